This is an optimization exercise on Yosys and OpenROAD, whose aim is small area, a short achievable clock period and few clock cycles, not a production implementation. In this exercise RTL edits were held to simulation tests only and were not proved equivalent to the original. The runs stand in the order in which they began. Some may have run side by side, so a run need not build on the results above it, and the first need not be the original design. Not every run is shown, and edits may drop behaviour that the tests do not exercise. Power is estimated from default activity; no workload was simulated.

## design/flow/design.v

```verilog
`timescale 1ns/1ps
package core_pkg;
    typedef enum logic [3:0] {
        OP_SYS   = 4'd0,
        OP_ARITH = 4'd1,
        OP_LOGIC = 4'd2,
        OP_STORE = 4'd3,
        OP_MOVLL = 4'd4,
        OP_MOVLH = 4'd5,
        OP_MOVHL = 4'd6,
        OP_MOVHH = 4'd7,
        OP_ADDB  = 4'd8,
        OP_SUBB  = 4'd9,
        OP_MULB  = 4'd10
    } op_e;
    typedef enum logic [4:0] {
        F_END    = 5'd0,
        F_RET    = 5'd1,
        F_NOP    = 5'd3,
        F_OUT    = 5'd12,
        F_PUSHL  = 5'd13,
        F_PUSHH  = 5'd14,
        F_MOV    = 5'd16,
        F_NOT    = 5'd17,
        F_NEG    = 5'd18,
        F_LDRAML = 5'd24,
        F_LDRAMH = 5'd25,
        F_POPL   = 5'd26,
        F_POPH   = 5'd27,
        F_MOVL   = 5'd29,
        F_MOVH   = 5'd30,
        F_MOVD   = 5'd31
    } func_e;
    typedef enum logic [2:0] {
        C_CALL, C_JMP, C_JEZ, C_JNZ, C_JAZ, C_JBZ, C_JAEZ, C_JBEZ
    } cond_e;
    typedef enum logic [3:0] {
        ALU_PASS, ALU_NOT, ALU_NEG, ALU_ADD, ALU_SUB, ALU_MUL, ALU_AND, ALU_OR, ALU_XOR
    } alu_op_e;
    typedef union packed {
        struct packed {
            logic                    kind;
            op_e                     op;
            logic [3-1:0] rd;
            logic [3-1:0] ra;
            logic [3-1:0] rb;
            logic [1:0]              sub;
        } reg_f;
        struct packed {
            logic                    kind;
            op_e                     op;
            logic [3-1:0] rd;
            logic [7:0]              imm;
        } imm_f;
        struct packed {
            logic                    kind;   
            cond_e                   cond;
            logic [12-1:0] addr;
        } jmp_f;
    } instr_u;
endpackage
`timescale 1ns/1ps
module core_regfile (
    input  logic                    CLK,
    input  logic                    arst_n,
    input  logic [3-1:0] rd_idx0,
    input  logic [3-1:0] rd_idx1,
    input  logic [3-1:0] wr_idx,
    input  logic                    wr_en_h,
    input  logic                    wr_en_l,
    input  logic [32-1:0] wr_data,
    output logic [32-1:0] rd_data0,
    output logic [32-1:0] rd_data1
);
    localparam int NREGS = 1 << 3;
    localparam int HALF  = 32 / 2;
    logic [32-1:0] regs [NREGS];
    always_ff @(posedge CLK or negedge arst_n) begin
        if (!arst_n) begin
            for (int i = 0; i < NREGS; i++) begin
                regs[i] <= '0;
            end
        end else begin
            if (wr_en_h) begin
                regs[wr_idx][32-1:HALF] <= wr_data[32-1:HALF];
            end
            if (wr_en_l) begin
                regs[wr_idx][HALF-1:0] <= wr_data[HALF-1:0];
            end
        end
    end
    assign rd_data0 = regs[rd_idx0];
    assign rd_data1 = regs[rd_idx1];
endmodule
`timescale 1ns/1ps
module core_alu (
    input  core_pkg::alu_op_e       alu_op,
    input  logic [32-1:0] arg0,
    input  logic [32-1:0] arg1,
    output logic [32-1:0] ans
);
    always_comb begin
        case (alu_op)
            core_pkg::ALU_PASS: begin
                ans = arg0;
            end
            core_pkg::ALU_NOT: begin
                ans = ~arg0;
            end
            core_pkg::ALU_NEG: begin
                ans = -arg0;
            end
            core_pkg::ALU_ADD: begin
                ans = arg0 + arg1;
            end
            core_pkg::ALU_SUB: begin
                ans = arg0 - arg1;
            end
            core_pkg::ALU_MUL: begin
                ans = arg0 * arg1;   
            end
            core_pkg::ALU_AND: begin
                ans = arg0 & arg1;
            end
            core_pkg::ALU_OR: begin
                ans = arg0 | arg1;
            end
            core_pkg::ALU_XOR: begin
                ans = arg0 ^ arg1;
            end
            default: begin
                ans = arg0;
            end
        endcase
    end
endmodule
`timescale 1ns/1ps
module core_control (
    input  logic                     CLK,
    input  logic                     arst_n,
    input  logic [16-1:0] ram_q,
    input  logic [32-1:0]  rd_data0,
    input  logic [32-1:0]  rd_data1,
    input  logic [32-1:0]  alu_ans,
    output logic [3-1:0]  rd_idx0,
    output logic [3-1:0]  rd_idx1,
    output logic [3-1:0]  wr_idx,
    output logic                     wr_en_h,
    output logic                     wr_en_l,
    output logic [32-1:0]  wr_data,
    output core_pkg::alu_op_e        alu_op,
    output logic [32-1:0]  alu_arg1,
    output logic [12-1:0]  ram_addr,
    output logic                     ram_wren,
    output logic [16-1:0] ram_data,
    output logic                     [32-1:0] out_data,
    output logic                     running
);
    localparam int HALF   = 32 / 2;
    localparam int PAGE_W = 12 - 10;
    typedef enum logic [2:0] {
        S_ISSUE, S_WAIT, S_EXEC, S_MADDR, S_MHIGH, S_MDATA, S_STORE, S_HALT
    } state_e;
    state_e                  state;
    logic [16-1:0] ir;
    logic [3-1:0] ir_rd;
    logic [3-1:0] ir_ra;
    logic [3-1:0] ir_rb;
    logic [1:0]              ir_sub;
    logic [7:0]              ir_imm;
    logic [12-1:0] ir_addr;
    logic [12-1:0] ip;
    logic [10-1:0]   sp;
    logic [3-1:0] pend_idx;
    logic                    pend_h;
    logic                    pend_l;
    core_pkg::op_e                     op;
    core_pkg::func_e                   func;
    core_pkg::cond_e                   cond;
    logic                    is_jump;
    logic                    is_sys;
    logic                    is_imm;
    logic                    is_movd;
    logic                    is_ret;
    logic                    exec_wr;
    logic                    write_high;
    logic                    taken;
    logic [32-1:0] ex_data;
    logic [12-1:0] ip_inc;
    logic [12-1:0] ip_inc2;
    logic [12-1:0] jmp_target;
    logic [10-1:0]   sp_inc;
    logic [10-1:0]   sp_dec;
    assign ir_rd   = ir[10:8];
    assign ir_ra   = ir[7:5];
    assign ir_rb   = ir[4:2];
    assign ir_sub  = ir[1:0];
    assign ir_imm  = ir[7:0];
    assign ir_addr = ir[11:0];
    assign op      = core_pkg::op_e'(ir[14:11]);
    assign func    = core_pkg::func_e'({ir_rb, ir_sub});
    assign cond    = core_pkg::cond_e'(ir[14:12]);
    assign is_jump = ir[15];
    assign is_sys  = !is_jump && (op == core_pkg::OP_SYS);
    assign is_imm  = !is_jump && (op >= core_pkg::OP_MOVLL) && (op <= core_pkg::OP_MULB);
    assign is_movd = is_sys && (func == core_pkg::F_MOVD);
    assign is_ret  = is_sys && (func == core_pkg::F_RET);
    assign ip_inc     = ip + 1'b1;
    assign ip_inc2    = ip + 2'd2;
    assign sp_inc     = sp + 1'b1;
    assign sp_dec     = sp - 1'b1;
    assign jmp_target = taken ? ir_addr : ip_inc;
    assign rd_idx0  = is_jump ? 3'(5) :
                      (is_imm ? ir_rd : ir_ra);
    assign rd_idx1  = ir_rb;
    assign alu_arg1 = (!is_jump && (op == core_pkg::OP_ARITH || op == core_pkg::OP_LOGIC)) ?
                      rd_data1 : 32'(ir_imm);
    assign write_high = (is_sys && func == core_pkg::F_PUSHH) ||
                        (!is_jump && op == core_pkg::OP_STORE && ir_sub == 2'd1);
    always_comb begin
        alu_op = core_pkg::ALU_PASS;
        if (!is_jump) begin
            case (op)
                core_pkg::OP_ARITH: begin
                    case (ir_sub)
                        2'd0: alu_op = core_pkg::ALU_ADD;
                        2'd1: alu_op = core_pkg::ALU_SUB;
                        default: alu_op = core_pkg::ALU_MUL;
                    endcase
                end
                core_pkg::OP_LOGIC: begin
                    case (ir_sub)
                        2'd0: alu_op = core_pkg::ALU_AND;
                        2'd1: alu_op = core_pkg::ALU_OR;
                        default: alu_op = core_pkg::ALU_XOR;
                    endcase
                end
                core_pkg::OP_ADDB: alu_op = core_pkg::ALU_ADD;
                core_pkg::OP_SUBB: alu_op = core_pkg::ALU_SUB;
                core_pkg::OP_MULB: alu_op = core_pkg::ALU_MUL;
                core_pkg::OP_SYS: begin
                    if (func == core_pkg::F_NOT) begin
                        alu_op = core_pkg::ALU_NOT;
                    end else if (func == core_pkg::F_NEG) begin
                        alu_op = core_pkg::ALU_NEG;
                    end
                end
                default: alu_op = core_pkg::ALU_PASS;
            endcase
        end
    end
    always_comb begin
        ex_data = alu_ans;
        case (op)
            core_pkg::OP_MOVLL: ex_data[7:0]   = ir_imm;
            core_pkg::OP_MOVLH: ex_data[15:8]  = ir_imm;
            core_pkg::OP_MOVHL: ex_data[23:16] = ir_imm;
            core_pkg::OP_MOVHH: ex_data[31:24] = ir_imm;
            default: ;
        endcase
    end
    always_comb begin
        exec_wr = 1'b0;
        if (!is_jump) begin
            case (op)
                core_pkg::OP_ARITH, core_pkg::OP_LOGIC: exec_wr = (ir_sub != 2'd3);
                core_pkg::OP_SYS: exec_wr = (func == core_pkg::F_MOV) || (func == core_pkg::F_NOT) ||
                                  (func == core_pkg::F_NEG);
                default: exec_wr = is_imm;
            endcase
        end
    end
    always_comb begin
        case (cond)
            core_pkg::C_CALL, core_pkg::C_JMP: taken = 1'b1;
            core_pkg::C_JEZ: taken = ~|rd_data0;
            core_pkg::C_JNZ: taken = |rd_data0;
            core_pkg::C_JAZ: taken = !rd_data0[32-1] && |rd_data0;
            core_pkg::C_JBZ: taken = rd_data0[32-1];
            core_pkg::C_JAEZ: taken = !rd_data0[32-1];
            core_pkg::C_JBEZ: taken = rd_data0[32-1] || ~|rd_data0;
            default: taken = 1'b0;
        endcase
    end
    always_comb begin
        wr_idx  = ir_rd;
        wr_en_h = 1'b0;
        wr_en_l = 1'b0;
        wr_data = ex_data;
        case (state)
            S_EXEC: begin
                wr_en_h = exec_wr;
                wr_en_l = exec_wr;
            end
            S_MHIGH: begin   
                wr_idx  = pend_idx;
                wr_en_h = 1'b1;
                wr_data = {ram_q, ram_q};
            end
            S_MDATA: begin
                wr_idx  = pend_idx;
                wr_en_h = pend_h;
                wr_en_l = pend_l;
                wr_data = {ram_q, ram_q};
            end
            default: ;
        endcase
    end
    always_ff @(posedge CLK) begin
        if (state == S_WAIT) begin
            ir <= ram_q;
        end
        if (state == S_EXEC) begin
            pend_idx <= ir_rd;
            if (is_jump) begin
                ram_data <= 16'(ip_inc);   
            end else if (write_high) begin
                ram_data <= rd_data0[32-1:HALF];
            end else begin
                ram_data <= rd_data0[HALF-1:0];
            end
        end
    end
    always_ff @(posedge CLK or negedge arst_n) begin
        if (!arst_n) begin
            state    <= S_ISSUE;
            ip       <= 12'(8);
            ram_addr <= 12'(8);
            sp       <= '1;
            ram_wren <= 1'b0;
            out_data <= '0;
            running  <= 1'b1;
            pend_h   <= 1'b0;
            pend_l   <= 1'b0;
        end else begin
            case (state)
                S_ISSUE: state <= S_WAIT;
                S_WAIT: state <= S_EXEC;
                S_EXEC: begin
                    state    <= S_ISSUE;
                    ip       <= ip_inc;
                    ram_addr <= ip_inc;
                    pend_h   <= 1'b0;
                    pend_l   <= 1'b0;
                    if (is_jump) begin
                        if (cond == core_pkg::C_CALL) begin
                            sp       <= sp_dec;
                            ram_addr <= {{PAGE_W{1'b1}}, sp};
                            ram_wren <= 1'b1;
                            ip       <= ir_addr;
                            state    <= S_STORE;
                        end else begin
                            ip       <= jmp_target;
                            ram_addr <= jmp_target;
                        end
                    end else if (op == core_pkg::OP_STORE && !ir_sub[1]) begin
                        ram_addr <= rd_data1[12-1:0];
                        ram_wren <= 1'b1;
                        state    <= S_STORE;
                    end else if (is_sys) begin
                        case (func)
                            core_pkg::F_END: begin
                                running <= 1'b0;
                                state   <= S_HALT;
                            end
                            core_pkg::F_RET: begin
                                sp       <= sp_inc;
                                ram_addr <= {{PAGE_W{1'b1}}, sp_inc};
                                state    <= S_MADDR;
                            end
                            core_pkg::F_NOP: ;
                            core_pkg::F_OUT: out_data <= alu_ans;
                            core_pkg::F_PUSHL, core_pkg::F_PUSHH: begin
                                sp       <= sp_dec;
                                ram_addr <= {{PAGE_W{1'b1}}, sp};
                                ram_wren <= 1'b1;
                                state    <= S_STORE;
                            end
                            core_pkg::F_LDRAML, core_pkg::F_LDRAMH: begin
                                ram_addr <= rd_data0[12-1:0];
                                pend_l   <= (func == core_pkg::F_LDRAML);
                                pend_h   <= (func == core_pkg::F_LDRAMH);
                                state    <= S_MADDR;
                            end
                            core_pkg::F_POPL, core_pkg::F_POPH: begin
                                sp       <= sp_inc;
                                ram_addr <= {{PAGE_W{1'b1}}, sp_inc};
                                pend_l   <= (func == core_pkg::F_POPL);
                                pend_h   <= (func == core_pkg::F_POPH);
                                state    <= S_MADDR;
                            end
                            core_pkg::F_MOVL, core_pkg::F_MOVH, core_pkg::F_MOVD: begin
                                ip       <= ip_inc2;   
                                pend_l   <= (func != core_pkg::F_MOVH);
                                pend_h   <= (func == core_pkg::F_MOVH);
                                state    <= S_MADDR;
                            end
                            default: ;
                        endcase
                    end
                end
                S_MADDR: begin
                    if (is_movd) begin
                        ram_addr <= ip;
                        ip       <= ip_inc;
                        state    <= S_MHIGH;
                    end else begin
                        state    <= S_MDATA;
                    end
                end
                S_MHIGH: state <= S_MDATA;
                S_MDATA: begin
                    state <= S_ISSUE;
                    if (is_ret) begin
                        ip       <= ram_q[12-1:0];
                        ram_addr <= ram_q[12-1:0];
                    end else begin
                        ram_addr <= ip;
                    end
                end
                S_STORE: begin
                    ram_wren <= 1'b0;
                    ram_addr <= ip;
                    state    <= S_ISSUE;
                end
                S_HALT: state <= S_HALT;
                default: state <= S_ISSUE;
            endcase
        end
    end
endmodule
`timescale 1ns/1ps
module core_top (
    input  logic                     CLK,
    input  logic                     arst_n,
    input  logic [16-1:0] ram_q,
    output logic [12-1:0]  ram_addr,
    output logic                     ram_wren,
    output logic [16-1:0] ram_data,
    output logic [32-1:0]  out_data,
    output logic                     running
);
    logic [3-1:0] rd_idx0;
    logic [3-1:0] rd_idx1;
    logic [3-1:0] wr_idx;
    logic                    wr_en_h;
    logic                    wr_en_l;
    logic [32-1:0] wr_data;
    logic [32-1:0] rd_data0;
    logic [32-1:0] rd_data1;
    logic [32-1:0] alu_arg1;
    logic [32-1:0] alu_ans;
    core_pkg::alu_op_e                 alu_op;
    core_control u_control (
        .CLK      (CLK),
        .arst_n   (arst_n),
        .ram_q    (ram_q),
        .rd_data0 (rd_data0),
        .rd_data1 (rd_data1),
        .alu_ans  (alu_ans),
        .rd_idx0  (rd_idx0),
        .rd_idx1  (rd_idx1),
        .wr_idx   (wr_idx),
        .wr_en_h  (wr_en_h),
        .wr_en_l  (wr_en_l),
        .wr_data  (wr_data),
        .alu_op   (alu_op),
        .alu_arg1 (alu_arg1),
        .ram_addr (ram_addr),
        .ram_wren (ram_wren),
        .ram_data (ram_data),
        .out_data (out_data),
        .running  (running)
    );
    core_regfile u_regfile (
        .CLK      (CLK),
        .arst_n   (arst_n),
        .rd_idx0  (rd_idx0),
        .rd_idx1  (rd_idx1),
        .wr_idx   (wr_idx),
        .wr_en_h  (wr_en_h),
        .wr_en_l  (wr_en_l),
        .wr_data  (wr_data),
        .rd_data0 (rd_data0),
        .rd_data1 (rd_data1)
    );
    core_alu u_alu (
        .alu_op (alu_op),
        .arg0   (rd_data0),
        .arg1   (alu_arg1),
        .ans    (alu_ans)
    );
endmodule
```

## design/flow/run.sh

```bash
#!/bin/bash
# synth_recipe.tcl (not shown) runs the flow's synth.tcl, then flattens the netlist and writes it again
# the make line also repeats each setting of config.mk as NAME=value (left out here)
make -C /OpenROAD-flow-scripts/flow DESIGN_CONFIG=/design/flow/config.mk WORK_HOME=/design/flow/orfs CLKGATE_MAP_FILE= SYNTH_SCRIPT=/design/flow/synth_recipe.tcl finish
```

## design/flow/config.mk

```make
export PLATFORM = sky130hd
export DESIGN_NAME = core_top
export DESIGN_NICKNAME = core_top
export VERILOG_FILES = /design/flow/design.v
export SDC_FILE = /design/flow/constraint.sdc
export NUM_CORES = 4
export LEC_CHECK = 0
export CAP_MARGIN = 20
export CORE_MARGIN = 2
export CORE_UTILIZATION = 40
export SLEW_MARGIN = 20
```

## design/flow/constraint.sdc

```tcl
create_clock -name core_clock -period 12.0 [get_ports {CLK}]
set_input_delay 2.4000 -clock core_clock [delete_from_list [all_inputs] [get_ports {CLK}]]
set_output_delay 2.4000 -clock core_clock [all_outputs]
set_load 0.01 [all_outputs]
```

==> results of run 1 <==
-- worst paths after layout --
path,endpoint,from,slack (ns)
worst max-delay path,u_regfile.regs[0][31],u_control.ir[13],0.30
worst min-delay path,u_control.out_data[3],u_control.out_data[3],0.49
worst max register to register,u_regfile.regs[0][31],u_control.ir[13],0.30
worst min register to register,u_control.out_data[3],u_control.out_data[3],0.49
max in group asynchronous,u_regfile.regs[7][3],arst_n,8.14
min in group asynchronous,u_regfile.regs[1][26],arst_n,1.82
-- what timing repair did --
| action | 4_1_cts | 5_1_grt |
|---|---|---|
| resized for setup | 0 | 2 |
| setup buffers | 0 | 0 |
| endpoints found under the setup margin | 0 | 26 |
-- state kept, by name (all words and copies together), names as in the netlist --
| register | count |
|---|---|
| u_control.state | 3 |
| u_control.ram_wren | 1 |
| u_control.pend_h | 1 |
| u_control.ir | 16 |
| u_control.sp | 10 |
| u_regfile.regs | 256 |
| u_control.ram_addr | 12 |
| u_control.pend_idx | 3 |
| u_control.ram_data | 16 |
| u_control.out_data | 32 |
| u_control.ip | 12 |
| u_control.pend_l | 1 |
| u_control.running | 1 |
-- metrics by stage --
step	cells	hold slack (ns)	area [sq um]	util, %
3_3_place_gp	6564	0.4675	46390	44.00
5_1_grt	6637	0.5131	47680	45.23
2_1_floorplan	5129	0.4457	42620	-
6_report	6645	0.4860	47700	45.25
4_1_cts	6635	0.4857	47650	45.20
3_5_place_dp	6564	0.4736	46390	44.01
-- logic make-up after synthesis --
| family | synth area share [%] |
|---|---|
| AO/OA/AOI/OAI | 20.97 |
| XOR/XNOR | 3.452 |
| adder cells (fa/ha/maj) | 25.81 |
| buffers and inverters | 8.292 |
| flip-flops | 21.82 |
| multiplexers | 3.088 |
| AND/OR/NAND/NOR | 16.57 |
-- synth_stat cells (all sizes together) (73+ instances only) --
master	count
a21oi	261
buf	101
clkbuf	249
dfrtp	316
fa	409
ha	224
inv	538
mux2i	73
nand2	688
nand3	100
nor2	509
o21ai	450
xnor2	112
-- metal layers --
metal / share of wire (%) / GRT usage [%] / routed length [um] / up-vias
met5: 0.035 / 0 / 79 / -
met4: 8.7 / 28.72 / 19330 / 12
met3: 11 / 11.05 / 24410 / 754
met2: 42 / 60.83 / 94550 / 2825
met1: 38 / 50.89 / 84240 / 21020
li1: - / - / - / 17680
-- cell type report --
class	instances	area, sq um
antenna	9	22.52
clock buffer	55	1119
clock inverter	16	136.4
fill	10580	57720
inverter	555	2083
multi-input combinational	3860	29980
sequential	364	9300
tap	1391	1740
timing repair buffer	395	3318
-- cell usage in the layout, fill, tap and decap left out, types with 30 or more instances in the layout --
master	n
nand2_1	686
edfxtp_1	35
nor2b_1	33
a211oi_1	47
and3_1	39
fa_1	409
buf_4	304
dfrtp_1	316
o211ai_1	34
ha_1	224
a21oi_1	256
inv_1	527
o21ai_0	436
clkbuf_16	41
mux2_2	48
nor3_1	50
clkdlybuf4s50_1	78
nand2b_1	46
mux2i_1	71
xnor2_1	112
o221ai_1	38
a221oi_1	55
xor2_1	30
nand3_1	99
a22oi_1	47
nor2_1	498
o31ai_1	34
a21o_1	54
-- worst min-delay path: cells and delay by family (launching register included) --
| kind | cells | cell delay (ns) |
|---|---|---|
| compound gates | 1 | 0.06 |
| flops | 1 | 0.34 |
| simple gates | 1 | 0.04 |
==> reports/summary.json, run 1 <==
{
  "status": "finished clean",
  "synth_seq_area_share_pct": 21.82,
  "cp_num_cells": 36,
  "ys.flop_type": "dfrtp_1",
  "cts_made_buffers": 40,
  "final-max-slew-violation-count": 0,
  "critPathKind": "reg2reg",
  "final.setup.worst_slack_ns": 0.3027,
  "setup-violations-final": 0,
  "areaGrowthSynthToFinish_pct": 11.91,
  "path_max_fanout": 22,
  "worst_ep_arrival_time_ns": 12.15,
  "cts_root_buf": "clkbuf_16",
  "ioPinCount": 80,
  "final_period_minus_worst_setup_slack_ns": 11.70,
  "drt_pre_antenna_iters": 6,
  "avgRoutedWirePerCell_um": 33.50,
  "ys_async_sr_fraction_pct": 90.38,
  "row_count": 119,
  "synth_fp_nets": 5780,
  "cp_num_buf_inv": 8,
  "final.period_utilization_pct": 97.48,
  "synth.top_cells.by_area": "fa_1 (19%), dfrtp_1 (19%), ha_1 (6.6%), nand2_1 (6.1%), o21ai_0 (5.2%)",
  "hold-path-cell-count": 2,
  "cts_tree": "done",
  "cts_buffer_depth": 3,
  "post_drt_via_cell_ratio": 6.364,
  "skew_ns": 0.03054,
  "drt-initial-drc-count": 5934,
  "worst_ep_required_time_ns": 12.45,
  "die_w_um": 330.4,
  "unrepaired_setup_endpoints_after_global_routing": "no",
  "grt_remaining_overflow": 0,
  "cts.clk_slew.worst_paths_ns": 0.07,
  "final.setup.tns_ns": 0,
  "port_buffers": 79,
  "cts.htree.levels": 2,
  "critical_path.slowest_cell": "nor4_1",
  "summed_instance_area_of_the_synthesized_netlist_sq_mm": 0.04262,
  "first_pass_grt_wire_length_um": 314700,
  "hold_buffers": 0,
  "worstSkewPairLatency_ns": 0.57,
  "synth_area_per_cell_sq_um": 8.311,
  "route.final.wire_length_um": 222600,
  "postRouteAntennaNets": 0,
  "slew_headroom_pct": 16.07,
  "die-height_um": 330.4,
  "drive_gt1_share_pct": 10.58,
  "synth-warning-count": 4,
  "worst_margin_slew_ns": 1.248,
  "grt_util_all_layers_pct": 40.68,
  "hold_path.class": "reg2reg",
  "post-route-drc-count": 0,
  "worst-r2r-cell-count": 36,
  "synth-edff-count": 35,
  "cp_slowest_stage_delay_ns": 0.81,
  "design.final.nets": 5867,
  "syn_inst": 5129,
  "design.die.area_sq_mm": 0.1092,
  "netlist.area_leader.share_pct": 19.21,
  "vias_in_the_first_global_route": 41660,
  "final_hold_viol_count": 0,
  "synth-seq-cells": 364,
  "final_gp_congestion": 1.092,
  "yosys.area.top_type": "fa_1",
  "design.core.area_sq_mm": 0.1054,
  "timing.max_cap.violations": 0,
  "dp.final_hpwl_um": 172600,
  "clock.fmax_ghz": 0.08549,
  "routed-via-count": 42290,
  "critical-path-top-delay-family": "adder cells",
  "worst_setup_path_start_kind": "flop",
  "worst_setup_path_end_kind": "flop",
  "grt_start_max_net_pins": 147,
  "cts_num_sinks": 364,
  "cp_common_cell": "fa_1",
  "initial_core_utilization_pct": 40.43,
  "pre_cts_setup_slack_ns": 0.4838,
  "initial_antenna_violation_count": 17,
  "post_synth_num_cell_types": 108
}
Testbench counts, summed over its fixed seeds: cycles 202,911.
Power of run 1 is left out: the tool's default activity adds up to more than one toggle a clock period on the data nets, which glitch-free logic cannot reach.
==> run 2, diff against run 1 <==
==> design/flow/design.v (replaced) <==
`timescale 1ns/1ps
package core_pkg;
    typedef enum logic [3:0] {
        OP_SYS   = 4'd0,
        OP_ARITH = 4'd1,
        OP_LOGIC = 4'd2,
        OP_STORE = 4'd3,
        OP_MOVLL = 4'd4,
        OP_MOVLH = 4'd5,
        OP_MOVHL = 4'd6,
        OP_MOVHH = 4'd7,
        OP_ADDB  = 4'd8,
        OP_SUBB  = 4'd9,
        OP_MULB  = 4'd10
    } op_e;
    typedef enum logic [4:0] {
        F_END    = 5'd0,
        F_RET    = 5'd1,
        F_NOP    = 5'd3,
        F_OUT    = 5'd12,
        F_PUSHL  = 5'd13,
        F_PUSHH  = 5'd14,
        F_MOV    = 5'd16,
        F_NOT    = 5'd17,
        F_NEG    = 5'd18,
        F_LDRAML = 5'd24,
        F_LDRAMH = 5'd25,
        F_POPL   = 5'd26,
        F_POPH   = 5'd27,
        F_MOVL   = 5'd29,
        F_MOVH   = 5'd30,
        F_MOVD   = 5'd31
    } func_e;
    typedef enum logic [2:0] {
        C_CALL, C_JMP, C_JEZ, C_JNZ, C_JAZ, C_JBZ, C_JAEZ, C_JBEZ
    } cond_e;
    typedef enum logic [3:0] {
        ALU_PASS, ALU_NOT, ALU_NEG, ALU_ADD, ALU_SUB, ALU_MUL, ALU_AND, ALU_OR, ALU_XOR
    } alu_op_e;
    typedef union packed {
        struct packed {
            logic                    kind;
            op_e                     op;
            logic [3-1:0] rd;
            logic [3-1:0] ra;
            logic [3-1:0] rb;
            logic [1:0]              sub;
        } reg_f;
        struct packed {
            logic                    kind;
            op_e                     op;
            logic [3-1:0] rd;
            logic [7:0]              imm;
        } imm_f;
        struct packed {
            logic                    kind;   
            cond_e                   cond;
            logic [12-1:0] addr;
        } jmp_f;
    } instr_u;
endpackage
`timescale 1ns/1ps
module core_regfile (
    input  logic        CLK,
    input  logic        arst_n,
    input  logic [2:0]  rd_idx0,
    input  logic [2:0]  rd_idx1,
    input  logic [2:0]  wr_idx,
    input  logic        wr_en_h,
    input  logic        wr_en_l,
    input  logic [31:0] wr_data,
    output logic [31:0] rd_data0,
    output logic [31:0] rd_data1,
    output logic [31:0] r5
);
    logic [31:0] regs [8];
    always_ff @(posedge CLK or negedge arst_n) begin
        if (!arst_n) begin
            for (int i = 0; i < 8; i++) regs[i] <= '0;
        end else begin
            for (int i = 0; i < 8; i++) begin
                if (wr_en_h && wr_idx == 3'(i)) regs[i][31:16] <= wr_data[31:16];
                if (wr_en_l && wr_idx == 3'(i)) regs[i][15:0]  <= wr_data[15:0];
            end
        end
    end
    assign rd_data0 = regs[rd_idx0];
    assign rd_data1 = regs[rd_idx1];
    assign r5       = regs[5];
endmodule
`timescale 1ns/1ps
module core_alu (
    input  logic [3:0]  op,       
    input  logic [1:0]  sub,      
    input  logic [4:0]  func,     
    input  logic [7:0]  imm,
    input  logic [31:0] a,        
    input  logic [31:0] b,        
    output logic [31:0] ans
);
    logic        is_sub, is_neg, reg_form;
    logic [31:0] opb, bx, sum;
    logic        unused_c;
    assign reg_form = (op == 4'd1) || (op == 4'd2);
    assign is_neg   = (op == 4'd0);   
    assign is_sub   = (reg_form && sub == 2'd1) || (op == 4'd9);
    assign opb      = reg_form ? b : {24'd0, imm};
    assign bx       = (is_sub ? ~opb : opb) | {32{is_neg}};
    assign {sum, unused_c} = {a, 1'b1} + {bx, is_sub};
    always_comb begin
        ans = a;
        case (op)
            4'd0: begin
                case (func)
                    5'd17: ans = ~a;
                    5'd18: ans = ~sum;    
                    default: ans = a;
                endcase
            end
            4'd1, 4'd8, 4'd9: ans = sum;
            4'd2: begin
                case (sub)
                    2'd0: ans = a & b;
                    2'd1: ans = a | b;
                    default: ans = a ^ b;
                endcase
            end
            4'd4: ans[7:0]   = imm;
            4'd5: ans[15:8]  = imm;
            4'd6: ans[23:16] = imm;
            4'd7: ans[31:24] = imm;
            default: ans = a;
        endcase
    end
endmodule
module core_mulstep (
    input  logic [31:0] acc,
    input  logic [31:0] a,
    input  logic [7:0]  b,
    output logic [31:0] res
);
    assign res = acc + a * {24'd0, b};
endmodule
`timescale 1ns/1ps
`timescale 1ns/1ps
module core_top (
    input  logic        CLK,
    input  logic        arst_n,
    input  logic [15:0] ram_q,
    output logic [11:0] ram_addr,
    output logic        ram_wren,
    output logic [15:0] ram_data,
    output logic [31:0] out_data,
    output logic        running
);
    logic        a_fetch;    
    logic [11:0] fpc;        
    logic [11:0] spc;        
    logic        q_valid;    
    logic        sb_v;       
    logic [15:0] sb_d;
    logic [15:0] ir;
    logic        ir_valid;
    logic        ir_pt;      
    logic [11:0] ir_ret;     
    logic [9:0]  sp;
    logic        ld_a, ld_wb, ret_a, ret_wb;
    logic [2:0]  ld_rd, wb_rd;
    logic        ld_h, wb_h;
    logic        m_busy, m_wb;
    logic [2:0]  m_rd;
    logic [31:0] acc, ma, mb;
    logic        movd2;
    logic        j;
    logic [3:0]  op;
    logic [2:0]  rd, ra, rb, cond;
    logic [1:0]  sub;
    logic [4:0]  func;
    logic [7:0]  imm;
    logic [11:0] taddr;
    assign j     = ir[15];
    assign op    = ir[14:11];
    assign rd    = ir[10:8];
    assign ra    = ir[7:5];
    assign rb    = ir[4:2];
    assign sub   = ir[1:0];
    assign func  = ir[4:0];
    assign imm   = ir[7:0];
    assign cond  = ir[14:12];
    assign taddr = ir[11:0];
    logic is_mul, alu_wr, is_imm;
    assign is_imm = (op >= 4'd4) && (op <= 4'd10);
    assign is_mul = !j && (((op == 4'd1) && (sub == 2'd2)) || (op == 4'd10));
    assign alu_wr = !j && (((op == 4'd1) && !sub[1]) || ((op == 4'd2) && (sub != 2'd3)) ||
                           ((op >= 4'd4) && (op <= 4'd9)) ||
                           ((op == 4'd0) && ((func == 5'd16) || (func == 5'd17) || (func == 5'd18))));
    logic [2:0]  idx0;
    logic [31:0] p0, p1, r5;
    logic [2:0]  wr_idx;
    logic        wr_en_h, wr_en_l;
    logic [31:0] wr_data;
    assign idx0 = j ? 3'd5 : (is_imm ? rd : ra);
    core_regfile u_rf (
        .CLK(CLK), .arst_n(arst_n),
        .rd_idx0(idx0), .rd_idx1(rb),
        .wr_idx(wr_idx), .wr_en_h(wr_en_h), .wr_en_l(wr_en_l), .wr_data(wr_data),
        .rd_data0(p0), .rd_data1(p1), .r5(r5)
    );
    logic [31:0] alu_ans;
    core_alu u_alu (
        .op(op), .sub(sub), .func(func), .imm(imm), .a(p0), .b(p1), .ans(alu_ans)
    );
    logic [31:0] mres;
    core_mulstep u_mul (
        .acc(acc), .a(ma), .b(mb[7:0]), .res(mres)
    );
    logic z5, n5;
    assign z5 = (r5 == 32'd0);
    assign n5 = r5[31];
    function automatic logic cond_true(input logic [2:0] c, input logic z, input logic n);
        case (c)
            3'd2:    cond_true = z;
            3'd3:    cond_true = !z;
            3'd4:    cond_true = !n && !z;
            3'd5:    cond_true = n;
            3'd6:    cond_true = !n;
            3'd7:    cond_true = n || z;
            default: cond_true = 1'b1;
        endcase
    endfunction
    logic taken;
    assign taken = cond_true(cond, z5, n5);
    function automatic logic touches(input logic [15:0] w, input logic [2:0] r);
        logic [3:0] o;
        logic [4:0] f;
        logic       use_rd, use_ra, use_rb;
        o = w[14:11];
        f = w[4:0];
        use_rd = (o == 4'd1) || (o == 4'd2) || ((o >= 4'd4) && (o <= 4'd10)) ||
                 ((o == 4'd0) && f[4]);
        use_ra = ((o >= 4'd1) && (o <= 4'd3)) ||
                 ((o == 4'd0) && ((f[4:2] == 3'b011) || (f[4:2] == 3'b100) || (f[4:1] == 4'b1100)));
        use_rb = (o >= 4'd1) && (o <= 4'd3);
        if (w[15]) touches = (r == 3'd5) && (w[14:13] != 2'b00);
        else       touches = (use_rd && (r == w[10:8])) || (use_ra && (r == w[7:5])) ||
                             (use_rb && (r == w[4:2]));
    endfunction
    logic hz;
    assign hz = (ld_a && touches(ir, ld_rd)) ||
                ((m_busy || m_wb) && (touches(ir, m_rd) || is_mul));
    logic        frz, go, e_done, const_take, redirect, kill;
    logic [11:0] tgt;
    logic        req, req_wr;
    logic [11:0] req_addr;
    logic [15:0] req_data;
    logic        set_ld, set_ret, ld_h_n;
    logic        sp_inc, sp_dec, out_we, halt;
    logic        m_start, movd2_n;
    logic [9:0]  sp_p1;
    logic [15:0] hw;         
    logic        hv;
    assign hv    = sb_v || q_valid;
    assign hw    = sb_v ? sb_d : ram_q;
    assign sp_p1 = sp + 10'd1;
    assign frz   = ld_wb || m_wb;
    assign go    = ir_valid && running && !frz && !hz;
    always_comb begin
        e_done = 1'b0; const_take = 1'b0; redirect = 1'b0; kill = 1'b0; tgt = taddr;
        req = 1'b0; req_wr = 1'b0; req_addr = p1[11:0];
        req_data = sub[0] ? p0[31:16] : p0[15:0];
        set_ld = 1'b0; set_ret = 1'b0; ld_h_n = func[0];
        sp_inc = 1'b0; sp_dec = 1'b0; out_we = 1'b0; halt = 1'b0;
        m_start = 1'b0; movd2_n = movd2;
        wr_idx = rd; wr_en_h = 1'b0; wr_en_l = 1'b0; wr_data = alu_ans;
        if (ld_wb) begin
            wr_idx  = wb_rd;
            wr_en_h = wb_h;
            wr_en_l = !wb_h;
            wr_data = {ram_q, ram_q};
        end else if (m_wb) begin
            wr_idx  = m_rd;
            wr_en_h = 1'b1;
            wr_en_l = 1'b1;
            wr_data = acc;
        end
        if (ret_wb) begin
            redirect = 1'b1;
            tgt      = ram_q[11:0];
        end else if (go) begin
            if (j) begin
                e_done = 1'b1;
                if (cond == 3'd0) begin    
                    req      = 1'b1;
                    req_wr   = 1'b1;
                    req_addr = {2'b11, sp};
                    req_data = {4'd0, ir_ret};
                    sp_dec   = 1'b1;
                end else if (taken != ir_pt) begin
                    redirect = 1'b1;
                    tgt      = taken ? taddr : ir_ret;
                end
            end else if (is_mul) begin
                m_start = 1'b1;
                e_done  = 1'b1;
            end else if (alu_wr) begin
                wr_en_h = 1'b1;
                wr_en_l = 1'b1;
                e_done  = 1'b1;
            end else if (op == 4'd3) begin
                e_done = 1'b1;
                if (!sub[1]) begin
                    req    = 1'b1;
                    req_wr = 1'b1;
                end
            end else if (op == 4'd0) begin
                e_done = 1'b1;
                case (func)
                    5'd0: halt = 1'b1;
                    5'd1: begin                        
                        if (!ir_pt) begin
                            req      = 1'b1;
                            req_addr = {2'b11, sp_p1};
                            sp_inc   = 1'b1;
                            set_ret  = 1'b1;
                            kill     = 1'b1;
                        end
                    end
                    5'd12: out_we = 1'b1;
                    5'd13, 5'd14: begin                
                        req      = 1'b1;
                        req_wr   = 1'b1;
                        req_addr = {2'b11, sp};
                        req_data = func[0] ? p0[15:0] : p0[31:16];
                        sp_dec   = 1'b1;
                    end
                    5'd24, 5'd25: begin                
                        req      = 1'b1;
                        req_addr = p0[11:0];
                        set_ld   = 1'b1;
                    end
                    5'd26, 5'd27: begin                
                        req      = 1'b1;
                        req_addr = {2'b11, sp_p1};
                        sp_inc   = 1'b1;
                        set_ld   = 1'b1;
                    end
                    5'd29, 5'd30: begin                
                        wr_data = {hw, hw};
                        if (hv) begin
                            const_take = 1'b1;
                            wr_en_l    = (func == 5'd29);
                            wr_en_h    = (func == 5'd30);
                        end else begin
                            e_done = 1'b0;
                        end
                    end
                    5'd31: begin                       
                        wr_data = {hw, hw};
                        e_done  = 1'b0;
                        if (hv) begin
                            const_take = 1'b1;
                            wr_en_h    = !movd2;
                            wr_en_l    = movd2;
                            movd2_n    = !movd2;
                            e_done     = movd2;
                        end
                    end
                    default: ;
                endcase
            end else begin
                e_done = 1'b1;
            end
        end
    end
    logic        accept, drop, consume, pd_jump, pd_ret, pd_redirect, r5_busy, pd_taken;
    logic [11:0] nf;
    assign accept  = hv && !const_take && !redirect && !kill && running &&
                     (!ir_valid || e_done);
    assign consume = accept || const_take;
    assign drop    = sb_v && q_valid && !consume;
    assign r5_busy = (ir_valid && !j && (rd == 3'd5)) || (ld_a && ld_rd == 3'd5) ||
                     (ld_wb && wb_rd == 3'd5) || ((m_busy || m_wb) && m_rd == 3'd5);
    assign pd_taken = (hw[14:13] == 2'b00) ? 1'b1 :
                      (r5_busy ? (hw[11:0] <= spc) : cond_true(hw[14:12], z5, n5));
    assign pd_jump  = accept && hw[15];
    assign pd_redirect = pd_jump && pd_taken;
    assign pd_ret   = accept && !req && (hw[15:11] == 5'd0) && (hw[4:0] == 5'd1);
    assign nf = redirect ? tgt : (pd_redirect ? hw[11:0] : (drop ? spc + 12'd1 : fpc));
    always_ff @(posedge CLK) begin
        if (accept) begin
            ir     <= hw;
            ir_pt  <= hw[15] ? pd_taken : pd_ret;
            ir_ret <= spc + 12'd1;
        end
        if (consume) sb_d <= ram_q;
        else if (!sb_v) sb_d <= ram_q;
        if (set_ld) begin
            ld_rd <= rd;
            ld_h  <= ld_h_n;
        end
        wb_rd <= ld_rd;
        wb_h  <= ld_h;
        if (m_start) begin
            ma   <= p0;
            mb   <= (op == 4'd10) ? {24'd0, imm} : p1;
            acc  <= 32'd0;
            m_rd <= rd;
        end else if (m_busy) begin
            ma  <= {ma[23:0], 8'd0};
            mb  <= {8'd0, mb[31:8]};
            acc <= mres;
        end
        if (req) ram_data <= req_data;
    end
    logic stream_kill;
    assign stream_kill = redirect || kill || pd_redirect || pd_ret;
    always_ff @(posedge CLK or negedge arst_n) begin
        if (!arst_n) begin
            ram_addr <= 12'd8;
            a_fetch  <= 1'b1;
            fpc      <= 12'd9;
            spc      <= 12'd8;
            q_valid  <= 1'b0;
            sb_v     <= 1'b0;
            ir_valid <= 1'b0;
            sp       <= 10'h3ff;
            running  <= 1'b1;
            out_data <= 32'd0;
            ram_wren <= 1'b0;
            ld_a     <= 1'b0;
            ld_wb    <= 1'b0;
            ret_a    <= 1'b0;
            ret_wb   <= 1'b0;
            m_busy   <= 1'b0;
            m_wb     <= 1'b0;
            movd2    <= 1'b0;
        end else begin
            q_valid <= a_fetch && !drop && !stream_kill && running;
            if (stream_kill)  sb_v <= 1'b0;
            else if (consume) sb_v <= sb_v && q_valid;
            else              sb_v <= sb_v || q_valid;
            if (accept)      ir_valid <= 1'b1;
            else if (e_done) ir_valid <= 1'b0;
            if (redirect)         spc <= tgt;
            else if (pd_redirect) spc <= hw[11:0];
            else if (consume)     spc <= spc + 12'd1;
            if (req) begin
                ram_addr <= req_addr;
                a_fetch  <= 1'b0;
                fpc      <= nf;
            end else if (pd_ret) begin
                ram_addr <= {2'b11, sp_p1};
                a_fetch  <= 1'b0;
                fpc      <= nf;
            end else begin
                ram_addr <= nf;
                a_fetch  <= running && !halt;
                fpc      <= nf + 12'd1;
            end
            ram_wren <= req && req_wr;
            if (sp_inc || pd_ret) sp <= sp_p1;
            if (sp_dec)           sp <= sp - 10'd1;
            if (halt)   running <= 1'b0;
            if (out_we) out_data <= p0;
            ld_a   <= set_ld;
            ld_wb  <= ld_a;
            ret_a  <= set_ret || pd_ret;
            ret_wb <= ret_a;
            if (m_start) m_busy <= 1'b1;
            else if (m_busy && ((mb[31:8] == 24'd0) || (ma[23:0] == 24'd0))) m_busy <= 1'b0;
            if (m_busy && ((mb[31:8] == 24'd0) || (ma[23:0] == 24'd0))) m_wb <= 1'b1;
            else if (m_wb && !ld_wb) m_wb <= 1'b0;
            movd2 <= movd2_n;
        end
    end
endmodule
--- a/design/flow/config.mk
+++ b/design/flow/config.mk
@@ -5,7 +5,9 @@
 export SDC_FILE = /design/flow/constraint.sdc
 export NUM_CORES = 4
 export LEC_CHECK = 0
+export ABC_AREA = 1
 export CAP_MARGIN = 20
 export CORE_MARGIN = 2
-export CORE_UTILIZATION = 40
+export CORE_UTILIZATION = 55
+export SETUP_SLACK_MARGIN = 5
 export SLEW_MARGIN = 20
==> reports/summary.json, run 2 <==
{
  "worst_ep_required_time": {"value": 12.55, "unit": "ns", "change": "was 12.45 ns"},
  "synthTopCellsByCount": {"value": "nand2_1 (1,623), inv_1 (832), o21ai_0 (468), dfrtp_1 (331), nor2_1 (256)", "change": "was nand2_1 (688), inv_1 (527), nor2_1 (502), o21ai_0 (439), fa_1 (409)"},
  "cts_num_sinks": {"value": 515, "change": "was 364"},
  "worst_setup_path_start_kind": {"value": "flop", "change": "unchanged"},
  "avgRoutedWirePerCell": {"value": 26.46, "unit": "um", "change": "was 33.50 um"},
  "netlist.area_leader.share": {"value": 20.54, "unit": "%", "change": "was 19.21%"},
  "final_period_minus_worst_setup_slack": {"value": 6.930, "unit": "ns", "change": "was 11.70 ns"},
  "most_common_library_cell_in_the_layout_ignoring_fill_and_taps": {"value": "nand2_1", "change": "unchanged"},
  "grt_start_max_net_pins": {"value": 157, "change": "was 147"},
  "cts.htree.levels": {"value": 2, "change": "unchanged"},
  "clock.fmax": {"value": 0.1443, "unit": "GHz", "change": "was 0.08549 GHz"},
  "synth-seq-cells": {"value": 515, "change": "was 364"},
  "final_hold_viol_count": {"value": 0, "change": "unchanged"},
  "synth-edff-count": {"value": 116, "change": "was 35"},
  "worstSkewPairLatency": {"value": 0.68, "unit": "ns", "change": "was 0.57 ns"},
  "drt_pre_antenna_iters": {"value": 7, "change": "was 6"},
  "synth_seq_area_share": {"value": 32.79, "unit": "%", "change": "was 21.82%"},
  "setup-violations-final": {"value": 0, "change": "unchanged"},
  "synth_fp_nets": {"value": 5860, "change": "was 5,780"},
  "synth_area_per_cell": {"value": 7.327, "unit": "sq um", "change": "was 8.311 sq um"},
  "cp_capture_point": {"value": "u_rf.regs[4][27]", "change": "was u_regfile.regs[0][31]"},
  "critPathKind": {"value": "reg2reg", "change": "unchanged"},
  "p_per_area_mw_per_mm2": 92.26,
  "syn_inst": {"value": 5505, "change": "was 5,129"},
  "slew_headroom": {"value": 15.77, "unit": "%", "change": "was 16.07%"},
  "ioPinCount": {"value": 80, "change": "unchanged"},
  "final.fill_count": {"value": 6957, "change": "was 10,580"},
  "initial_core_utilization": {"value": 55.38, "unit": "%", "change": "was 40.43%"},
  "grt_util_all_layers": {"value": 45.30, "unit": "%", "change": "was 40.68%"},
  "design.die.area": {"value": 0.07552, "unit": "sq mm", "change": "was 0.1092 sq mm"},
  "final_gp_congestion": {"value": 1.069, "change": "was 1.092"},
  "critical-path-top-delay-family": {"value": "simple AND/OR/NAND/NOR gates", "change": "was adder cells"},
  "dp.final_hpwl": {"value": 123500, "unit": "um", "change": "was 172,600 um"},
  "first_pass_grt_wire_length": {"value": 251600, "unit": "um", "change": "was 314,700 um"},
  "worst-r2r-cell-count": {"value": 26, "change": "was 36"},
  "critical_path.slowest_cell": {"value": "edfxtp_1", "change": "was nor4_1"},
  "worstReg2RegEnd": {"value": "u_rf.regs[4][27]", "change": "was u_regfile.regs[0][31]"},
  "status": {"value": "finished clean", "change": "unchanged"},
  "final.period_utilization": {"value": 57.75, "unit": "%", "change": "was 97.48%"},
  "row_count": {"value": 99, "change": "was 119"},
  "post_synth_num_cell_types": {"value": 67, "change": "was 108"},
  "die-height": {"value": 274.8, "unit": "um", "change": "was 330.4 um"},
  "synth.top_cells.by_area": {"value": "dfrtp_1 (21%), nand2_1 (15%), fa_1 (9.3%), edfxtp_1 (8.6%), inv_1 (7.7%)", "change": "was fa_1 (19%), dfrtp_1 (19%), ha_1 (6.6%), nand2_1 (6.1%), o21ai_0 (5.2%)"},
  "cp_slowest_stage_delay": {"value": 0.95, "unit": "ns", "change": "was 0.81 ns"},
  "placed_cells": {"value": 6364, "change": "was 6,564"},
  "leakagePower_nw": 22.30,
  "largest-register": {"value": "u_rf.regs", "change": "was u_regfile.regs"},
  "cts.clk_slew.worst_paths": {"value": 0.06, "unit": "ns", "change": "was 0.07 ns"},
  "ys_async_sr_fraction": {"value": 67.38, "unit": "%", "change": "was 90.38%"},
  "area_used_by_multi_input_combinational_logic": {"value": 0.02280, "unit": "sq mm", "change": "was 0.02998 sq mm"},
  "die_w": {"value": 274.8, "unit": "um", "change": "was 330.4 um"},
  "synth-warning-count": {"value": 4, "change": "unchanged"},
  "final_core_area_utilization": {"value": 60.60, "unit": "%", "change": "was 45.25%"},
  "port_buffers": {"value": 79, "change": "unchanged"},
  "cp_num_buf_inv": {"value": 3, "change": "was 8"},
  "hold_path.class": {"value": "reg2reg", "change": "unchanged"},
  "post_layout_nonfiller_instances": {"value": 6494, "change": "was 6,645"},
  "cts_root_buf": {"value": "clkbuf_16", "change": "unchanged"},
  "route.final.wire_length": {"value": 171900, "unit": "um", "change": "was 222,600 um"},
  "timing.max_cap.violations": {"value": 0, "change": "unchanged"},
  "post-route-drc-count": {"value": 0, "change": "unchanged"},
  "routed-via-count": {"value": 40780, "change": "was 42,290"},
  "worst_setup_path_end_kind": {"value": "flop", "change": "unchanged"},
  "ys.flop_type": {"value": "dfrtp_1", "change": "unchanged"},
  "drive_gt1_share": {"value": 6.227, "unit": "%", "change": "was 10.58%"},
  "worst_margin_slew": {"value": 1.250, "unit": "ns", "change": "was 1.248 ns"},
  "cp_common_cell": {"value": "nand2_1", "change": "was fa_1"},
  "layout.area.seq": {"value": 0.01323, "unit": "sq mm", "change": "was 0.009300 sq mm"},
  "path_max_fanout": {"value": 18, "change": "was 22"},
  "vias_in_the_first_global_route": {"value": 38490, "change": "was 41,660"},
  "cp_num_cells": {"value": 26, "change": "was 36"},
  "drt-initial-drc-count": {"value": 6302, "change": "was 5,934"},
  "grt_remaining_overflow": {"value": 0, "change": "unchanged"},
  "startpoint": {"value": "ir[6]", "change": "was u_control.ir[13]"},
  "initial_antenna_violation_count": {"value": 17, "change": "unchanged"},
  "most_frequent_cell_after_synthesis": {"value": "nand2_1", "change": "unchanged"},
  "rr_startpoint": {"value": "ir[6]", "change": "was u_control.ir[13]"},
  "worst_ep_arrival_time": {"value": 7.48, "unit": "ns", "change": "was 12.15 ns"},
  "postRouteAntennaNets": {"value": 0, "change": "unchanged"},
  "design.core.area": {"value": 0.07283, "unit": "sq mm", "change": "was 0.1054 sq mm"},
  "post_drt_via_cell_ratio": {"value": 6.280, "change": "was 6.364"},
  "setup.reg_to_reg.worst_slack": {"value": 5.07, "unit": "ns", "change": "was 0.30 ns"},
  "cts_made_buffers": {"value": 59, "change": "was 40"},
  "areaGrowthSynthToFinish": {"value": 9.421, "unit": "%", "change": "was 11.91%"},
  "number_of_flip_flops_under_the_largest_register_name": {"value": 256, "change": "unchanged"},
  "final-max-slew-violation-count": {"value": 0, "change": "unchanged"},
  "yosys.area.top_type": {"value": "dfrtp_1", "change": "was fa_1"},
  "cts_tree": {"value": "done", "change": "unchanged"},
  "summed_instance_area_of_the_synthesized_netlist": {"value": 0.04033, "unit": "sq mm", "change": "was 0.04262 sq mm"},
  "cts_buffer_depth": {"value": 3, "change": "unchanged"},
  "ir_drop_mv": 0.1407,
  "final.setup.tns": {"value": 0, "unit": "ns", "change": "unchanged"},
  "unrepaired_setup_endpoints_after_global_routing": {"value": "no", "change": "unchanged"},
  "final_cell_mix": {"value": "nand2_1 (1,622), inv_1 (829), o21ai_0 (466), dfrtp_1 (331), nor2_1 (254)", "change": "was nand2_1 (686), inv_1 (527), nor2_1 (498), o21ai_0 (436), fa_1 (409)"},
  "design.final.nets": {"value": 5829, "change": "was 5,867"},
  "skew": {"value": 0.03880, "unit": "ns", "change": "was 0.03054 ns"}
}
-- run 2: cell types whose count changed in the layout (fill, tap and decap cells not counted), sizes merged, moves of 92 or more --
cell	change
nand2	+968
buf	-221
fa	-222
o22ai	+114
inv	+314
nor2	-234
xnor2	-92
nand3	+104
-- run 2: cell families (layout without fill, tap and decap cells) --
kind of cell / count (synthesis) / after routing / synth area share [%]
and+or+nand+nor: 2275 / 2275 / 23.35
AOI/OAI and AO/OA: 1147 / 1147 / 17.11
xor gates and xnor gates: 89 / 89 / 1.933
adders and majority gates: 337 / 337 / 13.93
other: 0 / 11 / 0
DFF: 515 / 515 / 32.79
buffers and inverters: 1140 / 1159 / 10.83
muxes: 2 / 2 / 0.04963
-- run 2: worst min path at each step --
| stage | start | to | slack [ns] | cells after the start |
|---|---|---|---|---|
| after floorplan | ld_h | wb_h | 0.32 | 0 |
| after global placement | ld_h | wb_h | 0.33 | 0 |
| after detailed placement | ret_a | ret_wb | 0.35 | 0 |
| after CTS | ret_a | ret_wb | 0.35 | 0 |
| after global routing | ret_a | ret_wb | 0.35 | 0 |
| final | ret_a | ret_wb | 0.35 | 0 |
-- run 2: cell type report --
class | count | share of cell area (%)
antenna | 11 | 0.06237
clock buffer | 86 | 3.873
clock inverter | 25 | 0.7881
inverter | 874 | 7.479
multi-input combinational | 3850 | 51.66
sequential | 515 | 29.97
tap | 959 | 2.719
timing repair buffer | 174 | 3.447
-- run 2: repair_timing --
item / CTS / global route
setup buffers: 1 / 7
pin swaps: 0 / 0
resized for setup: 2 / 9
hold buffers: 0 / 0
setup endpoints to repair: 62 / 190
-- run 2: where the power goes --
group          switching, mW  internal [mW]  leakage [nW]
Clock                  0.815           1.12          1.02
Sequential            0.0134           1.83          4.71
Combinational          0.199         0.0951          16.6
Total                   1.03           3.04          22.3
-- run 2: routing by layer --
layer  share of wire (%)  track usage, %
met1                  37           58.37
met3                  13           13.53
met4                 8.0           30.14
met2                  42           65.99
met5               0.047               0
-- run 2: per-stage QoR --
step | power [mW] | hold WS [ns] | setup WS, ns | cell area, sq um
floorplan | 2.018 | 0.3233 | 6.728 | 40330
global placement | 2.157 | 0.3252 | 4.613 | 41940
detailed placement | 2.156 | 0.3457 | 4.884 | 41940
CTS | 4.072 | 0.3472 | 5.150 | 44010
global route | 4.174 | 0.3494 | 5.012 | 44110
finish | 4.072 | 0.3517 | 5.070 | 44130
Testbench counts for the RTL of run 2, summed over its fixed seeds: cycles 89,494.
==> run 3, diff against run 2 <==
--- a/design/flow/design.v
+++ b/design/flow/design.v
@@ -63,8 +63,8 @@
 module core_regfile (
     input  logic        CLK,
     input  logic        arst_n,
-    input  logic [2:0]  rd_idx0,
-    input  logic [2:0]  rd_idx1,
+    input  logic [7:0]  rd_sel0,    
+    input  logic [7:0]  rd_sel1,
     input  logic [2:0]  wr_idx,
     input  logic        wr_en_h,
     input  logic        wr_en_l,
@@ -84,8 +84,14 @@
             end
         end
     end
-    assign rd_data0 = regs[rd_idx0];
-    assign rd_data1 = regs[rd_idx1];
+    always_comb begin
+        rd_data0 = '0;
+        rd_data1 = '0;
+        for (int i = 0; i < 8; i++) begin
+            rd_data0 = rd_data0 | (regs[i] & {32{rd_sel0[i]}});
+            rd_data1 = rd_data1 | (regs[i] & {32{rd_sel1[i]}});
+        end
+    end
     assign r5       = regs[5];
 endmodule
 `timescale 1ns/1ps
@@ -136,10 +142,10 @@
 module core_mulstep (
     input  logic [31:0] acc,
     input  logic [31:0] a,
-    input  logic [7:0]  b,
+    input  logic [3:0]  b,
     output logic [31:0] res
 );
-    assign res = acc + a * {24'd0, b};
+    assign res = acc + a * {28'd0, b};
 endmodule
 `timescale 1ns/1ps
 `timescale 1ns/1ps
@@ -154,7 +160,8 @@
     output logic        running
 );
     logic        a_fetch;    
-    logic [11:0] fpc;        
+    logic [11:0] lfa;        
+    logic        pend;
     logic [11:0] spc;        
     logic        q_valid;    
     logic        sb_v;       
@@ -171,6 +178,8 @@
     logic [2:0]  m_rd;
     logic [31:0] acc, ma, mb;
     logic        movd2;
+    logic [15:0] hw;         
+    logic        hv;
     logic        j;
     logic [3:0]  op;
     logic [2:0]  rd, ra, rb, cond;
@@ -194,15 +203,17 @@
     assign alu_wr = !j && (((op == 4'd1) && !sub[1]) || ((op == 4'd2) && (sub != 2'd3)) ||
                            ((op >= 4'd4) && (op <= 4'd9)) ||
                            ((op == 4'd0) && ((func == 5'd16) || (func == 5'd17) || (func == 5'd18))));
-    logic [2:0]  idx0;
+    logic [7:0]  sel0, sel1;
     logic [31:0] p0, p1, r5;
     logic [2:0]  wr_idx;
     logic        wr_en_h, wr_en_l;
     logic [31:0] wr_data;
-    assign idx0 = j ? 3'd5 : (is_imm ? rd : ra);
+    logic [2:0] idx0_n;
+    assign idx0_n = hw[15] ? 3'd5 :
+                    (((hw[14:11] >= 4'd4) && (hw[14:11] <= 4'd10)) ? hw[10:8] : hw[7:5]);
     core_regfile u_rf (
         .CLK(CLK), .arst_n(arst_n),
-        .rd_idx0(idx0), .rd_idx1(rb),
+        .rd_sel0(sel0), .rd_sel1(sel1),
         .wr_idx(wr_idx), .wr_en_h(wr_en_h), .wr_en_l(wr_en_l), .wr_data(wr_data),
         .rd_data0(p0), .rd_data1(p1), .r5(r5)
     );
@@ -212,7 +223,7 @@
     );
     logic [31:0] mres;
     core_mulstep u_mul (
-        .acc(acc), .a(ma), .b(mb[7:0]), .res(mres)
+        .acc(acc), .a(ma), .b(mb[3:0]), .res(mres)
     );
     logic z5, n5;
     assign z5 = (r5 == 32'd0);
@@ -257,8 +268,6 @@
     logic        sp_inc, sp_dec, out_we, halt;
     logic        m_start, movd2_n;
     logic [9:0]  sp_p1;
-    logic [15:0] hw;         
-    logic        hv;
     assign hv    = sb_v || q_valid;
     assign hw    = sb_v ? sb_d : ram_q;
     assign sp_p1 = sp + 10'd1;
@@ -381,14 +390,16 @@
     assign r5_busy = (ir_valid && !j && (rd == 3'd5)) || (ld_a && ld_rd == 3'd5) ||
                      (ld_wb && wb_rd == 3'd5) || ((m_busy || m_wb) && m_rd == 3'd5);
     assign pd_taken = (hw[14:13] == 2'b00) ? 1'b1 :
-                      (r5_busy ? (hw[11:0] <= spc) : cond_true(hw[14:12], z5, n5));
+                      (r5_busy ? (hw[14:12] == 3'd3) : cond_true(hw[14:12], z5, n5));
     assign pd_jump  = accept && hw[15];
     assign pd_redirect = pd_jump && pd_taken;
     assign pd_ret   = accept && !req && (hw[15:11] == 5'd0) && (hw[4:0] == 5'd1);
-    assign nf = redirect ? tgt : (pd_redirect ? hw[11:0] : (drop ? spc + 12'd1 : fpc));
+    assign nf = redirect ? tgt : (pd_redirect ? hw[11:0] : (drop ? spc + 12'd1 : lfa + {11'd0, !pend}));
     always_ff @(posedge CLK) begin
         if (accept) begin
             ir     <= hw;
+            sel0   <= 8'd1 << idx0_n;
+            sel1   <= 8'd1 << hw[4:2];
             ir_pt  <= hw[15] ? pd_taken : pd_ret;
             ir_ret <= spc + 12'd1;
         end
@@ -406,8 +417,8 @@
             acc  <= 32'd0;
             m_rd <= rd;
         end else if (m_busy) begin
-            ma  <= {ma[23:0], 8'd0};
-            mb  <= {8'd0, mb[31:8]};
+            ma  <= {ma[27:0], 4'd0};
+            mb  <= {4'd0, mb[31:4]};
             acc <= mres;
         end
         if (req) ram_data <= req_data;
@@ -418,7 +429,8 @@
         if (!arst_n) begin
             ram_addr <= 12'd8;
             a_fetch  <= 1'b1;
-            fpc      <= 12'd9;
+            lfa      <= 12'd8;
+            pend     <= 1'b0;
             spc      <= 12'd8;
             q_valid  <= 1'b0;
             sb_v     <= 1'b0;
@@ -447,15 +459,18 @@
             if (req) begin
                 ram_addr <= req_addr;
                 a_fetch  <= 1'b0;
-                fpc      <= nf;
+                lfa      <= nf;
+                pend     <= 1'b1;
             end else if (pd_ret) begin
                 ram_addr <= {2'b11, sp_p1};
                 a_fetch  <= 1'b0;
-                fpc      <= nf;
+                lfa      <= nf;
+                pend     <= 1'b1;
             end else begin
                 ram_addr <= nf;
                 a_fetch  <= running && !halt;
-                fpc      <= nf + 12'd1;
+                lfa      <= nf;
+                pend     <= 1'b0;
             end
             ram_wren <= req && req_wr;
             if (sp_inc || pd_ret) sp <= sp_p1;
@@ -467,8 +482,8 @@
             ret_a  <= set_ret || pd_ret;
             ret_wb <= ret_a;
             if (m_start) m_busy <= 1'b1;
-            else if (m_busy && ((mb[31:8] == 24'd0) || (ma[23:0] == 24'd0))) m_busy <= 1'b0;
-            if (m_busy && ((mb[31:8] == 24'd0) || (ma[23:0] == 24'd0))) m_wb <= 1'b1;
+            else if (m_busy && ((mb[31:4] == 28'd0) || (ma[27:0] == 28'd0))) m_busy <= 1'b0;
+            if (m_busy && ((mb[31:4] == 28'd0) || (ma[27:0] == 28'd0))) m_wb <= 1'b1;
             else if (m_wb && !ld_wb) m_wb <= 1'b0;
             movd2 <= movd2_n;
         end
==> design/flow/flow/run.sh (new file) <==
#!/bin/bash
set -euo pipefail
bash standard.sh SETUP_SLACK_MARGIN=7.5 finish > make_finish.log 2>&1
==> design/flow/standard.sh (new file) <==
#!/bin/bash
# synth_recipe.tcl (not shown) runs the flow's synth.tcl, then flattens the netlist and writes it again
# the make line also repeats each setting of config.mk as NAME=value (left out here)
make -C /OpenROAD-flow-scripts/flow DESIGN_CONFIG=/design/flow/config.mk WORK_HOME=/design/flow/orfs CLKGATE_MAP_FILE= SYNTH_SCRIPT=/design/flow/synth_recipe.tcl "${@:-finish}"
--- a/design/flow/config.mk
+++ b/design/flow/config.mk
@@ -9,5 +9,4 @@
 export CAP_MARGIN = 20
 export CORE_MARGIN = 2
 export CORE_UTILIZATION = 55
-export SETUP_SLACK_MARGIN = 5
 export SLEW_MARGIN = 20
removed: design/flow/run.sh
==> reports/summary.json, run 3 <==
{
  "yosys.area.top_type": {"value": "dfrtp_1", "change": "unchanged"},
  "startpoint": {"value": "sel0[3]", "change": "was ir[6]"},
  "synth_seq_area_share": {"value": 36.22, "unit": "%", "change": "was 32.79%"},
  "placement.cell_area": {"value": 0.03958, "unit": "sq mm", "change": "was 0.04194 sq mm"},
  "grt_util_all_layers": {"value": 44.45, "unit": "%", "change": "was 45.30%"},
  "cts_num_sinks": {"value": 532, "change": "was 515"},
  "skew": {"value": 0.03753, "unit": "ns", "change": "was 0.03880 ns"},
  "antenna_cells": {"value": 0, "change": "was 11"},
  "cp_num_buf_inv": {"value": 3, "change": "unchanged"},
  "cp_num_cells": {"value": 20, "change": "was 26"},
  "synth_area_per_cell": {"value": 7.344, "unit": "sq um", "change": "was 7.327 sq um"},
  "most_common_library_cell_in_the_layout_ignoring_fill_and_taps": {"value": "nand2_1", "change": "unchanged"},
  "ys_async_sr_fraction": {"value": 65.41, "unit": "%", "change": "was 67.38%"},
  "final_gp_congestion": {"value": 1.026, "change": "was 1.069"},
  "cp_common_cell": {"value": "nor2_1", "change": "was nand2_1"},
  "hold-path-cell-count": {"value": 0, "change": "unchanged"},
  "clock.fmax": {"value": 0.2247, "unit": "GHz", "change": "was 0.1443 GHz"},
  "syn_inst": {"value": 5162, "change": "was 5,505"},
  "synth-seq-cells": {"value": 532, "change": "was 515"},
  "post_layout_nonfiller_instances": {"value": 6180, "change": "was 6,494"},
  "port_buffers": {"value": 79, "change": "unchanged"},
  "post-layout-total-power": {"value": 4.011, "unit": "mW", "change": "was 4.072 mW"},
  "final_hold_viol_count": {"value": 0, "change": "unchanged"},
  "vias_in_the_first_global_route": {"value": 35950, "change": "was 38,490"},
  "critical-path-top-delay-family": {"value": "simple AND/OR/NAND/NOR gates", "change": "unchanged"},
  "cp_capture_point": {"value": "u_rf.regs[1][21]", "change": "was u_rf.regs[4][27]"},
  "post-route-drc-count": {"value": 0, "change": "unchanged"},
  "path_cells": "buf_4, clkinvlp_4, o22ai_1, a221oi_1, nand2_1, ha_1, nand2_1, nor2_1, inv_1, nor3_1, nand3_1, nand3_4, nor2_1, nor3_1, o22ai_1, nor2_1, nor2_1, o21bai_2, nand3_1, o21ai_0",
  "final_period_minus_worst_setup_slack": {"value": 4.451, "unit": "ns", "change": "was 6.930 ns"},
  "initial_core_utilization": {"value": 55.37, "unit": "%", "change": "was 55.38%"},
  "slew_headroom": {"value": 31.47, "unit": "%", "change": "was 15.77%"},
  "worstSkewPairLatency": {"value": 0.68, "unit": "ns", "change": "about the same"},
  "synth-warning-count": {"value": 4, "change": "unchanged"},
  "drt_pre_antenna_iters": {"value": 7, "change": "unchanged"},
  "rr_startpoint": {"value": "sel0[3]", "change": "was ir[6]"},
  "leakagePower": {"value": 20.75, "unit": "nW", "change": "was 22.30 nW"},
  "critical_path.slowest_cell": {"value": "ha_1", "change": "was edfxtp_1"},
  "grt_start_max_net_pins": {"value": 128, "change": "was 157"},
  "design.core.area": {"value": 0.06847, "unit": "sq mm", "change": "was 0.07283 sq mm"},
  "first_pass_grt_wire_length": {"value": 235100, "unit": "um", "change": "was 251,600 um"},
  "die_w": {"value": 266.5, "unit": "um", "change": "was 274.8 um"},
  "worst_setup_path_start_kind": {"value": "flop", "change": "unchanged"},
  "unrepaired_setup_endpoints_after_global_routing": {"value": "yes", "change": "was no"},
  "most_frequent_cell_after_synthesis": {"value": "nand2_1", "change": "unchanged"},
  "design.final.nets": {"value": 5487, "change": "was 5,829"},
  "design_area": {"value": 0.04360, "unit": "sq mm", "change": "was 0.04413 sq mm"},
  "setup-violations-final": {"value": 0, "change": "unchanged"},
  "hold_path.class": {"value": "reg2reg", "change": "unchanged"},
  "die-height": {"value": 266.5, "unit": "um", "change": "was 274.8 um"},
  "cts.clk_slew.worst_paths": {"value": 0.06, "unit": "ns", "change": "about the same"},
  "ir_drop": {"value": 0.1178, "unit": "mV", "change": "was 0.1407 mV"},
  "status": {"value": "finished clean", "change": "unchanged"},
  "largest-register": {"value": "u_rf.regs", "change": "unchanged"},
  "worst_ep_required_time": {"value": 12.59, "unit": "ns", "change": "was 12.55 ns"},
  "final.setup.tns": {"value": 0, "unit": "ns", "change": "unchanged"},
  "drt-initial-drc-count": {"value": 5602, "change": "was 6,302"},
  "setup.reg_to_reg.worst_slack": {"value": 7.55, "unit": "ns", "change": "was 5.07 ns"},
  "post_drt_via_cell_ratio": {"value": 6.368, "change": "was 6.280"},
  "placed_cells": {"value": 5962, "change": "was 6,364"},
  "synth.top_cells.by_area": {"value": "dfrtp_1 (22%), nand2_1 (15%), edfxtp_1 (10%), inv_1 (6.0%), o21ai_0 (5.9%)", "change": "was dfrtp_1 (21%), nand2_1 (15%), fa_1 (9.3%), edfxtp_1 (8.6%), inv_1 (7.7%)"},
  "post_synth_num_cell_types": {"value": 65, "change": "was 67"},
  "ioPinCount": {"value": 80, "change": "unchanged"},
  "final_cell_mix": {"value": "nand2_1 (1,478), inv_1 (591), o21ai_0 (426), nand3_1 (356), dfrtp_1 (333)", "change": "was nand2_1 (1,622), inv_1 (829), o21ai_0 (466), dfrtp_1 (331), nor2_1 (254)"},
  "dp.final_hpwl": {"value": 110700, "unit": "um", "change": "was 123,500 um"},
  "grt_remaining_overflow": {"value": 0, "change": "unchanged"},
  "avgRoutedWirePerCell": {"value": 26.18, "unit": "um", "change": "was 26.46 um"},
  "synthTopCellsByCount": {"value": "nand2_1 (1,521), inv_1 (606), o21ai_0 (447), nand3_1 (361), dfrtp_1 (333)", "change": "was nand2_1 (1,623), inv_1 (832), o21ai_0 (468), dfrtp_1 (331), nor2_1 (256)"},
  "ys.flop_type": {"value": "dfrtp_1", "change": "unchanged"},
  "row_count": {"value": 96, "change": "was 99"},
  "path_max_fanout": {"value": 28, "change": "was 18"},
  "routed-via-count": {"value": 39350, "change": "was 40,780"},
  "cts_buffer_depth": {"value": 3, "change": "unchanged"},
  "cts_made_buffers": {"value": 60, "change": "was 59"},
  "initial_antenna_violation_count": {"value": 4, "change": "was 17"},
  "critPathKind": {"value": "reg2reg", "change": "unchanged"},
  "synth-edff-count": {"value": 132, "change": "was 116"},
  "design.die.area": {"value": 0.07104, "unit": "sq mm", "change": "was 0.07552 sq mm"},
  "number_of_flip_flops_under_the_largest_register_name": {"value": 256, "change": "unchanged"},
  "worstReg2RegEnd": {"value": "u_rf.regs[1][21]", "change": "was u_rf.regs[4][27]"},
  "p_per_area": {"value": 91.99, "unit": "mW/mm^2", "change": "was 92.26 mW/mm^2"},
  "route.final.wire_length": {"value": 161800, "unit": "um", "change": "was 171,900 um"},
  "netlist.area_leader.share": {"value": 21.98, "unit": "%", "change": "was 20.54%"},
  "cts.htree.levels": {"value": 2, "change": "unchanged"},
  "drive_gt1_share": {"value": 10.97, "unit": "%", "change": "was 6.227%"},
  "cts_tree": {"value": "done", "change": "unchanged"},
  "worst_ep_arrival_time": {"value": 5.04, "unit": "ns", "change": "was 7.48 ns"},
  "worst-r2r-cell-count": {"value": 20, "change": "was 26"},
  "final.period_utilization": {"value": 37.09, "unit": "%", "change": "was 57.75%"},
  "worst_margin_slew": {"value": 1.020, "unit": "ns", "change": "was 1.250 ns"},
  "summed_instance_area_of_the_synthesized_netlist": {"value": 0.03791, "unit": "sq mm", "change": "was 0.04033 sq mm"},
  "worst_setup_path_end_kind": {"value": "flop", "change": "unchanged"},
  "cts_root_buf": {"value": "clkbuf_16", "change": "unchanged"},
  "synth_fp_nets": {"value": 5402, "change": "was 5,860"},
  "areaGrowthSynthToFinish": {"value": 15.01, "unit": "%", "change": "was 9.421%"},
  "timing.max_cap.violations": {"value": 0, "change": "unchanged"},
  "postRouteAntennaNets": {"value": 0, "change": "unchanged"},
  "final.fill_count": {"value": 6121, "change": "was 6,957"},
  "final-max-slew-violation-count": {"value": 0, "change": "unchanged"},
  "cp_slowest_stage_delay": {"value": 0.54, "unit": "ns", "change": "was 0.95 ns"}
}
==> run 3: cells by family (layout without fill, tap and decap cells) <==
logic type	count (synthesis)	count (layout)	synth area share (%)
simple gates	2349	2349	26.14
xor+xnor	92	92	2.126
fa+ha+maj	222	222	9.050
compound gates	1080	1080	17.42
buf+inv	887	1023	9.034
flops	532	532	36.22
==> run 3: stage by stage <==
step	worst slack [ns]	utilization (%)	hold WS [ns]
floorplan	7.652	-	0.3233
global placement	6.201	57.79	0.3292
detailed placement	6.104	57.81	0.3308
CTS	7.454	61.55	0.3496
global route	7.428	63.68	0.3606
finish	7.549	63.68	0.3451
==> run 3: worst register-to-register path: cells and delay by family (launching register included) <==
family	cells	cell delay (ns)
DFF	1	0.37
AOI/OAI and AO/OA	5	1.05
and+or+nand+nor	11	1.70
buffers and inverters	3	0.72
adders and majority gates	1	0.54
==> run 3: repair_timing <==
item / 4_1_cts / 5_1_grt
resized for setup: 82 / 213
hold endpoints to repair: 0 / 0
endpoints found under the setup margin: 336 / 326
setup buffers: 43 / 55
pin swaps: 11 / 37
hold buffers: 0 / 0
gates cloned: 1 / 6
==> run 3: power breakdown <==
group          leakage [nW]  internal, mW  switching, mW  total (mW)
Clock                 0.951          1.05          0.815        1.86
Sequential             4.86          1.89         0.0284        1.92
Combinational          14.9        0.0896          0.136       0.226
==> run 3: routing by layer <==
layer  GRT usage, %  up-vias  wire length, um
li1               -    17360                -
met1          59.39    18530            60430
met2          64.57     2791            66820
met3          11.52      668            22300
met4          27.15        6            12220
met5              0        -               35
==> run 3: layout make-up <==
| type | count | area [sq um] | share of cell area, % |
|---|---|---|---|
| Multi-Input combinational cell | 3743 | 21860 | 50.14 |
| Sequential cell | 532 | 13730 | 31.50 |
| Inverter | 646 | 2496 | 5.725 |
| Timing Repair Buffer | 261 | 2434 | 5.582 |
| Clock buffer | 100 | 1813 | 4.158 |
| Tap cell | 882 | 1104 | 2.531 |
| Clock inverter | 13 | 135.1 | 0.3099 |
| Timing Repair inverter | 3 | 22.52 | 0.05166 |
==> run 3: how the worst min path moves through the flow <==
stage,end,startpoint,slack (ns)
global route,ret_wb,ret_a,0.36
CTS,ret_wb,ret_a,0.35
floorplan,wb_h,ld_h,0.32
global placement,wb_h,ld_h,0.33
detailed placement,wb_h,ld_h,0.33
finish,wb_h,ld_h,0.35
Testbench counts for the RTL of run 3, summed over its fixed seeds: cycles 93,022.
==> run 4, diff against run 3 <==
--- a/design/flow/design.v
+++ b/design/flow/design.v
@@ -74,25 +74,38 @@
     output logic [31:0] r5
 );
     logic [31:0] regs [8];
+    logic [7:0]  vh, vl;
+    always_ff @(posedge CLK) begin
+        for (int i = 0; i < 8; i++) begin
+            if (wr_en_h && wr_idx == 3'(i)) regs[i][31:16] <= wr_data[31:16];
+            if (wr_en_l && wr_idx == 3'(i)) regs[i][15:0]  <= wr_data[15:0];
+        end
+    end
     always_ff @(posedge CLK or negedge arst_n) begin
         if (!arst_n) begin
-            for (int i = 0; i < 8; i++) regs[i] <= '0;
+            vh <= '0;
+            vl <= '0;
         end else begin
             for (int i = 0; i < 8; i++) begin
-                if (wr_en_h && wr_idx == 3'(i)) regs[i][31:16] <= wr_data[31:16];
-                if (wr_en_l && wr_idx == 3'(i)) regs[i][15:0]  <= wr_data[15:0];
+                if (wr_en_h && wr_idx == 3'(i)) vh[i] <= 1'b1;
+                if (wr_en_l && wr_idx == 3'(i)) vl[i] <= 1'b1;
             end
         end
     end
+    logic [7:0] s0h, s0l, s1h, s1l;
+    assign s0h = rd_sel0 & vh;
+    assign s0l = rd_sel0 & vl;
+    assign s1h = rd_sel1 & vh;
+    assign s1l = rd_sel1 & vl;
     always_comb begin
         rd_data0 = '0;
         rd_data1 = '0;
         for (int i = 0; i < 8; i++) begin
-            rd_data0 = rd_data0 | (regs[i] & {32{rd_sel0[i]}});
-            rd_data1 = rd_data1 | (regs[i] & {32{rd_sel1[i]}});
+            rd_data0 = rd_data0 | (regs[i] & {{16{s0h[i]}}, {16{s0l[i]}}});
+            rd_data1 = rd_data1 | (regs[i] & {{16{s1h[i]}}, {16{s1l[i]}}});
         end
     end
-    assign r5       = regs[5];
+    assign r5 = regs[5] & {{16{vh[5]}}, {16{vl[5]}}};
 endmodule
 `timescale 1ns/1ps
 module core_alu (
==> reports/summary.json, run 4 <==
{
  "ys.flop_type": {"value": "edfxtp_1", "change": "was dfrtp_1"},
  "switching_share": {"value": 23.53, "unit": "%", "change": "was 24.41%"},
  "synth_area_per_cell": {"value": 8.220, "unit": "sq um", "change": "was 7.344 sq um"},
  "final_period_minus_worst_setup_slack": {"value": 4.683, "unit": "ns", "change": "was 4.451 ns"},
  "leakagePower": {"value": 19.15, "unit": "nW", "change": "was 20.75 nW"},
  "critical_path.slowest_cell": {"value": "nor2_1", "change": "was ha_1"},
  "postRouteAntennaNets": {"value": 0, "change": "unchanged"},
  "die_w": {"value": 260.5, "unit": "um", "change": "was 266.5 um"},
  "timing.max_cap.violations": {"value": 0, "change": "unchanged"},
  "areaGrowthSynthToFinish": {"value": 20.91, "unit": "%", "change": "was 15.01%"},
  "clock.fmax": {"value": 0.2135, "unit": "GHz", "change": "was 0.2247 GHz"},
  "cts_tree": {"value": "done", "change": "unchanged"},
  "number_of_flip_flops_under_the_largest_register_name": {"value": 256, "change": "unchanged"},
  "final_core_area_utilization": {"value": 66.90, "unit": "%", "change": "was 63.68%"},
  "synth_comb_area_leader": {"value": "simple AND/OR/NAND/NOR gates", "change": "unchanged"},
  "unrepaired_setup_endpoints_after_global_routing": {"value": "yes", "change": "unchanged"},
  "wirelength_met1": {"value": 57490, "unit": "um", "change": "was 60,430 um"},
  "drt_pre_antenna_iters": {"value": 7, "change": "unchanged"},
  "cellInternalPower": {"value": 3.184, "unit": "mW", "change": "was 3.032 mW"},
  "first_pass_grt_wire_length": {"value": 214600, "unit": "um", "change": "was 235,100 um"},
  "initial_core_utilization": {"value": 55.33, "unit": "%", "change": "was 55.37%"},
  "ys_async_sr_fraction": {"value": 19.71, "unit": "%", "change": "was 65.41%"},
  "post-route-drc-count": {"value": 0, "change": "unchanged"},
  "ioPinCount": {"value": 80, "change": "unchanged"},
  "worst_ep_arrival_time": {"value": 5.09, "unit": "ns", "change": "was 5.04 ns"},
  "pre_cts_setup_slack": {"value": 5.814, "unit": "ns", "change": "was 6.104 ns"},
  "dr_wl_met2": {"value": 63130, "unit": "um", "change": "was 66,820 um"},
  "final.setup.tns": {"value": 0, "unit": "ns", "change": "unchanged"},
  "grt_remaining_overflow": {"value": 0, "change": "unchanged"},
  "worst_margin_slew": {"value": 1.056, "unit": "ns", "change": "was 1.020 ns"},
  "ir_drop": {"value": 0.1346, "unit": "mV", "change": "was 0.1178 mV"},
  "post_drt_via_cell_ratio": {"value": 6.389, "change": "was 6.368"},
  "power_frac_comb": {"value": 5.6, "unit": "%", "change": "about the same"},
  "worst_setup_path_start_kind": {"value": "flop", "change": "unchanged"},
  "p_per_area": {"value": 95.18, "unit": "mW/mm^2", "change": "was 91.99 mW/mm^2"},
  "largest-register": {"value": "u_rf.regs", "change": "unchanged"},
  "syn_inst": {"value": 4402, "change": "was 5,162"},
  "netSwitchingPower": {"value": 0.9799, "unit": "mW", "change": "was 0.9791 mW"},
  "cts_num_sinks": {"value": 548, "change": "was 532"},
  "summed_instance_area_of_the_synthesized_netlist": {"value": 0.03618, "unit": "sq mm", "change": "was 0.03791 sq mm"},
  "yosys.area.top_type": {"value": "edfxtp_1", "change": "was dfrtp_1"},
  "setup.reg_to_reg.worst_slack": {"value": 7.32, "unit": "ns", "change": "was 7.55 ns"},
  "post_synth_xor_area_fraction": {"value": 2.275, "unit": "%", "change": "was 2.126%"},
  "final-max-slew-violation-count": {"value": 0, "change": "unchanged"},
  "final_cell_mix": {"value": "nand2_1 (882), inv_1 (551), edfxtp_1 (388), o21ai_0 (364), nor2_1 (311)", "change": "was nand2_1 (1,478), inv_1 (591), o21ai_0 (426), nand3_1 (356), dfrtp_1 (333)"},
  "cts_made_buffers": {"value": 59, "change": "was 60"},
  "cts.clk_slew.worst_paths": {"value": 0.06, "unit": "ns", "change": "about the same"},
  "worst_setup_path_end_kind": {"value": "flop", "change": "unchanged"},
  "slew_headroom": {"value": 29.35, "unit": "%", "change": "was 31.47%"},
  "synthTopCellsByCount": {"value": "nand2_1 (969), inv_1 (588), o21ai_0 (419), edfxtp_1 (388), nor2_1 (349)", "change": "was nand2_1 (1,521), inv_1 (606), o21ai_0 (447), nand3_1 (361), dfrtp_1 (333)"},
  "highest-signal-layer": {"value": "met5", "change": "unchanged"},
  "cts_root_buf": {"value": "clkbuf_16", "change": "unchanged"},
  "post_synth_fa_ha_maj_area_fraction": {"value": 9.482, "unit": "%", "change": "was 9.050%"},
  "critPathKind": {"value": "reg2reg", "change": "unchanged"},
  "final_hold_viol_count": {"value": 0, "change": "unchanged"},
  "port_buffers": {"value": 79, "change": "unchanged"},
  "cp_common_cell": {"value": "nand2_1", "change": "was nor2_1"},
  "seq_power_share": {"value": 49.8, "unit": "%", "change": "was 47.9%"},
  "synth_fp_nets": {"value": 4642, "change": "was 5,402"},
  "design_area": {"value": 0.04375, "unit": "sq mm", "change": "was 0.04360 sq mm"},
  "post_synth_num_cell_types": {"value": 70, "change": "was 65"},
  "netlist.area_leader.share": {"value": 32.20, "unit": "%", "change": "was 21.98%"},
  "final.fill_count": {"value": 5542, "change": "was 6,121"},
  "synth-edff-count": {"value": 388, "change": "was 132"},
  "hold_path.class": {"value": "reg2reg", "change": "unchanged"},
  "die-height": {"value": 260.5, "unit": "um", "change": "was 266.5 um"},
  "detailroute.wirelength.met3": {"value": 21560, "unit": "um", "change": "was 22,300 um"},
  "synth-warning-count": {"value": 4, "change": "unchanged"},
  "worst_ep_required_time": {"value": 12.41, "unit": "ns", "change": "was 12.59 ns"},
  "final_gp_congestion": {"value": 1.106, "change": "was 1.026"},
  "routed-via-count": {"value": 35690, "change": "was 39,350"},
  "avgRoutedWirePerCell": {"value": 27.19, "unit": "um", "change": "was 26.18 um"},
  "most_frequent_cell_after_synthesis": {"value": "nand2_1", "change": "unchanged"},
  "synth-seq-cells": {"value": 548, "change": "was 532"},
  "cts.htree.levels": {"value": 2, "change": "unchanged"},
  "cts_buffer_depth": {"value": 3, "change": "unchanged"},
  "path_cells": {"value": "nor2_4, nand2_4, inv_2, buf_6, nand2_1, nand2_1, nand2_1, nand3_1, nand2_2, nand4_4, nor3_4, inv_2, buf_4, nor2_1, a21oi_4, buf_12", "change": "was buf_4, clkinvlp_4, o22ai_1, a221oi_1, nand2_1, ha_1, nand2_1, nor2_1, inv_1, nor3_1, nand3_1, nand3_4, nor2_1, nor3_1, o22ai_1, nor2_1, nor2_1, o21bai_2, nand3_1, o21ai_0"},
  "synth_seq_area_share": {"value": 42.60, "unit": "%", "change": "was 36.22%"},
  "placed_cells": {"value": 5257, "change": "was 5,962"},
  "worstSkewPairLatency": {"value": 0.68, "unit": "ns", "change": "about the same"},
  "clkPwrFrac": {"value": 44.6, "unit": "%", "change": "was 46.5%"},
  "final.setup.worst_slack": {"value": 7.317, "unit": "ns", "change": "was 7.549 ns"},
  "final.period_utilization": {"value": 39.03, "unit": "%", "change": "was 37.09%"},
  "grt_util_all_layers": {"value": 43.38, "unit": "%", "change": "was 44.45%"},
  "placement.cell_area": {"value": 0.03814, "unit": "sq mm", "change": "was 0.03958 sq mm"},
  "design.core.area": {"value": 0.06539, "unit": "sq mm", "change": "was 0.06847 sq mm"},
  "skew": {"value": 0.06180, "unit": "ns", "change": "was 0.03753 ns"},
  "hold_buffers": {"value": 0, "change": "unchanged"},
  "row_count": {"value": 94, "change": "was 96"},
  "design.die.area": {"value": 0.06786, "unit": "sq mm", "change": "was 0.07104 sq mm"},
  "fraction_of_the_mapped_netlist_area_in_compound_gates": {"value": 18.00, "unit": "%", "change": "was 17.42%"},
  "drt-initial-drc-count": {"value": 5533, "change": "was 5,602"},
  "drive_gt1_share": {"value": 17.17, "unit": "%", "change": "was 10.97%"},
  "initial_antenna_violation_count": {"value": 6, "change": "was 4"},
  "status": {"value": "finished clean", "change": "unchanged"},
  "post_synth_mux_area_share": {"value": 0.06224, "unit": "%", "change": "was 0%"},
  "most_common_library_cell_in_the_layout_ignoring_fill_and_taps": {"value": "nand2_1", "change": "unchanged"},
  "design.final.nets": {"value": 4906, "change": "was 5,487"},
  "synthSimpleGateAreaFrac": {"value": 19.34, "unit": "%", "change": "was 26.14%"},
  "dp.final_hpwl": {"value": 108200, "unit": "um", "change": "was 110,700 um"},
  "route.final.wire_length": {"value": 151900, "unit": "um", "change": "was 161,800 um"},
  "setup-violations-final": {"value": 0, "change": "unchanged"},
  "cp_num_buf_inv": {"value": 5, "change": "was 3"},
  "critical-path-top-delay-family": {"value": "simple AND/OR/NAND/NOR gates", "change": "unchanged"},
  "path_max_fanout": {"value": 41, "change": "was 28"},
  "cp_slowest_stage_delay": {"value": 0.84, "unit": "ns", "change": "was 0.54 ns"},
  "synth.top_cells.by_area": {"value": "edfxtp_1 (32%), nand2_1 (10%), dfrtp_1 (6.4%), inv_1 (6.1%), o21ai_0 (5.8%)", "change": "was dfrtp_1 (22%), nand2_1 (15%), edfxtp_1 (10%), inv_1 (6.0%), o21ai_0 (5.9%)"},
  "grt_start_max_net_pins": {"value": 82, "change": "was 128"},
  "vias_in_the_first_global_route": {"value": 32510, "change": "was 35,950"},
  "post_layout_nonfiller_instances": {"value": 5586, "change": "was 6,180"}
}
run 4: cell count changes after synthesis, sizes merged, moves of 25 or more:
cell	change
a21oi	+37
a221oi	+25
a22o	-38
buf	-70
dfrtp	-240
edfxtp	+256
inv	-31
nand2	-552
nand3	-190
nor2	+69
o211ai	-37
o21ai	-40
o221ai	-31
o22ai	+48
run 4: power groups by stage:
stage | Combinational, mW | Clock [mW] | Sequential [mW]
floorplan | 0.111 | 0 | 2.12
global placement | 0.225 | 0 | 2.11
detailed placement | 0.227 | 0 | 2.11
CTS | 0.229 | 1.86 | 2.07
global route | 0.255 | 1.93 | 2.08
finish | 0.232 | 1.86 | 2.07
run 4: worst reg2reg max path, delay by kind of cell (launching register included):
family | cells | cell delay, ns
simple gates | 10 | 2.77
buf+inv | 5 | 1.13
flops | 1 | 0.49
compound gates | 1 | 0.05
run 4: cell families after synthesis:
kind of cell / Yosys count
and+or+nand+nor: 1672
buffers and inverters: 786
AOI/OAI and AO/OA: 1078
xor gates and xnor gates: 94
adders and majority gates: 222
muxes: 2
DFF: 548
run 4: per-layer routing:
layer | GRT usage [%] | vias up
met3 | 13.15 | 606
met2 | 63.13 | 2642
met5 | 0 | -
met1 | 58.76 | 16840
met4 | 21.79 | 6
li1 | - | 15600
run 4: repair_timing:
action | in CTS | in global routing
gates cloned | 4 | 5
pin swaps | 28 | 94
resized for setup | 214 | 289
setup endpoints to repair | 671 | 371
setup buffers | 91 | 112
run 4: final timing paths:
check	start	endpoint	cells past startpoint
worst max-delay path	ir[14]	u_rf.regs[3][12]	16
min in group asynchronous	arst_n	out_data[19]	1
worst max register to register	ir[14]	u_rf.regs[3][12]	16
max in group asynchronous	arst_n	spc[9]	2
worst min-delay path	ret_a	ret_wb	0
worst min register to register	ret_a	ret_wb	0
run 4: stage by stage:
stage	power (mW)	hold WS, ns
finish	4.164	0.3495
global route	4.265	0.3539
CTS	4.163	0.3513
detailed placement	2.340	0.3386
global placement	2.338	0.3242
floorplan	2.230	0.3233
run 4: area by class of cell:
class,count,area [sq um],area share [%]
repair buffers,365,3294,7.530
multi-input cells,3070,19470,44.50
well taps,864,1081,2.471
clock inverters,35,350.3,0.8008
inverters,622,2505,5.726
diodes,5,12.51,0.02860
clock buffers,77,1615,3.692
flip-flops and latches,548,15420,35.25
Testbench counts for the RTL of run 4, summed over its fixed seeds: cycles 93,022.
==> run 5, diff against run 4 <==
--- a/design/flow/design.v
+++ b/design/flow/design.v
@@ -177,8 +177,6 @@
     logic        pend;
     logic [11:0] spc;        
     logic        q_valid;    
-    logic        sb_v;       
-    logic [15:0] sb_d;
     logic [15:0] ir;
     logic        ir_valid;
     logic        ir_pt;      
@@ -281,45 +279,36 @@
     logic        sp_inc, sp_dec, out_we, halt;
     logic        m_start, movd2_n;
     logic [9:0]  sp_p1;
-    assign hv    = sb_v || q_valid;
-    assign hw    = sb_v ? sb_d : ram_q;
+    assign hv    = q_valid;
+    assign hw    = ram_q;
     assign sp_p1 = sp + 10'd1;
     assign frz   = ld_wb || m_wb;
     assign go    = ir_valid && running && !frz && !hz;
     always_comb begin
-        e_done = 1'b0; const_take = 1'b0; redirect = 1'b0; kill = 1'b0; tgt = taddr;
-        req = 1'b0; req_wr = 1'b0; req_addr = p1[11:0];
-        req_data = sub[0] ? p0[31:16] : p0[15:0];
+        e_done = 1'b0; const_take = 1'b0; redirect = 1'b0; kill = 1'b0;
+        req = 1'b0; req_wr = 1'b0;
         set_ld = 1'b0; set_ret = 1'b0; ld_h_n = func[0];
         sp_inc = 1'b0; sp_dec = 1'b0; out_we = 1'b0; halt = 1'b0;
         m_start = 1'b0; movd2_n = movd2;
-        wr_idx = rd; wr_en_h = 1'b0; wr_en_l = 1'b0; wr_data = alu_ans;
+        wr_en_h = 1'b0; wr_en_l = 1'b0;
         if (ld_wb) begin
-            wr_idx  = wb_rd;
             wr_en_h = wb_h;
             wr_en_l = !wb_h;
-            wr_data = {ram_q, ram_q};
         end else if (m_wb) begin
-            wr_idx  = m_rd;
             wr_en_h = 1'b1;
             wr_en_l = 1'b1;
-            wr_data = acc;
         end
         if (ret_wb) begin
             redirect = 1'b1;
-            tgt      = ram_q[11:0];
         end else if (go) begin
             if (j) begin
                 e_done = 1'b1;
                 if (cond == 3'd0) begin    
                     req      = 1'b1;
                     req_wr   = 1'b1;
-                    req_addr = {2'b11, sp};
-                    req_data = {4'd0, ir_ret};
                     sp_dec   = 1'b1;
                 end else if (taken != ir_pt) begin
                     redirect = 1'b1;
-                    tgt      = taken ? taddr : ir_ret;
                 end
             end else if (is_mul) begin
                 m_start = 1'b1;
@@ -341,7 +330,6 @@
                     5'd1: begin                        
                         if (!ir_pt) begin
                             req      = 1'b1;
-                            req_addr = {2'b11, sp_p1};
                             sp_inc   = 1'b1;
                             set_ret  = 1'b1;
                             kill     = 1'b1;
@@ -351,23 +339,18 @@
                     5'd13, 5'd14: begin                
                         req      = 1'b1;
                         req_wr   = 1'b1;
-                        req_addr = {2'b11, sp};
-                        req_data = func[0] ? p0[15:0] : p0[31:16];
                         sp_dec   = 1'b1;
                     end
                     5'd24, 5'd25: begin                
                         req      = 1'b1;
-                        req_addr = p0[11:0];
                         set_ld   = 1'b1;
                     end
                     5'd26, 5'd27: begin                
                         req      = 1'b1;
-                        req_addr = {2'b11, sp_p1};
                         sp_inc   = 1'b1;
                         set_ld   = 1'b1;
                     end
                     5'd29, 5'd30: begin                
-                        wr_data = {hw, hw};
                         if (hv) begin
                             const_take = 1'b1;
                             wr_en_l    = (func == 5'd29);
@@ -377,7 +360,6 @@
                         end
                     end
                     5'd31: begin                       
-                        wr_data = {hw, hw};
                         e_done  = 1'b0;
                         if (hv) begin
                             const_take = 1'b1;
@@ -394,12 +376,38 @@
             end
         end
     end
+    logic is_call, is_push, is_ldr, is_movx, st_hi;
+    assign is_call = j && (cond == 3'd0);
+    assign is_push = !j && (op == 4'd0) && ((func == 5'd13) || (func == 5'd14));
+    assign is_ldr  = !j && (op == 4'd0) && (func[4:1] == 4'b1100);
+    assign is_movx = !j && (op == 4'd0) && (func >= 5'd29);
+    assign st_hi   = is_push ? !func[0] : sub[0];
+    always_comb begin
+        if (is_call || is_push)  req_addr = {2'b11, sp};
+        else if (!j && op == 4'd3) req_addr = p1[11:0];
+        else if (is_ldr)         req_addr = p0[11:0];
+        else                     req_addr = {2'b11, sp_p1};
+        if (is_call)    req_data = {4'd0, ir_ret};
+        else if (st_hi) req_data = p0[31:16];
+        else            req_data = p0[15:0];
+        tgt = ret_wb ? ram_q[11:0] : (taken ? taddr : ir_ret);
+        if (ld_wb) begin
+            wr_idx  = wb_rd;
+            wr_data = {ram_q, ram_q};
+        end else if (m_wb) begin
+            wr_idx  = m_rd;
+            wr_data = acc;
+        end else begin
+            wr_idx  = rd;
+            wr_data = is_movx ? {hw, hw} : alu_ans;
+        end
+    end
     logic        accept, drop, consume, pd_jump, pd_ret, pd_redirect, r5_busy, pd_taken;
     logic [11:0] nf;
     assign accept  = hv && !const_take && !redirect && !kill && running &&
                      (!ir_valid || e_done);
     assign consume = accept || const_take;
-    assign drop    = sb_v && q_valid && !consume;
+    assign drop    = q_valid && !consume;
     assign r5_busy = (ir_valid && !j && (rd == 3'd5)) || (ld_a && ld_rd == 3'd5) ||
                      (ld_wb && wb_rd == 3'd5) || ((m_busy || m_wb) && m_rd == 3'd5);
     assign pd_taken = (hw[14:13] == 2'b00) ? 1'b1 :
@@ -407,7 +415,7 @@
     assign pd_jump  = accept && hw[15];
     assign pd_redirect = pd_jump && pd_taken;
     assign pd_ret   = accept && !req && (hw[15:11] == 5'd0) && (hw[4:0] == 5'd1);
-    assign nf = redirect ? tgt : (pd_redirect ? hw[11:0] : (drop ? spc + 12'd1 : lfa + {11'd0, !pend}));
+    assign nf = redirect ? tgt : (pd_redirect ? hw[11:0] : (drop ? spc : lfa + {11'd0, !pend}));
     always_ff @(posedge CLK) begin
         if (accept) begin
             ir     <= hw;
@@ -416,15 +424,13 @@
             ir_pt  <= hw[15] ? pd_taken : pd_ret;
             ir_ret <= spc + 12'd1;
         end
-        if (consume) sb_d <= ram_q;
-        else if (!sb_v) sb_d <= ram_q;
         if (set_ld) begin
             ld_rd <= rd;
             ld_h  <= ld_h_n;
         end
         wb_rd <= ld_rd;
         wb_h  <= ld_h;
-        if (m_start) begin
+        if (is_mul && !m_busy && !m_wb) begin
             ma   <= p0;
             mb   <= (op == 4'd10) ? {24'd0, imm} : p1;
             acc  <= 32'd0;
@@ -434,7 +440,7 @@
             mb  <= {4'd0, mb[31:4]};
             acc <= mres;
         end
-        if (req) ram_data <= req_data;
+        ram_data <= req_data;    
     end
     logic stream_kill;
     assign stream_kill = redirect || kill || pd_redirect || pd_ret;
@@ -446,7 +452,6 @@
             pend     <= 1'b0;
             spc      <= 12'd8;
             q_valid  <= 1'b0;
-            sb_v     <= 1'b0;
             ir_valid <= 1'b0;
             sp       <= 10'h3ff;
             running  <= 1'b1;
@@ -461,9 +466,6 @@
             movd2    <= 1'b0;
         end else begin
             q_valid <= a_fetch && !drop && !stream_kill && running;
-            if (stream_kill)  sb_v <= 1'b0;
-            else if (consume) sb_v <= sb_v && q_valid;
-            else              sb_v <= sb_v || q_valid;
             if (accept)      ir_valid <= 1'b1;
             else if (e_done) ir_valid <= 1'b0;
             if (redirect)         spc <= tgt;
==> reports/summary.json, run 5 <==
{
  "post_synth_num_cell_types": {"value": 61, "change": "was 70"},
  "clkPwrFrac": {"value": 45.5, "unit": "%", "change": "was 44.6%"},
  "setup-violations-final": {"value": 0, "change": "unchanged"},
  "gr-usage-met3": {"value": 10.57, "unit": "%", "change": "was 13.15%"},
  "post_drt_via_cell_ratio": {"value": 6.329, "change": "was 6.389"},
  "seq_power_share": {"value": 49.1, "unit": "%", "change": "was 49.8%"},
  "dp.final_hpwl": {"value": 99410, "unit": "um", "change": "was 108,200 um"},
  "syn_inst": {"value": 4235, "change": "was 4,402"},
  "cts_num_sinks": {"value": 531, "change": "was 548"},
  "groute.layer.met1.usage": {"value": 55.53, "unit": "%", "change": "was 58.76%"},
  "worst_ep_arrival_time": {"value": 4.91, "unit": "ns", "change": "was 5.09 ns"},
  "worstSkewPairLatency": {"value": 0.65, "unit": "ns", "change": "was 0.68 ns"},
  "ys_async_sr_fraction": {"value": 20.15, "unit": "%", "change": "was 19.71%"},
  "hold_buffers": {"value": 0, "change": "unchanged"},
  "drt_pre_antenna_iters": {"value": 10, "change": "was 7"},
  "worst_ep_required_time": {"value": 12.34, "unit": "ns", "change": "was 12.41 ns"},
  "leakagePower": {"value": 19.39, "unit": "nW", "change": "was 19.15 nW"},
  "cp_slowest_stage_delay": {"value": 0.48, "unit": "ns", "change": "was 0.84 ns"},
  "design.die.area": {"value": 0.06552, "unit": "sq mm", "change": "was 0.06786 sq mm"},
  "yosys.area.top_type": {"value": "edfxtp_1", "change": "unchanged"},
  "areaGrowthSynthToFinish": {"value": 21.05, "unit": "%", "change": "was 20.91%"},
  "routed-via-count": {"value": 34260, "change": "was 35,690"},
  "worst_setup_path_end_kind": {"value": "flop", "change": "unchanged"},
  "path_max_fanout": {"value": 8, "change": "was 41"},
  "grt_util_all_layers": {"value": 41.96, "unit": "%", "change": "was 43.38%"},
  "skew": {"value": 0.02428, "unit": "ns", "change": "was 0.06180 ns"},
  "netSwitchingPower": {"value": 0.9475, "unit": "mW", "change": "was 0.9799 mW"},
  "worst_setup_path_start_kind": {"value": "flop", "change": "unchanged"},
  "critical-path-top-delay-family": {"value": "simple AND/OR/NAND/NOR gates", "change": "unchanged"},
  "post-route-drc-count": {"value": 0, "change": "unchanged"},
  "die-height": {"value": 256.0, "unit": "um", "change": "was 260.5 um"},
  "cp_common_cell": {"value": "nand2_1", "change": "unchanged"},
  "final.period_utilization": {"value": 38.02, "unit": "%", "change": "was 39.03%"},
  "design.core.area": {"value": 0.06297, "unit": "sq mm", "change": "was 0.06539 sq mm"},
  "most_frequent_cell_after_synthesis": {"value": "nand2_1", "change": "unchanged"},
  "critical_path.slowest_cell": {"value": "edfxtp_1", "change": "was nor2_1"},
  "timing.max_cap.violations": {"value": 0, "change": "unchanged"},
  "final.setup.tns": {"value": 0, "unit": "ns", "change": "unchanged"},
  "final_period_minus_worst_setup_slack": {"value": 4.563, "unit": "ns", "change": "was 4.683 ns"},
  "final_hold_viol_count": {"value": 0, "change": "unchanged"},
  "row_count": {"value": 92, "change": "was 94"},
  "cp_num_buf_inv": {"value": 5, "change": "unchanged"},
  "number_of_flip_flops_under_the_largest_register_name": {"value": 256, "change": "unchanged"},
  "synth-seq-cells": {"value": 531, "change": "was 548"},
  "path_cells": {"value": "nand2_4, clkinvlp_4, a22o_1, nor4_1, buf_4, inv_1, ha_4, nand2_1, nor2_4, inv_2, nor3_4, nand3_2, nand2_2, buf_4, nand2_1, nand3_1, o21ai_0, a21oi_1, nand2_1, o21ai_0, o21ai_0, nand2_1, nand3_4", "change": "was nor2_4, nand2_4, inv_2, buf_6, nand2_1, nand2_1, nand2_1, nand3_1, nand2_2, nand4_4, nor3_4, inv_2, buf_4, nor2_1, a21oi_4, buf_12"},
  "synth-edff-count": {"value": 372, "change": "was 388"},
  "synth_seq_area_share": {"value": 42.69, "unit": "%", "change": "was 42.60%"},
  "worst_margin_slew": {"value": 1.088, "unit": "ns", "change": "was 1.056 ns"},
  "synth.top_cells.by_area": {"value": "edfxtp_1 (32%), nand2_1 (11%), dfrtp_1 (6.6%), inv_1 (6.4%), fa_1 (5.0%)", "change": "was edfxtp_1 (32%), nand2_1 (10%), dfrtp_1 (6.4%), inv_1 (6.1%), o21ai_0 (5.8%)"},
  "cellInternalPower": {"value": 3.145, "unit": "mW", "change": "was 3.184 mW"},
  "drive_gt1_share": {"value": 16.83, "unit": "%", "change": "was 17.17%"},
  "slew_headroom": {"value": 27.48, "unit": "%", "change": "was 29.35%"},
  "most_common_library_cell_in_the_layout_ignoring_fill_and_taps": {"value": "nand2_1", "change": "unchanged"},
  "critPathKind": {"value": "reg2reg", "change": "unchanged"},
  "power_frac_comb": {"value": 5.4, "unit": "%", "change": "was 5.6%"},
  "ys.flop_type": {"value": "edfxtp_1", "change": "unchanged"},
  "synth_area_per_cell": {"value": 8.245, "unit": "sq um", "change": "was 8.220 sq um"},
  "cts_made_buffers": {"value": 57, "change": "was 59"},
  "grt_start_max_net_pins": {"value": 71, "change": "was 82"},
  "final-max-slew-violation-count": {"value": 0, "change": "unchanged"},
  "largest-register": {"value": "u_rf.regs", "change": "unchanged"},
  "synthTopCellsByCount": {"value": "nand2_1 (1,023), inv_1 (595), edfxtp_1 (372), o21ai_0 (348), nor2_1 (318)", "change": "was nand2_1 (969), inv_1 (588), o21ai_0 (419), edfxtp_1 (388), nor2_1 (349)"},
  "hold_path.class": {"value": "reg2reg", "change": "unchanged"},
  "avgRoutedWirePerCell": {"value": 26.45, "unit": "um", "change": "was 27.19 um"},
  "p_per_area": {"value": 96.83, "unit": "mW/mm^2", "change": "was 95.18 mW/mm^2"},
  "unrepaired_setup_endpoints_after_global_routing": {"value": "yes", "change": "unchanged"},
  "clock.fmax": {"value": 0.2192, "unit": "GHz", "change": "was 0.2135 GHz"},
  "final_core_area_utilization": {"value": 67.13, "unit": "%", "change": "was 66.90%"},
  "drt-initial-drc-count": {"value": 4776, "change": "was 5,533"},
  "summed_instance_area_of_the_synthesized_netlist": {"value": 0.03492, "unit": "sq mm", "change": "was 0.03618 sq mm"},
  "ir_drop": {"value": 0.1441, "unit": "mV", "change": "was 0.1346 mV"},
  "grt_remaining_overflow": {"value": 0, "change": "unchanged"},
  "grt_use_met2": {"value": 62.06, "unit": "%", "change": "was 63.13%"},
  "vias_in_the_first_global_route": {"value": 31300, "change": "was 32,510"},
  "final_cell_mix": {"value": "nand2_1 (927), inv_1 (563), edfxtp_1 (372), o21ai_0 (318), nor2_1 (297)", "change": "was nand2_1 (882), inv_1 (551), edfxtp_1 (388), o21ai_0 (364), nor2_1 (311)"},
  "cts.clk_slew.worst_paths": {"value": 0.06, "unit": "ns", "change": "about the same"},
  "cts.htree.levels": {"value": 2, "change": "unchanged"},
  "netlist.area_leader.share": {"value": 31.99, "unit": "%", "change": "was 32.20%"},
  "route.final.wire_length": {"value": 143200, "unit": "um", "change": "was 151,900 um"},
  "cts_buffer_depth": {"value": 3, "change": "unchanged"},
  "grt_busiest_layer": {"value": "met2", "change": "unchanged"},
  "port_buffers": {"value": 79, "change": "unchanged"},
  "final_gp_congestion": {"value": 1.052, "change": "was 1.106"},
  "postRouteAntennaNets": {"value": 0, "change": "unchanged"},
  "switching_share": {"value": 23.15, "unit": "%", "change": "was 23.53%"},
  "synth_fp_nets": {"value": 4475, "change": "was 4,642"},
  "design.final.nets": {"value": 4755, "change": "was 4,906"},
  "synth-warning-count": {"value": 4, "change": "unchanged"},
  "status": {"value": "finished clean", "change": "unchanged"},
  "cts_tree": {"value": "done", "change": "unchanged"},
  "first_pass_grt_wire_length": {"value": 204400, "unit": "um", "change": "was 214,600 um"},
  "cts_root_buf": {"value": "clkbuf_16", "change": "unchanged"},
  "initial_core_utilization": {"value": 55.46, "unit": "%", "change": "was 55.33%"},
  "ioPinCount": {"value": 80, "change": "unchanged"},
  "initial_antenna_violation_count": {"value": 3, "change": "was 6"},
  "die_w": {"value": 256.0, "unit": "um", "change": "was 260.5 um"}
}
[run 5: worst paths after layout]
| path | start | endpoint | slack (ns) | depth (start not counted) |
|---|---|---|---|---|
| min in group asynchronous | arst_n | out_data[26] | 1.77 | 1 |
| hold reg to reg | ld_h | wb_h | 0.34 | 0 |
| setup reg to reg | sel0[7] | u_rf.regs[5][18] | 7.44 | 23 |
| max in group asynchronous | arst_n | lfa[10] | 8.53 | 3 |
| hold / removal | ld_h | wb_h | 0.34 | 0 |
| setup / recovery | sel0[7] | u_rf.regs[5][18] | 7.44 | 23 |
[run 5: cell type report]
class                           instances  area, sq um
Antenna cell                            4        10.01
Clock buffer                           74         1603
Clock inverter                         33        371.6
Fill cell                            5258        20700
Inverter                              612         2422
Multi-Input combinational cell       2929        18550
Sequential cell                       531        14910
Tap cell                              846         1059
Timing Repair Buffer                  383         3336
Timing Repair inverter                  1        5.005
[run 5: power by group through the flow]
stage / Combinational, mW / Clock [mW] / Sequential (mW)
after global placement: 0.215 / 0 / 2.05
after CTS: 0.219 / 1.86 / 2.01
after floorplan: 0.104 / 0 / 2.05
final: 0.221 / 1.86 / 2.01
after detailed placement: 0.217 / 0 / 2.04
after global routing: 0.241 / 1.93 / 2.01
[run 5: worst reg2reg max path, cell delays in order, from the launching register on]
cell        delay (ns)
edfxtp_1          0.48
nand2_4           0.20
clkinvlp_4        0.20
a22o_1            0.25
nor4_1            0.30
buf_4             0.26
inv_1             0.23
ha_4              0.37
nand2_1           0.12
nor2_4            0.12
inv_2             0.05
nor3_4            0.25
nand3_2           0.15
nand2_2           0.14
buf_4             0.12
nand2_1           0.07
nand3_1           0.09
o21ai_0           0.09
a21oi_1           0.13
nand2_1           0.07
o21ai_0           0.14
o21ai_0           0.12
nand2_1           0.12
nand3_4           0.15
[run 5: what timing repair did]
item,CTS,global route
setup endpoints to repair,420,347
setup buffers,115,111
cloned,5,4
resized for setup,200,232
pin swaps,31,113
[run 5: metal layers]
layer	routed length, um	vias to the layer above
met5	11	-
li1	-	14960
met2	60160	2561
met4	10840	2
met1	53260	16130
met3	18900	607
[run 5: through the flow]
stage               setup WS, ns  cell area (sq um)  hold slack [ns]  power [mW]  instances
floorplan                  7.554              34920           0.3233       2.154       4235
global placement           6.100              36780           0.3262       2.261       5066
detailed placement         6.142              36800           0.3269       2.262       5067
CTS                        7.478              40450           0.3402       4.091       5294
global route               7.273              42260           0.3622       4.185       5409
finish                     7.437              42270           0.3414       4.093       5413
[run 5: cell families after synthesis]
logic type,synth area share (%)
simple gates,19.73
compound gates,16.84
buf+inv,8.474
flops,42.69
fa+ha+maj,9.825
xor+xnor,2.433
Testbench counts for the RTL of run 5, summed over its fixed seeds: cycles 94,831.
==> run 6, diff against run 5 <==
--- a/design/flow/design.v
+++ b/design/flow/design.v
@@ -177,6 +177,8 @@
     logic        pend;
     logic [11:0] spc;        
     logic        q_valid;    
+    logic        sb_v;       
+    logic [15:0] sb_d;
     logic [15:0] ir;
     logic        ir_valid;
     logic        ir_pt;      
@@ -279,8 +281,8 @@
     logic        sp_inc, sp_dec, out_we, halt;
     logic        m_start, movd2_n;
     logic [9:0]  sp_p1;
-    assign hv    = q_valid;
-    assign hw    = ram_q;
+    assign hv    = sb_v || q_valid;
+    assign hw    = sb_v ? sb_d : ram_q;
     assign sp_p1 = sp + 10'd1;
     assign frz   = ld_wb || m_wb;
     assign go    = ir_valid && running && !frz && !hz;
@@ -407,7 +409,7 @@
     assign accept  = hv && !const_take && !redirect && !kill && running &&
                      (!ir_valid || e_done);
     assign consume = accept || const_take;
-    assign drop    = q_valid && !consume;
+    assign drop    = sb_v && q_valid && !consume;
     assign r5_busy = (ir_valid && !j && (rd == 3'd5)) || (ld_a && ld_rd == 3'd5) ||
                      (ld_wb && wb_rd == 3'd5) || ((m_busy || m_wb) && m_rd == 3'd5);
     assign pd_taken = (hw[14:13] == 2'b00) ? 1'b1 :
@@ -415,7 +417,7 @@
     assign pd_jump  = accept && hw[15];
     assign pd_redirect = pd_jump && pd_taken;
     assign pd_ret   = accept && !req && (hw[15:11] == 5'd0) && (hw[4:0] == 5'd1);
-    assign nf = redirect ? tgt : (pd_redirect ? hw[11:0] : (drop ? spc : lfa + {11'd0, !pend}));
+    assign nf = redirect ? tgt : (pd_redirect ? hw[11:0] : (drop ? spc + 12'd1 : lfa + {11'd0, !pend}));
     always_ff @(posedge CLK) begin
         if (accept) begin
             ir     <= hw;
@@ -424,6 +426,8 @@
             ir_pt  <= hw[15] ? pd_taken : pd_ret;
             ir_ret <= spc + 12'd1;
         end
+        if (consume) sb_d <= ram_q;
+        else if (!sb_v) sb_d <= ram_q;
         if (set_ld) begin
             ld_rd <= rd;
             ld_h  <= ld_h_n;
@@ -452,6 +456,7 @@
             pend     <= 1'b0;
             spc      <= 12'd8;
             q_valid  <= 1'b0;
+            sb_v     <= 1'b0;
             ir_valid <= 1'b0;
             sp       <= 10'h3ff;
             running  <= 1'b1;
@@ -466,6 +471,9 @@
             movd2    <= 1'b0;
         end else begin
             q_valid <= a_fetch && !drop && !stream_kill && running;
+            if (stream_kill)  sb_v <= 1'b0;
+            else if (consume) sb_v <= sb_v && q_valid;
+            else              sb_v <= sb_v || q_valid;
             if (accept)      ir_valid <= 1'b1;
             else if (e_done) ir_valid <= 1'b0;
             if (redirect)         spc <= tgt;
==> reports/summary.json, run 6 <==
{
  "post_layout_nonfiller_instances": {"value": 5553, "change": "was 5,413"},
  "switching_share": {"value": 22.09, "unit": "%", "change": "was 23.15%"},
  "cellInternalPower": {"value": 3.322, "unit": "mW", "change": "was 3.145 mW"},
  "most_common_library_cell_in_the_layout_ignoring_fill_and_taps": {"value": "nand2_1", "change": "unchanged"},
  "setup-violations-final": {"value": 0, "change": "unchanged"},
  "synth_area_per_cell": {"value": 8.202, "unit": "sq um", "change": "was 8.245 sq um"},
  "design.die.area": {"value": 0.06691, "unit": "sq mm", "change": "was 0.06552 sq mm"},
  "die_w": {"value": 258.7, "unit": "um", "change": "was 256.0 um"},
  "worst_case_hold_path_end_point": {"value": "ret_wb", "change": "was wb_h"},
  "ys.flop_type": {"value": "edfxtp_1", "change": "unchanged"},
  "cts_num_sinks": {"value": 548, "change": "was 531"},
  "design.core.area": {"value": 0.06423, "unit": "sq mm", "change": "was 0.06297 sq mm"},
  "hold-path-cell-count": {"value": 0, "change": "unchanged"},
  "clkPwrFrac": {"value": 46.6, "unit": "%", "change": "was 45.5%"},
  "cts.htree.levels": {"value": 2, "change": "unchanged"},
  "routed-via-count": {"value": 35350, "change": "was 34,260"},
  "cts.clk_slew.worst_paths": {"value": 0.06, "unit": "ns", "change": "about the same"},
  "leakagePower": {"value": 19.71, "unit": "nW", "change": "was 19.39 nW"},
  "ioPinCount": {"value": 80, "change": "unchanged"},
  "synthTopCellsByCount": {"value": "nand2_1 (1,062), inv_1 (599), o21ai_0 (399), edfxtp_1 (372), nor2_1 (308)", "change": "was nand2_1 (1,023), inv_1 (595), edfxtp_1 (372), o21ai_0 (348), nor2_1 (318)"},
  "grt_remaining_overflow": {"value": 0, "change": "unchanged"},
  "synth.top_cells.by_area": {"value": "edfxtp_1 (31%), nand2_1 (11%), dfrtp_1 (6.5%), inv_1 (6.3%), o21ai_0 (5.6%)", "change": "was edfxtp_1 (32%), nand2_1 (11%), dfrtp_1 (6.6%), inv_1 (6.4%), fa_1 (5.0%)"},
  "drive_gt1_share": {"value": 18.01, "unit": "%", "change": "was 16.83%"},
  "final_cell_mix": {"value": "nand2_1 (964), inv_1 (566), edfxtp_1 (372), o21ai_0 (340), buf_4 (288)", "change": "was nand2_1 (927), inv_1 (563), edfxtp_1 (372), o21ai_0 (318), nor2_1 (297)"},
  "cts_tree": {"value": "done", "change": "unchanged"},
  "most_frequent_cell_after_synthesis": {"value": "nand2_1", "change": "unchanged"},
  "initial_antenna_violation_count": {"value": 9, "change": "was 3"},
  "netSwitchingPower": {"value": 0.9419, "unit": "mW", "change": "was 0.9475 mW"},
  "worst_ep_arrival_time": {"value": 5.01, "unit": "ns", "change": "was 4.91 ns"},
  "clock.fmax": {"value": 0.2162, "unit": "GHz", "change": "was 0.2192 GHz"},
  "slew_headroom": {"value": 25.36, "unit": "%", "change": "was 27.48%"},
  "critPathKind": {"value": "reg2reg", "change": "unchanged"},
  "die-height": {"value": 258.7, "unit": "um", "change": "was 256.0 um"},
  "final-max-slew-violation-count": {"value": 0, "change": "unchanged"},
  "final.setup.tns": {"value": 0, "unit": "ns", "change": "unchanged"},
  "grt_util_all_layers": {"value": 44.56, "unit": "%", "change": "was 41.96%"},
  "post_drt_via_cell_ratio": {"value": 6.366, "change": "was 6.329"},
  "synth_fp_nets": {"value": 4589, "change": "was 4,475"},
  "worst-r2r-cell-count": {"value": 27, "change": "was 23"},
  "synth-edff-count": {"value": 372, "change": "unchanged"},
  "dp.final_hpwl": {"value": 107600, "unit": "um", "change": "was 99,410 um"},
  "worst_ep_required_time": {"value": 12.38, "unit": "ns", "change": "was 12.34 ns"},
  "cp_num_buf_inv": {"value": 5, "change": "unchanged"},
  "post-route-drc-count": {"value": 0, "change": "unchanged"},
  "cts_root_buf": {"value": "clkbuf_16", "change": "unchanged"},
  "status": {"value": "finished clean", "change": "unchanged"},
  "largest-register": {"value": "u_rf.regs", "change": "unchanged"},
  "placement.cell_area": {"value": 0.03770, "unit": "sq mm", "change": "was 0.03680 sq mm"},
  "p_per_area": {"value": 97.62, "unit": "mW/mm^2", "change": "was 96.83 mW/mm^2"},
  "min_from": {"value": "ret_a", "change": "was ld_h"},
  "cts_buffer_depth": {"value": 3, "change": "unchanged"},
  "initial_core_utilization": {"value": 55.53, "unit": "%", "change": "was 55.46%"},
  "worst_margin_slew": {"value": 1.116, "unit": "ns", "change": "was 1.088 ns"},
  "path_max_fanout": {"value": 8, "change": "unchanged"},
  "route.final.wire_length": {"value": 153800, "unit": "um", "change": "was 143,200 um"},
  "final_gp_congestion": {"value": 1.071, "change": "was 1.052"},
  "yosys.area.top_type": {"value": "edfxtp_1", "change": "unchanged"},
  "cp_slowest_stage_delay": {"value": 0.44, "unit": "ns", "change": "was 0.48 ns"},
  "grt_start_max_net_pins": {"value": 81, "change": "was 71"},
  "summed_instance_area_of_the_synthesized_netlist": {"value": 0.03567, "unit": "sq mm", "change": "was 0.03492 sq mm"},
  "synth-warning-count": {"value": 4, "change": "unchanged"},
  "rr_startpoint": {"value": "sel0[6]", "change": "was sel0[7]"},
  "worstReg2RegEnd": {"value": "u_rf.regs[0][23]", "change": "was u_rf.regs[5][18]"},
  "design_area": {"value": 0.04368, "unit": "sq mm", "change": "was 0.04227 sq mm"},
  "timing.max_cap.violations": {"value": 0, "change": "unchanged"},
  "design.final.nets": {"value": 4883, "change": "was 4,755"},
  "final_period_minus_worst_setup_slack": {"value": 4.625, "unit": "ns", "change": "was 4.563 ns"},
  "cts_made_buffers": {"value": 59, "change": "was 57"},
  "drt_pre_antenna_iters": {"value": 7, "change": "was 10"},
  "placed_cells": {"value": 5201, "change": "was 5,067"},
  "critical_path.slowest_cell": {"value": "edfxtp_1", "change": "unchanged"},
  "worst_setup_path_end_kind": {"value": "flop", "change": "unchanged"},
  "syn_inst": {"value": 4349, "change": "was 4,235"},
  "drt-initial-drc-count": {"value": 6036, "change": "was 4,776"},
  "row_count": {"value": 93, "change": "was 92"},
  "postRouteAntennaNets": {"value": 0, "change": "unchanged"},
  "ys_async_sr_fraction": {"value": 19.71, "unit": "%", "change": "was 20.15%"},
  "final_core_area_utilization": {"value": 68.00, "unit": "%", "change": "was 67.13%"},
  "avgRoutedWirePerCell": {"value": 27.70, "unit": "um", "change": "was 26.45 um"},
  "number_of_flip_flops_under_the_largest_register_name": {"value": 256, "change": "unchanged"},
  "power_frac_comb": {"value": 5.0, "unit": "%", "change": "was 5.4%"},
  "seq_power_share": {"value": 48.5, "unit": "%", "change": "was 49.1%"},
  "hold_path.class": {"value": "reg2reg", "change": "unchanged"},
  "netlist.area_leader.share": {"value": 31.32, "unit": "%", "change": "was 31.99%"},
  "port_buffers": {"value": 79, "change": "unchanged"},
  "worstSkewPairLatency": {"value": 0.65, "unit": "ns", "change": "about the same"},
  "unrepaired_setup_endpoints_after_global_routing": {"value": "yes", "change": "unchanged"},
  "skew": {"value": 0.02890, "unit": "ns", "change": "was 0.02428 ns"},
  "post_synth_num_cell_types": {"value": 61, "change": "unchanged"},
  "final.period_utilization": {"value": 38.54, "unit": "%", "change": "was 38.02%"},
  "synth-seq-cells": {"value": 548, "change": "was 531"},
  "vias_in_the_first_global_route": {"value": 32730, "change": "was 31,300"},
  "areaGrowthSynthToFinish": {"value": 22.45, "unit": "%", "change": "was 21.05%"},
  "final_hold_viol_count": {"value": 0, "change": "unchanged"},
  "first_pass_grt_wire_length": {"value": 217000, "unit": "um", "change": "was 204,400 um"},
  "ir_drop": {"value": 0.1471, "unit": "mV", "change": "was 0.1441 mV"},
  "setup.reg_to_reg.worst_slack": {"value": 7.38, "unit": "ns", "change": "was 7.44 ns"},
  "worst_setup_path_start_kind": {"value": "flop", "change": "unchanged"},
  "synth_seq_area_share": {"value": 42.76, "unit": "%", "change": "was 42.69%"},
  "critical-path-top-delay-family": {"value": "simple AND/OR/NAND/NOR gates", "change": "unchanged"}
}
==> run 6: cell count changes in the layout (fill, tap and decap cells not counted), moves of 9 or more <==
cell	before	now
a22o_1	33	23
a31oi_1	34	15
buf_6	4	16
dfxtp_1	52	68
nand2_1	927	964
nand2_2	47	63
nand2_4	51	32
nand3_1	116	125
nor2_1	297	277
nor2_2	17	31
o21ai_0	318	340
o21ai_1	19	46
==> run 6: kinds of logic after synthesis <==
family	Yosys count	share of synthesized area, %
AO/OA/AOI/OAI	978	16.84
buffers and inverters	789	8.387
flip-flops	548	42.76
XOR/XNOR	95	2.333
adder cells (fa/ha/maj)	222	9.618
AND/OR/NAND/NOR	1717	20.06
==> run 6: timing repair <==
action,4_1_cts,5_1_grt
pin swaps,27,121
hold buffers,0,0
endpoints found under the setup margin,526,318
setup buffers,109,122
resized for setup,217,311
cloned,3,2
==> run 6: layout make-up <==
type,count,area (sq um)
antenna,6,15.01
timing repair buffer,402,3561
fill,5367,20550
clock buffer,84,1723
tap,855,1070
sequential,548,15260
multi-input combinational,3012,19200
clock inverter,26,370.4
inverter,620,2472
==> run 6: how the worst max path moves through the flow <==
stage | start | to | slack (ns) | depth (start not counted)
floorplan | mb[1] | acc[26] | 7.52 | 22
global placement | ir[12] | sp[7] | 6.12 | 20
detailed placement | ir[12] | u_rf.regs[0][23] | 6.25 | 28
CTS | sel1[4] | u_rf.regs[0][21] | 7.42 | 30
global route | sel1[7] | u_rf.regs[2][23] | 7.22 | 30
finish | sel0[6] | u_rf.regs[0][23] | 7.38 | 27
==> run 6: power groups by stage <==
stage	clock network [mW]	registers, mW	logic (mW)
6_report	1.99	2.07	0.212
3_5_place_dp	0	2.11	0.211
3_3_place_gp	0	2.10	0.210
4_1_cts	1.99	2.07	0.213
5_1_grt	2.06	2.07	0.239
2_1_floorplan	0	2.11	0.111
==> run 6: layer usage <==
metal / global-route usage (%) / vias up / wire (um) / part of all wire [%]
li1: - / 15330 / - / -
met1: 57.96 / 16640 / 55750 / 36
met2: 64.39 / 2734 / 63590 / 41
met3: 15.58 / 623 / 22830 / 15
met4: 25.37 / 20 / 11220 / 7.3
met5: 3.134 / - / 410 / 0.27
==> run 6: stage by stage <==
step           hold slack (ns)  power [mW]  worst slack, ns
2_1_floorplan           0.3233       2.222            7.519
3_3_place_gp            0.3240       2.314            6.119
3_5_place_dp            0.3445       2.317            6.249
4_1_cts                 0.3520       4.266            7.423
5_1_grt                 0.3621       4.365            7.220
6_report                0.3493       4.264            7.375
==> run 6: worst register-to-register path, delay by kind of cell (launching register included) <==
kind	cells	cell delay (ns)
AND/OR/NAND/NOR	15	1.67
buffers and inverters	5	0.90
AO/OA/AOI/OAI	5	0.85
flip-flops	1	0.44
adder cells (fa/ha/maj)	1	0.31
XOR/XNOR	1	0.18
Testbench counts for the RTL of run 6, summed over its fixed seeds: cycles 93,022.
==> run 7, diff against run 6 <==
==> design/flow/design.v: back to that of run 5 <==
==> design/flow/flow/run.sh (replaced) <==
#!/bin/bash
set -euo pipefail
bash standard.sh SETUP_SLACK_MARGIN=7.0 finish > make_finish.log 2>&1
==> reports/summary.json, run 7 <==
{
  "area_used_by_multi_input_combinational_logic": {"value": 0.01764, "unit": "sq mm", "change": "was 0.01920 sq mm"},
  "post_synth_num_cell_types": {"value": 61, "change": "unchanged"},
  "first_pass_grt_wire_length": {"value": 199100, "unit": "um", "change": "was 217,000 um"},
  "grt_util_all_layers": {"value": 40.89, "unit": "%", "change": "was 44.56%"},
  "route.final.wire_length": {"value": 139000, "unit": "um", "change": "was 153,800 um"},
  "slew_headroom": {"value": 20.37, "unit": "%", "change": "was 25.36%"},
  "power_frac_comb": {"value": 5.4, "unit": "%", "change": "was 5.0%"},
  "syn_inst": {"value": 4235, "change": "was 4,349"},
  "cp_num_buf_inv": {"value": 5, "change": "unchanged"},
  "skew": {"value": 0.01612, "unit": "ns", "change": "was 0.02890 ns"},
  "most_frequent_cell_after_synthesis": {"value": "nand2_1", "change": "unchanged"},
  "hold_buffers": {"value": 0, "change": "unchanged"},
  "synth.top_cells.by_area": {"value": "edfxtp_1 (32%), nand2_1 (11%), dfrtp_1 (6.6%), inv_1 (6.4%), fa_1 (5.0%)", "change": "was edfxtp_1 (31%), nand2_1 (11%), dfrtp_1 (6.5%), inv_1 (6.3%), o21ai_0 (5.6%)"},
  "port_buffers": {"value": 79, "change": "unchanged"},
  "critPathKind": {"value": "reg2reg", "change": "unchanged"},
  "clock.fmax": {"value": 0.2025, "unit": "GHz", "change": "was 0.2162 GHz"},
  "grt_busiest_layer": {"value": "met2", "change": "unchanged"},
  "cts_made_buffers": {"value": 57, "change": "was 59"},
  "grt_use_met2": {"value": 61.15, "unit": "%", "change": "was 64.39%"},
  "most_common_library_cell_in_the_layout_ignoring_fill_and_taps": {"value": "nand2_1", "change": "unchanged"},
  "cts_num_sinks": {"value": 531, "change": "was 548"},
  "post-route-drc-count": {"value": 0, "change": "unchanged"},
  "synth-edff-count": {"value": 372, "change": "unchanged"},
  "cts_tree": {"value": "done", "change": "unchanged"},
  "ys.flop_type": {"value": "edfxtp_1", "change": "unchanged"},
  "hold_path.class": {"value": "reg2reg", "change": "unchanged"},
  "timing.max_cap.violations": {"value": 0, "change": "unchanged"},
  "groute.layer.met1.usage": {"value": 54.45, "unit": "%", "change": "was 57.96%"},
  "initial_core_utilization": {"value": 55.46, "unit": "%", "change": "was 55.53%"},
  "ys_async_sr_fraction": {"value": 20.15, "unit": "%", "change": "was 19.71%"},
  "summed_instance_area_of_the_synthesized_netlist": {"value": 0.03492, "unit": "sq mm", "change": "was 0.03567 sq mm"},
  "path_max_fanout": {"value": 9, "change": "was 8"},
  "final-max-slew-violation-count": {"value": 0, "change": "unchanged"},
  "final_hold_viol_count": {"value": 0, "change": "unchanged"},
  "switching_share": {"value": 23.09, "unit": "%", "change": "was 22.09%"},
  "ioPinCount": {"value": 80, "change": "unchanged"},
  "cp_common_cell": "nand2_1",
  "grt_start_max_net_pins": {"value": 71, "change": "was 81"},
  "die-height": {"value": 256.0, "unit": "um", "change": "was 258.7 um"},
  "netlist.area_leader.share": {"value": 31.99, "unit": "%", "change": "was 31.32%"},
  "unrepaired_setup_endpoints_after_global_routing": {"value": "yes", "change": "unchanged"},
  "clkPwrFrac": {"value": 45.5, "unit": "%", "change": "was 46.6%"},
  "avgRoutedWirePerCell": {"value": 26.31, "unit": "um", "change": "was 27.70 um"},
  "yosys.area.top_type": {"value": "edfxtp_1", "change": "unchanged"},
  "dp.final_hpwl": {"value": 99410, "unit": "um", "change": "was 107,600 um"},
  "worst_setup_path_start_kind": {"value": "flop", "change": "unchanged"},
  "synth-warning-count": {"value": 4, "change": "unchanged"},
  "final_period_minus_worst_setup_slack": {"value": 4.938, "unit": "ns", "change": "was 4.625 ns"},
  "drt-initial-drc-count": {"value": 4739, "change": "was 6,036"},
  "number_of_flip_flops_under_the_largest_register_name": {"value": 256, "change": "unchanged"},
  "synth_seq_area_share": {"value": 42.69, "unit": "%", "change": "was 42.76%"},
  "worst_ep_required_time": {"value": 12.20, "unit": "ns", "change": "was 12.38 ns"},
  "final_core_area_utilization": {"value": 63.88, "unit": "%", "change": "was 68.00%"},
  "drt_pre_antenna_iters": {"value": 11, "change": "was 7"},
  "p_per_area": {"value": 101.7, "unit": "mW/mm^2", "change": "was 97.62 mW/mm^2"},
  "largest-register": {"value": "u_rf.regs", "change": "unchanged"},
  "cts_buffer_depth": {"value": 3, "change": "unchanged"},
  "design.core.area": {"value": 0.06297, "unit": "sq mm", "change": "was 0.06423 sq mm"},
  "cts_root_buf": {"value": "clkbuf_16", "change": "unchanged"},
  "design.die.area": {"value": 0.06552, "unit": "sq mm", "change": "was 0.06691 sq mm"},
  "synthTopCellsByCount": {"value": "nand2_1 (1,023), inv_1 (595), edfxtp_1 (372), o21ai_0 (348), nor2_1 (318)", "change": "was nand2_1 (1,062), inv_1 (599), o21ai_0 (399), edfxtp_1 (372), nor2_1 (308)"},
  "path_cells": "nand2_2, clkinvlp_4, buf_4, nand2_1, inv_1, nor4_2, buf_4, inv_1, fa_1, nand2_1, nand2_1, o21ai_1, o21ai_2, nand2_1, nand3_1, nand2_1, nand2_1, xnor2_1, o221ai_1, a31oi_1, o21ai_0, nand2_1, nand3_1",
  "ir_drop": {"value": 0.1445, "unit": "mV", "change": "was 0.1471 mV"},
  "worst_ep_arrival_time": {"value": 5.13, "unit": "ns", "change": "was 5.01 ns"},
  "cp_slowest_stage_delay": {"value": 0.48, "unit": "ns", "change": "was 0.44 ns"},
  "design_area": {"value": 0.04022, "unit": "sq mm", "change": "was 0.04368 sq mm"},
  "leakagePower": {"value": 18.31, "unit": "nW", "change": "was 19.71 nW"},
  "netSwitchingPower": {"value": 0.9442, "unit": "mW", "change": "was 0.9419 mW"},
  "die_w": {"value": 256.0, "unit": "um", "change": "was 258.7 um"},
  "design.final.nets": {"value": 4626, "change": "was 4,883"},
  "cellInternalPower": {"value": 3.146, "unit": "mW", "change": "was 3.322 mW"},
  "initial_antenna_violation_count": {"value": 2, "change": "was 9"},
  "row_count": {"value": 92, "change": "was 93"},
  "setup-violations-final": {"value": 0, "change": "unchanged"},
  "synth-seq-cells": {"value": 531, "change": "was 548"},
  "worst_margin_slew": {"value": 1.182, "unit": "ns", "change": "was 1.116 ns"},
  "critical_path.slowest_cell": {"value": "edfxtp_1", "change": "unchanged"},
  "drive_gt1_share": {"value": 11.05, "unit": "%", "change": "was 18.01%"},
  "postRouteAntennaNets": {"value": 0, "change": "unchanged"},
  "routed-via-count": {"value": 33090, "change": "was 35,350"},
  "final.fill_count": {"value": 5447, "change": "was 5,367"},
  "worstSkewPairLatency": {"value": 0.64, "unit": "ns", "change": "was 0.65 ns"},
  "seq_power_share": {"value": 49.1, "unit": "%", "change": "was 48.5%"},
  "layout.area.seq": {"value": 0.01491, "unit": "sq mm", "change": "was 0.01526 sq mm"},
  "cts.clk_slew.worst_paths": {"value": 0.06, "unit": "ns", "change": "about the same"},
  "gr-usage-met3": {"value": 9.715, "unit": "%", "change": "was 15.58%"},
  "critical-path-top-delay-family": {"value": "simple AND/OR/NAND/NOR gates", "change": "unchanged"},
  "status": {"value": "finished clean", "change": "unchanged"},
  "final.setup.tns": {"value": 0, "unit": "ns", "change": "unchanged"},
  "synth_area_per_cell": {"value": 8.245, "unit": "sq um", "change": "was 8.202 sq um"},
  "vias_in_the_first_global_route": {"value": 30460, "change": "was 32,730"},
  "final.period_utilization": {"value": 41.15, "unit": "%", "change": "was 38.54%"},
  "grt_remaining_overflow": {"value": 0, "change": "unchanged"},
  "post-layout-total-power": {"value": 4.090, "unit": "mW", "change": "was 4.264 mW"},
  "post_drt_via_cell_ratio": {"value": 6.266, "change": "was 6.366"},
  "placement.cell_area": {"value": 0.03680, "unit": "sq mm", "change": "was 0.03770 sq mm"},
  "final_cell_mix": {"value": "nand2_1 (973), inv_1 (572), edfxtp_1 (372), o21ai_0 (339), nor2_1 (307)", "change": "was nand2_1 (964), inv_1 (566), edfxtp_1 (372), o21ai_0 (340), buf_4 (288)"},
  "final_gp_congestion": {"value": 1.052, "change": "was 1.071"},
  "worst_setup_path_end_kind": {"value": "flop", "change": "unchanged"},
  "areaGrowthSynthToFinish": {"value": 15.20, "unit": "%", "change": "was 22.45%"},
  "cts.htree.levels": {"value": 2, "change": "unchanged"},
  "synth_fp_nets": {"value": 4475, "change": "was 4,589"}
}
## run 7: cell types whose count changed after synthesis, sizes merged, moves of 7 or more
cell,previous run,this run
o21ai,409,352
nor2,312,323
o2111ai,17,9
o22ai,65,72
dfxtp,68,52
nand3,143,131
o221ai,37,44
inv,609,599
a31oi,22,39
nand2,1068,1028
a22o,23,34
## run 7: worst paths after layout
kind                       slack [ns]                to  startpoint  depth (start not counted)
setup / recovery                 7.06  u_rf.regs[7][13]     sel0[5]                         23
hold / removal                   0.34              wb_h        ld_h                          0
setup reg to reg                 7.06  u_rf.regs[7][13]     sel0[5]                         23
hold reg to reg                  0.34              wb_h        ld_h                          0
max in group asynchronous        8.54            lfa[9]      arst_n                          3
min in group asynchronous        1.77      out_data[27]      arst_n                          1
## run 7: routing by layer
| layer | vias up | part of all wire [%] |
|---|---|---|
| met2 | 2327 | 42 |
| li1 | 14680 | - |
| met4 | 4 | 7.0 |
| met5 | - | 0.070 |
| met1 | 15590 | 38 |
| met3 | 495 | 13 |
## run 7: final cells by class
| class | instances | area share, % |
|---|---|---|
| antenna | 1 | 0.006221 |
| clock buffer | 74 | 3.985 |
| clock inverter | 33 | 0.9238 |
| inverter | 612 | 5.957 |
| multi-input combinational | 2928 | 43.86 |
| sequential | 531 | 37.06 |
| tap | 846 | 2.632 |
| timing repair buffer | 256 | 5.577 |
## run 7: logic make-up (layout without fill, tap and decap cells)
kind of cell / Yosys count / count (layout) / synth area share, %
fa+ha+maj: 222 / 222 / 9.825
flops: 531 / 531 / 42.69
simple gates: 1662 / 1664 / 19.73
buf+inv: 779 / 975 / 8.474
other cells: 0 / 1 / 0
xor+xnor: 97 / 97 / 2.433
compound gates: 944 / 945 / 16.84
## run 7: power by group through the flow
stage          combinational (mW)  clock (mW)  sequential, mW
2_1_floorplan               0.104           0            2.05
3_3_place_gp                0.215           0            2.05
3_5_place_dp                0.217           0            2.04
4_1_cts                     0.219        1.86            2.01
5_1_grt                     0.240        1.93            2.01
6_report                    0.220        1.86            2.01
## run 7: repair_timing
action                                  in CTS  in global routing
setup buffers                               27                 73
resized for setup                           57                114
endpoints found under the setup margin     302                290
pin swaps                                    3                 18
gates cloned                                 1                  4
## run 7: per-stage QoR
step                      setup slack, ns  std cells  hold slack, ns
after floorplan                     7.554       4235          0.3233
after global placement              6.100       5066          0.3262
after detailed placement            6.142       5067          0.3269
after CTS                           7.000       5202          0.3402
after global routing                6.925       5280          0.3622
final                               7.062       5281          0.3408
Testbench counts for the RTL of run 7, summed over its fixed seeds: cycles 94,831.

==> separate check: timing with driven ports <==
No port has a modelled driver above. Below, the same layouts with a new extraction and two added sets of constraints.
Step 1 (the two cells are an assumption about what drives the block):
set clk [get_ports {CLK}]
set_driving_cell -lib_cell sky130_fd_sc_hd__clkbuf_16 $clk
set_driving_cell -lib_cell sky130_fd_sc_hd__buf_2 [delete_from_list [all_inputs] $clk]
Step 2 moves the port delays by t, midway between the first and last clock arrival at a register: inputs arrive t later, outputs are due t later. That takes back most of the time a late clock gives input paths.
Three values: ideal ports, drivers, drivers and shift; two values: the first two.
run | t, ns | slack for setup (ns) | worst setup path after step 2 | slew at the worst register clock pin (ns)
run 1 | 0.625 | 0.303 / 0.303 / 0.303 | register to register | 0.07 / 0.07
run 2 | 0.730 | 5.070 / 5.070 / 4.701 | input to register | 0.07 / 0.07
run 3 | 0.730 | 7.549 / 7.549 / 6.913 | input to register | 0.07 / 0.07
run 4 | 0.722 | 7.317 / 7.317 / 6.888 | input to register | 0.08 / 0.08
run 5 | 0.706 | 7.437 / 7.437 / 6.987 | input to register | 0.07 / 0.07
run 6 | 0.704 | 7.375 / 7.375 / 6.827 | input to register | 0.07 / 0.07
run 7 | 0.705 | 7.062 / 7.062 / 6.691 | input to register | 0.07 / 0.07
After both steps every run listed still meets setup and hold. The setup slack of run 3, which loses most, moves by 0.000 ns with the drivers and by -0.636 ns with both steps.
